Source: an optimization exercise on an open RTL-to-GDS flow (aim: small area). Production flows keep margins and buffers that such runs may drop. Where RTL was checked, it was by simulation tests only, not by an equivalence proof against the original. The runs stand in the order in which they began. Some may have run side by side, so a run need not build on the results above it, and the first need not be the original design. The series may have gaps, and a smaller design here may also do less where the tests do not look. The RTL of run 1 was laid out without a check of its function. Power figures rest on the tool's default switching activity, not on a simulated workload.

===== flow/run.sh =====
#!/bin/bash
# synth_recipe.tcl (not shown) runs the flow's synth.tcl, then flattens the netlist and writes it again
# the make line also repeats each setting of config.mk as NAME=value (left out here)
make -C /OpenROAD-flow-scripts/flow DESIGN_CONFIG=/design/flow/config.mk WORK_HOME=/design/flow/orfs CLKGATE_MAP_FILE= SYNTH_SCRIPT=/design/flow/synth_recipe.tcl finish

===== flow/config.mk =====
export PLATFORM = sky130hd
export DESIGN_NAME = pcie_cfg_top
export DESIGN_NICKNAME = pcie_cfg_top
export VERILOG_FILES = /design/flow/design.v
export SDC_FILE = /design/flow/constraint.sdc
export NUM_CORES = 4
export LEC_CHECK = 0
export CAP_MARGIN = 20
export CORE_AREA = 10 10 280 280
export DIE_AREA = 0 0 290 290
export SLEW_MARGIN = 20

===== flow/constraint.sdc =====
create_clock -name core_clock -period 5.0 [get_ports {clk_pcie}]
set_input_delay 1.0000 -clock core_clock [delete_from_list [all_inputs] [get_ports {clk_pcie}]]
set_output_delay 1.0000 -clock core_clock [all_outputs]
set_load 0.01 [all_outputs]

===== flow/design.v =====
package pcie_cfg_pkg;
    typedef logic [63:0] cmd_word_t;     
    typedef logic [31:0] rsp_word_t;     
    typedef logic [15:0] word16_t;
    typedef logic [15:0] byte_addr_t;    
    typedef logic [31:0] dword_t;
    typedef logic [9:0]  dwaddr_t;       
    typedef logic [3:0]  byte_en_t;
    localparam logic [1:0] IDLE  = 2'd0;
    localparam logic [1:0] READ  = 2'd1;
    localparam logic [1:0] WRITE = 2'd2;
    localparam int CMD_BIT_RD      = 12;
    localparam int CMD_BIT_WR      = 13;
    localparam int ADDR_BIT_RW_MAP = 15;
    localparam int      RW_MAP_BITS = 256;
    localparam int      RO_MAP_BITS = 192;
    localparam logic [15:0] RW_MAGIC    = 16'h6745;
    localparam logic [15:0] RO_MAGIC    = 16'h2301;
    localparam logic [31:0]      CLEAR_INTERVAL_DEFAULT = 32'd62500;    
    localparam logic [63:0] DSN_DEFAULT            = 64'h0000000101000A35;
    localparam logic [3:0]     BYTE_EN_DEFAULT        = 4'hf;
    localparam int RW_POS_MAGIC           = 0;
    localparam int RW_POS_CFG_RD_EN       = 16;
    localparam int RW_POS_CFG_WR_EN       = 17;
    localparam int RW_POS_WAIT_COMPLETE   = 18;
    localparam int RW_POS_STATUS_CLEAR_EN = 19;
    localparam int RW_POS_BYTE_COUNT      = 32;
    localparam int RW_POS_DSN             = 64;
    localparam int RW_POS_MGMT_DI         = 128;
    localparam int RW_POS_MGMT_DWADDR     = 160;
    localparam int RW_POS_WR_READONLY     = 170;
    localparam int RW_POS_WR_RW1C         = 171;
    localparam int RW_POS_MGMT_BYTE_EN    = 172;
    localparam int RW_POS_CLEAR_INTERVAL  = 192;
    localparam int RO_POS_MAGIC       = 0;
    localparam int RO_POS_SPECIAL     = 16;
    localparam int RO_POS_BYTE_COUNT  = 32;
    localparam int RO_POS_FUNC_ID     = 64;
    localparam int RO_POS_LINK_STATUS = 80;
    localparam int RO_POS_MGMT_DO     = 96;
    localparam int RO_POS_READBACK    = 128;
    localparam int RO_POS_RB_DATA     = 160;
    localparam logic [31:0]   CLEAR_DI      = 32'hff000000;
    localparam logic [9:0]   CLEAR_DWADDR  = 10'd1;
    localparam logic [3:0]  CLEAR_BYTE_EN = 4'b1000;
endpackage
`timescale 1ns/1ps
import pcie_cfg_pkg::*;
module pcie_cfg_top
#(
    parameter logic [31:0] CLEAR_INTERVAL = CLEAR_INTERVAL_DEFAULT
)
(
    input  logic        clk_pcie,
    input  logic        rst,
    input  logic        i_cmd_valid,
    input  logic [63:0] i_cmd_data,
    input  logic        i_rsp_full,
    input  logic        i_mgmt_done,
    input  logic [31:0] i_mgmt_do,
    input  logic [15:0] i_func_id,
    input  logic [15:0] i_link_status,
    output logic        o_cmd_ready,
    output logic        o_rsp_valid,
    output logic [31:0] o_rsp_data,
    output logic        o_mgmt_rd_en,
    output logic        o_mgmt_wr_en,
    output logic [31:0] o_mgmt_di,
    output logic [9:0]  o_mgmt_dwaddr,
    output logic [3:0]  o_mgmt_byte_en,
    output logic        o_mgmt_wr_readonly,
    output logic        o_mgmt_wr_rw1c,
    output logic [63:0] o_dsn
);
    localparam logic [255:0] RW_RESET =
        (256'(RW_MAGIC)               << RW_POS_MAGIC) |
        (256'(32'(RW_MAP_BITS / 8))   << RW_POS_BYTE_COUNT) |
        (256'(DSN_DEFAULT)            << RW_POS_DSN) |
        (256'(BYTE_EN_DEFAULT)        << RW_POS_MGMT_BYTE_EN) |
        (256'(CLEAR_INTERVAL)         << RW_POS_CLEAR_INTERVAL);
    localparam logic [255:0] LOAD_MASK =
        (256'(32'hffffffff) << RW_POS_MGMT_DI) |
        (256'(16'hffff)     << RW_POS_MGMT_DWADDR) |
        (256'(1)            << RW_POS_CFG_WR_EN);
    localparam logic [255:0] LOAD_VAL =
        (256'(CLEAR_DI)      << RW_POS_MGMT_DI) |
        (256'(CLEAR_DWADDR)  << RW_POS_MGMT_DWADDR) |
        (256'(CLEAR_BYTE_EN) << RW_POS_MGMT_BYTE_EN) |
        (256'(1)             << RW_POS_CFG_WR_EN);
    logic [255:0] rw_map;
    logic         st_rd, st_wr;      
    logic         rb_valid;
    logic [9:0]   rb_dwaddr;
    logic [3:0]   rb_byte_en;
    logic [31:0]  rb_data;
    logic [31:0]  count;
    logic [15:0] addr;
    logic        in_map;             
    logic [3:0]  w;                  
    logic        a0;
    logic [4:0]  u;                  
    logic        start_rd, start_wr, wait_cmp, clear_en;
    logic        busy, pending, accept, rd_accept, wr_strobe;
    logic        clear_rd_start, clear_wr_start, idle, step, load;
    logic [7:0]  mask_lo, mask_hi, val_lo, val_hi;
    logic [7:0]  mask_e, mask_o, val_e, val_o;
    assign addr   = i_cmd_data[31:16];
    assign in_map = (addr[14:5] == 10'd0);
    assign a0     = addr[0];
    assign w      = addr[4:1];
    assign u      = {1'b0, w} + {4'd0, a0};
    assign start_rd = rw_map[RW_POS_CFG_RD_EN];
    assign start_wr = rw_map[RW_POS_CFG_WR_EN];
    assign wait_cmp = rw_map[RW_POS_WAIT_COMPLETE];
    assign clear_en = rw_map[RW_POS_STATUS_CLEAR_EN];
    assign busy        = st_rd | st_wr;
    assign pending     = start_rd | start_wr | busy;
    assign o_cmd_ready = ~i_rsp_full & ~(wait_cmp & pending);
    assign accept      = i_cmd_valid & o_cmd_ready;
    assign rd_accept   = accept & i_cmd_data[CMD_BIT_RD];
    assign wr_strobe   = accept & i_cmd_data[CMD_BIT_WR] & addr[ADDR_BIT_RW_MAP] & in_map;
    assign mask_lo = i_cmd_data[47:40];
    assign mask_hi = i_cmd_data[39:32];
    assign val_lo  = i_cmd_data[63:56];
    assign val_hi  = i_cmd_data[55:48];
    assign mask_e = a0 ? mask_hi : mask_lo;
    assign val_e  = a0 ? val_hi  : val_lo;
    assign mask_o = a0 ? mask_lo : mask_hi;
    assign val_o  = a0 ? val_lo  : val_hi;
    assign clear_rd_start = ~busy & start_rd;
    assign clear_wr_start = ~busy & ~start_rd & start_wr;
    assign o_mgmt_rd_en   = st_rd & ~i_mgmt_done;
    assign o_mgmt_wr_en   = st_wr & ~i_mgmt_done;
    always_ff @(posedge clk_pcie)
    begin
        if (rst)
        begin
            st_rd <= 1'b0;
            st_wr <= 1'b0;
        end
        else if (busy)
        begin
            if (i_mgmt_done)
            begin
                st_rd <= 1'b0;
                st_wr <= 1'b0;
            end
        end
        else
        begin
            st_rd <= start_rd;
            st_wr <= ~start_rd & start_wr;
        end
    end
    assign idle = ~accept & ~pending;
    assign step = clear_en & idle;
    assign load = step & (count >= rw_map[RW_POS_CLEAR_INTERVAL +: 32]);
    always_ff @(posedge clk_pcie)
    begin
        if (rst || load)
            count <= '0;
        else if (step)
            count <= count + 32'd1;
    end
    logic [31:0]  byte_sel;          
    logic [255:0] wr_en, wr_dat;
    for (genvar k = 0; k < 16; k++)
    begin : g_sel
        assign byte_sel[2*k]   = wr_strobe & (u == 5'(k));
        assign byte_sel[2*k+1] = wr_strobe & (w == 4'(k));
        assign wr_en[16*k +: 8]    = {8{byte_sel[2*k]}} & mask_e;
        assign wr_en[16*k+8 +: 8]  = {8{byte_sel[2*k+1]}} & mask_o;
        assign wr_dat[16*k +: 8]   = val_e;
        assign wr_dat[16*k+8 +: 8] = val_o;
    end
    logic [255:0] rw_nxt;
    always_comb
    begin
        rw_nxt = (rw_map & ~wr_en) | (wr_dat & wr_en);
        if (clear_rd_start)
            rw_nxt[RW_POS_CFG_RD_EN] = 1'b0;
        if (clear_wr_start)
            rw_nxt[RW_POS_CFG_WR_EN] = 1'b0;
        if (load)
            rw_nxt = (rw_nxt & ~LOAD_MASK) | LOAD_VAL;
    end
    always_ff @(posedge clk_pcie)
    begin
        if (rst)
            rw_map <= RW_RESET;
        else
            rw_map <= rw_nxt;
    end
    assign o_dsn              = rw_map[RW_POS_DSN +: 64];
    assign o_mgmt_di          = rw_map[RW_POS_MGMT_DI +: 32];
    assign o_mgmt_dwaddr      = rw_map[RW_POS_MGMT_DWADDR +: 10];
    assign o_mgmt_wr_readonly = rw_map[RW_POS_WR_READONLY];
    assign o_mgmt_wr_rw1c     = rw_map[RW_POS_WR_RW1C];
    assign o_mgmt_byte_en     = rw_map[RW_POS_MGMT_BYTE_EN +: 4];
    always_ff @(posedge clk_pcie)
    begin
        if (rst)
            rb_valid <= 1'b0;
        else if (busy)
            rb_valid <= i_mgmt_done;
    end
    always_ff @(posedge clk_pcie)
    begin
        if (rst)
        begin
            rb_dwaddr  <= '0;
            rb_byte_en <= '0;
            rb_data    <= '0;
        end
        else if (busy && i_mgmt_done)
        begin
            rb_dwaddr  <= o_mgmt_dwaddr;
            rb_byte_en <= o_mgmt_byte_en;
            rb_data    <= i_mgmt_do;
        end
    end
    logic [191:0] ro_map;
    logic [7:0]   rd_e, rd_o;
    assign ro_map[RO_POS_MAGIC +: 16]       = RO_MAGIC;
    assign ro_map[RO_POS_SPECIAL +: 16]     = {14'd0, o_mgmt_wr_en, o_mgmt_rd_en};
    assign ro_map[RO_POS_BYTE_COUNT +: 32]  = 32'(RO_MAP_BITS / 8);
    assign ro_map[RO_POS_FUNC_ID +: 16]     = i_func_id;
    assign ro_map[RO_POS_LINK_STATUS +: 16] = i_link_status;
    assign ro_map[RO_POS_MGMT_DO +: 32]     = i_mgmt_do;
    assign ro_map[RO_POS_READBACK +: 32]    = {16'd0, rb_byte_en, rb_valid, 1'b0, rb_dwaddr};
    assign ro_map[RO_POS_RB_DATA +: 32]     = rb_data;
    logic [263:0] rw_ext;            
    logic [255:0] ro_ext;
    assign rw_ext = {8'd0, rw_map};
    assign ro_ext = {64'd0, ro_map};
    always_comb
    begin
        rd_e = '0;
        rd_o = '0;
        if (in_map)
        begin
            if (addr[ADDR_BIT_RW_MAP])
            begin
                rd_e = rw_ext[{u, 4'd0} +: 8];
                rd_o = rw_ext[{w, 4'd8} +: 8];
            end
            else
            begin
                rd_e = ro_ext[{u[3:0], 4'd0} +: 8] & {8{~u[4]}};
                rd_o = ro_ext[{w, 4'd8} +: 8];
            end
        end
    end
    always_ff @(posedge clk_pcie)
    begin
        if (rst)
            o_rsp_valid <= 1'b0;
        else
            o_rsp_valid <= rd_accept;
    end
    always_ff @(posedge clk_pcie)
    begin
        o_rsp_data[31:16] <= addr;
        o_rsp_data[15:8]  <= a0 ? rd_o : rd_e;
        o_rsp_data[7:0]   <= a0 ? rd_e : rd_o;
    end
endmodule

==> results.tsv, run 1 <==
metric	value	unit
final_cell_area	24290	um2
synthCells	2336	
pin_count	281	
synth_cell_type_count	67	
fin_cells	3409	
path_buf_inv	2	
cpPeakStageDelay	0.58	ns
rsz0062_at_grt	false	
clock_path_buffers	3	
grt_pass1_vias	17840	
htree_levels	2	
coreArea	71850	um2
crit_path_top_delay_cell	or4_1	
drt-total-wl	86370	um
critPathMaxFanout	7	
dp_hpwl	62430	um
arrival	2.53	ns
die-area	84100	um2
tightest_slew	1.049	ns
final-setup-viol-count	0	
clkTransAtPathRegs	0.06	ns
gp_congestion	0.8998	
status	no timing/DRC/antenna violations	
slew_headroom	29.79	%
port_buffers	266	
cp-end-kind	output pin	
wl_per_cell	25.34	um
cts_setup_buffers	0	
fmax	283.5	MHz
min_from	rb_data[15]	
via_per_inst	5.522	
pre_cts_ws	1.029	ns
die_y	290	um
initial_utilization	27.84	%
clock_sinks	370	
die_w	290	um
dr_total_vias	18830	
holdBufCountCts	0	
drc_errors	0	
worst_clock_skew	0.01959	ns
ys_warn_count	1	
final-hold-violation-count	0	
fin_ws	1.473	ns
yosys-top-cells-area	dfxtp_1 (37%), mux4_2 (8.4%), a21oi_1 (5.9%)	
placed_cell_area	22910	um2
ys_top_cells_by_count	dfxtp_1 (370), nand2_1 (245), a21oi_1 (236), nand3_1 (175), o21ai_0 (156)	
ys.flop_type	dfxtp_1	
num_rows	98	
grt_max_degree	142	
critPathKind	flip-flop to output pin	
reg2reg_slack	1.97	ns
synth-seq-cells	370	
synthMostInstantiatedCell	dfxtp_1	
total_power	6.911	mW
avgSynthCellArea	8.563	um2
synthesis.area	20000	um2
hold_class	flip-flop to flip-flop	
antenna_found_initial	14	
synth_edf_count	0	
worstPathRequired	4.00	ns
leakage	8.387	nW
synth-seq-area-share	37.03	%
fin_util	33.80	%
areaGrowthSynthToFinish	21.42	%
p_per_area	284.5	nW/um2
cts_resized	0	
max_cap_viol_count	0	
min_period	3.527	ns
yosysTopAreaCellShare	37.03	%
drt_first_iter_violations	2397	
critPathTopFamily	buffers and inverters	
insertion_delay	0.60	ns
grt_pass1_wl	125300	um
cp-start-kind	flip-flop	
drtAntennaViolNets	0	
overflow	0	
slew_violations	0	
nets	2594	
dp.cells	3330	
tns	0	ns
cts-root-buf	clkbuf_16	
synth.largest_area_cell	dfxtp_1	
period_share	70.54	%
crit_path_cell_trace	or4_1 -> a21o_1 -> inv_2 -> clkdlybuf4s50_1	
cts_buffers	44	
synth-async-reset-ratio	0	%
drive_gt1_share	11.58	%
grt_usage	19.44	%
whs	0.4518	ns
cts_tree	done	
ir_drop	0.2225	mV
firstDrtPassIters	6	
## metal layers
layer	part of all wire [%]	global-route usage (%)	routed length (um)
met4	3.6	7.479	3078
met1	43	26.57	37470
met5	0.064	0	55
met3	10	5.457	8784
met2	43	28.47	36980
## cell type report
class | instances | area [um2]
Inverter | 46 | 172.7
Multi-Input combinational cell | 1634 | 10940
Fill cell | 7571 | 47570
Tap cell | 950 | 1189
Sequential cell | 370 | 7407
Clock inverter | 12 | 156.4
Clock buffer | 61 | 1205
Timing Repair Buffer | 330 | 3204
Antenna cell | 6 | 15.01
## tightest hold or removal path, cell delays in order (launching register included)
cell	delay, ns
dfxtp_1	0.30
nand2_1	0.05
a21oi_1	0.05
## cell families after synthesis
| group | share of synthesized area (%) |
|---|---|
| buf+inv | 8.632 |
| compound gates | 16.17 |
| mux | 15.80 |
| simple gates | 18.65 |
| flops | 37.03 |
| xor+xnor | 1.533 |
| fa+ha+maj | 2.189 |
## cells in the final DEF, fill, tap and decap left out, types with 9 or more instances in the layout
| cell | instances |
|---|---|
| dfxtp_1 | 370 |
| clkdlybuf4s50_1 | 261 |
| nand2_1 | 245 |
| a21oi_1 | 236 |
| nand3_1 | 175 |
| o21ai_0 | 155 |
| nor2_1 | 147 |
| nor3_1 | 110 |
| mux2i_1 | 102 |
| mux4_2 | 75 |
| buf_4 | 59 |
| inv_1 | 45 |
| clkbuf_16 | 44 |
| mux2_2 | 40 |
| ha_1 | 33 |
| a211oi_1 | 24 |
| o21bai_1 | 23 |
| a31oi_1 | 22 |
| xor2_1 | 20 |
| nand4_1 | 17 |
| nor3_2 | 17 |
| and3_1 | 16 |
| xnor2_1 | 15 |
| nor4_1 | 15 |
| o211ai_1 | 13 |
| clkbuf_1 | 13 |
| a221oi_1 | 10 |
| nand2b_1 | 9 |
| a22oi_1 | 9 |
## report_power, final
part,total [mW],internal (mW),switching (mW)
registers,2.96,2.96,0.00230
clock network,3.17,1.79,1.37
logic,0.788,0.282,0.507
## path summary, 6_finish.rpt
kind	cells past startpoint	endpoint
max	4	o_cmd_ready
min	2	rb_data[15]
max reg2reg	8	flip-flop
min reg2reg	2	rb_data[15]
==> inputs of run 2 (changes only) <==
--- a/flow/design.v
+++ b/flow/design.v
@@ -46,4 +46,153 @@
 endpackage
 `timescale 1ns/1ps
+module cfg_rw_next
+#(
+    parameter int W = 256
+)
+(
+    input  logic [W-1:0] i_q,
+    input  logic [W-1:0] i_sel_n,    
+    input  logic [W-1:0] i_set_n,    
+    input  logic [W-1:0] i_clr_n,    
+    output logic [W-1:0] o_d
+);
+    assign o_d = ~(i_sel_n | i_set_n) | (i_q & (i_sel_n | i_clr_n));
+endmodule
+module cfg_ld_next
+#(
+    parameter int W = 46
+)
+(
+    input  logic [W-1:0] i_q,
+    input  logic         i_hold,
+    input  logic [W-1:0] i_d,
+    input  logic         i_load,
+    output logic [W-1:0] o_d
+);
+    assign o_d = (i_q & {W{i_hold}}) | (i_d & {W{i_load}});
+endmodule
+`timescale 1ns/1ps
+import pcie_cfg_pkg::*;
+module cfg_rd_sel
+(
+    input  logic [RW_MAP_BITS-1:0] i_rw_map,
+    input  logic                   i_mgmt_rd_en,
+    input  logic                   i_mgmt_wr_en,
+    input  logic [15:0]            i_func_id,
+    input  logic [15:0]            i_link_status,
+    input  logic [31:0]            i_mgmt_do,
+    input  logic                   i_rb_valid,
+    input  logic [9:0]             i_rb_dwaddr,
+    input  logic [3:0]             i_rb_byte_en,
+    input  logic [31:0]            i_rb_data,
+    input  logic [15:0]            i_rw_sel_e,      
+    input  logic [15:0]            i_rw_sel_o,      
+    input  logic [11:0]            i_ro_sel_e,
+    input  logic [11:0]            i_ro_sel_o,
+    output logic [7:0]             o_even,
+    output logic [7:0]             o_odd
+);
+    logic [RO_MAP_BITS-1:0] ro_map;
+    assign ro_map[RO_POS_MAGIC +: 16]       = RO_MAGIC;
+    assign ro_map[RO_POS_SPECIAL +: 16]     = {14'd0, i_mgmt_wr_en, i_mgmt_rd_en};
+    assign ro_map[RO_POS_BYTE_COUNT +: 32]  = 32'(RO_MAP_BITS / 8);
+    assign ro_map[RO_POS_FUNC_ID +: 16]     = i_func_id;
+    assign ro_map[RO_POS_LINK_STATUS +: 16] = i_link_status;
+    assign ro_map[RO_POS_MGMT_DO +: 32]     = i_mgmt_do;
+    assign ro_map[RO_POS_READBACK +: 32]    = {16'd0, i_rb_byte_en, i_rb_valid, 1'b0, i_rb_dwaddr};
+    assign ro_map[RO_POS_RB_DATA +: 32]     = i_rb_data;
+    always_comb
+    begin
+        o_even = '0;
+        o_odd  = '0;
+        for (int k = 0; k < 16; k++)
+        begin
+            o_even = o_even | (i_rw_map[16*k +: 8]     & {8{i_rw_sel_e[k]}});
+            o_odd  = o_odd  | (i_rw_map[16*k + 8 +: 8] & {8{i_rw_sel_o[k]}});
+        end
+        for (int k = 0; k < 12; k++)
+        begin
+            o_even = o_even | (ro_map[16*k +: 8]     & {8{i_ro_sel_e[k]}});
+            o_odd  = o_odd  | (ro_map[16*k + 8 +: 8] & {8{i_ro_sel_o[k]}});
+        end
+    end
+endmodule
+`timescale 1ns/1ps
+module cfg_inc4
+(
+    input  logic [3:0] i_q,
+    input  logic       i_cin,
+    input  logic       i_clr,
+    output logic [3:0] o_d,
+    output logic       o_all1
+);
+    logic [4:0] c;
+    assign c[0] = i_cin;
+    for (genvar i = 0; i < 4; i++)
+    begin : g_bit
+        assign c[i+1] = c[i] & i_q[i];
+    end
+    assign o_d    = ~{4{i_clr}} & (i_q ^ c[3:0]);
+    assign o_all1 = &i_q;
+endmodule
+module cfg_cmp4
+(
+    input  logic [3:0] i_a,
+    input  logic [3:0] i_b,
+    output logic       o_gt,
+    output logic       o_ge
+);
+    logic [3:0] g, p;
+    assign g = i_a & ~i_b;
+    assign p = i_a | ~i_b;
+    assign o_gt = g[3] | (p[3] & g[2]) | (p[3] & p[2] & g[1]) | (p[3] & p[2] & p[1] & g[0]);
+    assign o_ge = o_gt | &p;
+endmodule
+module cfg_cnt_next
+(
+    input  logic        i_rst,
+    input  logic        i_step,
+    input  logic [31:0] i_count,
+    input  logic [31:0] i_interval,
+    output logic        o_load,
+    output logic [31:0] o_count
+);
+    logic [7:0] gt, ge, all1;
+    logic [8:0] c_ge;        
+    logic [7:0] a_low;       
+    logic       clr;
+    for (genvar k = 0; k < 8; k++)
+    begin : g_cmp
+        cfg_cmp4 u_cmp (
+            .i_a  (i_count[4*k +: 4]),
+            .i_b  (i_interval[4*k +: 4]),
+            .o_gt (gt[k]),
+            .o_ge (ge[k])
+        );
+    end
+    assign c_ge[0] = 1'b1;
+    for (genvar k = 0; k < 8; k++)
+    begin : g_chain
+        assign c_ge[k+1] = gt[k] | (ge[k] & c_ge[k]);
+    end
+    assign o_load = i_step & c_ge[8];
+    assign clr    = i_rst | o_load;
+    assign a_low[0] = 1'b1;
+    for (genvar k = 1; k < 8; k++)
+    begin : g_all
+        assign a_low[k] = a_low[k-1] & all1[k-1];
+    end
+    for (genvar k = 0; k < 8; k++)
+    begin : g_inc
+        cfg_inc4 u_inc (
+            .i_q    (i_count[4*k +: 4]),
+            .i_cin  (i_step & a_low[k]),
+            .i_clr  (clr),
+            .o_d    (o_count[4*k +: 4]),
+            .o_all1 (all1[k])
+        );
+    end
+endmodule
+`timescale 1ns/1ps
 import pcie_cfg_pkg::*;
 module pcie_cfg_top
@@ -155,41 +304,56 @@
     assign idle = ~accept & ~pending;
     assign step = clear_en & idle;
-    assign load = step & (count >= rw_map[RW_POS_CLEAR_INTERVAL +: 32]);
+    logic [31:0] count_nxt;
+    cfg_cnt_next u_cnt_next (
+        .i_rst      (rst),
+        .i_step     (step),
+        .i_count    (count),
+        .i_interval (rw_map[RW_POS_CLEAR_INTERVAL +: 32]),
+        .o_load     (load),
+        .o_count    (count_nxt)
+    );
     always_ff @(posedge clk_pcie)
-    begin
-        if (rst || load)
-            count <= '0;
-        else if (step)
-            count <= count + 32'd1;
-    end
+        count <= count_nxt;
     logic [31:0]  byte_sel;          
-    logic [255:0] wr_en, wr_dat;
-    for (genvar k = 0; k < 16; k++)
-    begin : g_sel
-        assign byte_sel[2*k]   = wr_strobe & (u == 5'(k));
-        assign byte_sel[2*k+1] = wr_strobe & (w == 4'(k));
-        assign wr_en[16*k +: 8]    = {8{byte_sel[2*k]}} & mask_e;
-        assign wr_en[16*k+8 +: 8]  = {8{byte_sel[2*k+1]}} & mask_o;
-        assign wr_dat[16*k +: 8]   = val_e;
-        assign wr_dat[16*k+8 +: 8] = val_o;
-    end
+    logic [16:0]  u_oh;              
+    logic [15:0]  w_oh;
+    assign u_oh = 17'd1 << u;
+    assign w_oh = 16'd1 << w;
+    function automatic logic [31:0] interleave(input logic [15:0] e, input logic [15:0] o);
+        for (int k = 0; k < 16; k++)
+            interleave[2*k +: 2] = {o[k], e[k]};
+    endfunction
+    assign byte_sel = {32{wr_strobe}} & interleave(u_oh[15:0], w_oh);
     logic [255:0] rw_nxt;
+    logic [31:0]  sel_r;             
+    logic [255:0] set_v, clr_v;      
+    assign sel_r = byte_sel | {32{rst}};
+    assign set_v = rst ? RW_RESET  : ({16{mask_o, mask_e}} & {16{val_o, val_e}});
+    assign clr_v = rst ? ~RW_RESET : ({16{mask_o, mask_e}} & ~{16{val_o, val_e}});
+    logic [255:0] rw_cell, sel_n_v;
+    function automatic logic [255:0] spread8(input logic [31:0] x);
+        for (int b = 0; b < 32; b++)
+            spread8[8*b +: 8] = {8{x[b]}};
+    endfunction
+    assign sel_n_v = ~spread8(sel_r);
+    cfg_rw_next #(.W(256)) u_rw_next (
+        .i_q     (rw_map),
+        .i_sel_n (sel_n_v),
+        .i_set_n (~set_v),
+        .i_clr_n (~clr_v),
+        .o_d     (rw_cell)
+    );
     always_comb
     begin
-        rw_nxt = (rw_map & ~wr_en) | (wr_dat & wr_en);
-        if (clear_rd_start)
+        rw_nxt = rw_cell;
+        if (~rst & clear_rd_start)
             rw_nxt[RW_POS_CFG_RD_EN] = 1'b0;
-        if (clear_wr_start)
+        if (~rst & clear_wr_start)
             rw_nxt[RW_POS_CFG_WR_EN] = 1'b0;
-        if (load)
+        if (~rst & load)
             rw_nxt = (rw_nxt & ~LOAD_MASK) | LOAD_VAL;
     end
     always_ff @(posedge clk_pcie)
-    begin
-        if (rst)
-            rw_map <= RW_RESET;
-        else
-            rw_map <= rw_nxt;
-    end
+        rw_map <= rw_nxt;
     assign o_dsn              = rw_map[RW_POS_DSN +: 64];
     assign o_mgmt_di          = rw_map[RW_POS_MGMT_DI +: 32];
@@ -198,58 +362,53 @@
     assign o_mgmt_wr_rw1c     = rw_map[RW_POS_WR_RW1C];
     assign o_mgmt_byte_en     = rw_map[RW_POS_MGMT_BYTE_EN +: 4];
+    logic        rb_hold, rb_load, rbv_hold, rbv_load;
+    logic [46:0] rb_q, rb_in, rb_nxt;
+    assign rb_load  = ~rst & busy & i_mgmt_done;
+    assign rb_hold  = ~rst & ~(busy & i_mgmt_done);
+    assign rbv_load = ~rst & busy;
+    assign rbv_hold = ~rst & ~busy;
+    assign rb_q     = {rb_valid, rb_dwaddr, rb_byte_en, rb_data};
+    assign rb_in    = {i_mgmt_done, o_mgmt_dwaddr, o_mgmt_byte_en, i_mgmt_do};
+    cfg_ld_next #(.W(46)) u_rb_next (
+        .i_q    (rb_q[45:0]),
+        .i_hold (rb_hold),
+        .i_d    (rb_in[45:0]),
+        .i_load (rb_load),
+        .o_d    (rb_nxt[45:0])
+    );
+    cfg_ld_next #(.W(1)) u_rbv_next (
+        .i_q    (rb_q[46]),
+        .i_hold (rbv_hold),
+        .i_d    (rb_in[46]),
+        .i_load (rbv_load),
+        .o_d    (rb_nxt[46])
+    );
     always_ff @(posedge clk_pcie)
-    begin
-        if (rst)
-            rb_valid <= 1'b0;
-        else if (busy)
-            rb_valid <= i_mgmt_done;
-    end
-    always_ff @(posedge clk_pcie)
-    begin
-        if (rst)
-        begin
-            rb_dwaddr  <= '0;
-            rb_byte_en <= '0;
-            rb_data    <= '0;
-        end
-        else if (busy && i_mgmt_done)
-        begin
-            rb_dwaddr  <= o_mgmt_dwaddr;
-            rb_byte_en <= o_mgmt_byte_en;
-            rb_data    <= i_mgmt_do;
-        end
-    end
-    logic [191:0] ro_map;
+        {rb_valid, rb_dwaddr, rb_byte_en, rb_data} <= rb_nxt;
     logic [7:0]   rd_e, rd_o;
-    assign ro_map[RO_POS_MAGIC +: 16]       = RO_MAGIC;
-    assign ro_map[RO_POS_SPECIAL +: 16]     = {14'd0, o_mgmt_wr_en, o_mgmt_rd_en};
-    assign ro_map[RO_POS_BYTE_COUNT +: 32]  = 32'(RO_MAP_BITS / 8);
-    assign ro_map[RO_POS_FUNC_ID +: 16]     = i_func_id;
-    assign ro_map[RO_POS_LINK_STATUS +: 16] = i_link_status;
-    assign ro_map[RO_POS_MGMT_DO +: 32]     = i_mgmt_do;
-    assign ro_map[RO_POS_READBACK +: 32]    = {16'd0, rb_byte_en, rb_valid, 1'b0, rb_dwaddr};
-    assign ro_map[RO_POS_RB_DATA +: 32]     = rb_data;
-    logic [263:0] rw_ext;            
-    logic [255:0] ro_ext;
-    assign rw_ext = {8'd0, rw_map};
-    assign ro_ext = {64'd0, ro_map};
-    always_comb
-    begin
-        rd_e = '0;
-        rd_o = '0;
-        if (in_map)
-        begin
-            if (addr[ADDR_BIT_RW_MAP])
-            begin
-                rd_e = rw_ext[{u, 4'd0} +: 8];
-                rd_o = rw_ext[{w, 4'd8} +: 8];
-            end
-            else
-            begin
-                rd_e = ro_ext[{u[3:0], 4'd0} +: 8] & {8{~u[4]}};
-                rd_o = ro_ext[{w, 4'd8} +: 8];
-            end
-        end
-    end
+    logic [15:0] rw_u, rw_w;         
+    logic [11:0] ro_u, ro_w;
+    assign rw_u = {16{in_map &  addr[ADDR_BIT_RW_MAP]}} & u_oh[15:0];
+    assign rw_w = {16{in_map &  addr[ADDR_BIT_RW_MAP]}} & w_oh;
+    assign ro_u = {12{in_map & ~addr[ADDR_BIT_RW_MAP]}} & u_oh[11:0];
+    assign ro_w = {12{in_map & ~addr[ADDR_BIT_RW_MAP]}} & w_oh[11:0];
+    cfg_rd_sel u_rd_sel (
+        .i_rw_map      (rw_map),
+        .i_mgmt_rd_en  (o_mgmt_rd_en),
+        .i_mgmt_wr_en  (o_mgmt_wr_en),
+        .i_func_id     (i_func_id),
+        .i_link_status (i_link_status),
+        .i_mgmt_do     (i_mgmt_do),
+        .i_rb_valid    (rb_valid),
+        .i_rb_dwaddr   (rb_dwaddr),
+        .i_rb_byte_en  (rb_byte_en),
+        .i_rb_data     (rb_data),
+        .i_rw_sel_e    (rw_u),
+        .i_rw_sel_o    (rw_w),
+        .i_ro_sel_e    (ro_u),
+        .i_ro_sel_o    (ro_w),
+        .o_even        (rd_e),
+        .o_odd         (rd_o)
+    );
     always_ff @(posedge clk_pcie)
     begin
==> flow/flow/run.sh (new file) <==
#!/bin/bash
# Standard layout, with the ports buffered by the smallest buffer and a lighter clock tree
set -o pipefail
cat >> config.mk <<'EOC'
export BUFFER_PORTS_ARGS = -buffer_cell sky130_fd_sc_hd__buf_1
export CTS_ARGS = -sink_clustering_enable -repair_clock_nets -dont_use_dummy_load -buf_list {sky130_fd_sc_hd__clkbuf_16} -sink_clustering_size 32 -sink_clustering_max_diameter 80
EOC
bash standard.sh > standard_run.log 2>&1
==> flow/standard.sh (new file) <==
#!/bin/bash
# synth_recipe.tcl (not shown) runs the flow's synth.tcl, then flattens the netlist and writes it again
# the make line also repeats each setting of config.mk as NAME=value (left out here)
make -C /OpenROAD-flow-scripts/flow DESIGN_CONFIG=/design/flow/config.mk WORK_HOME=/design/flow/orfs CLKGATE_MAP_FILE= SYNTH_SCRIPT=/design/flow/synth_recipe.tcl "${@:-finish}"
--- a/flow/config.mk
+++ b/flow/config.mk
@@ -10,2 +10,5 @@
 export DIE_AREA = 0 0 290 290
 export SLEW_MARGIN = 20
+export SYNTH_HIERARCHICAL = 1
+export BUFFER_PORTS_ARGS = -buffer_cell sky130_fd_sc_hd__buf_1
+export CTS_ARGS = -sink_clustering_enable -repair_clock_nets -dont_use_dummy_load -buf_list {sky130_fd_sc_hd__clkbuf_16} -sink_clustering_size 32 -sink_clustering_max_diameter 80
removed: flow/run.sh
==> results.tsv, run 2 <==
metric	value	unit	change
cpPeakStageDelay	0.50	ns	-0.08 ns
gp_congestion	0.9346		+3.9%
fin_util	27.24	%	-6.6 points
grt_usage	16.82	%	-2.6 points
largest_reg_flops	256		
die_y	290	um	unchanged
clock_sinks	370		unchanged
wl_per_cell	24.45	um	-3.5%
dr_total_vias	16250		-14%
drtAntennaViolNets	0		unchanged
dp_hpwl	56790	um	-9.0%
slew_headroom	19.06	%	-11 points
overflow	0		unchanged
insertion_delay	0.62	ns	+0.02 ns
met3_usage	3.821	%	-1.6 points
critPathKind	input pin to flip-flop		
drt-total-wl	75180	um	-13%
p_comb_share	14.4	%	+3.0 points
areaGrowthSynthToFinish	13.45	%	
power_frac_seq	54.8	%	+12 points
initial_utilization	24.01	%	-3.8 points
clock_path_buffers	3		unchanged
avgSynthCellArea	8.917	um2	+4.1%
firstDrtPassIters	6		unchanged
slew_violations	0		unchanged
status	no timing/DRC/antenna violations		
fmax	270.9	MHz	-4.4%
pin_count	281		unchanged
use_met1	22.39	%	-4.2 points
die-area	84100	um2	unchanged
grt_util_met2	25.98	%	-2.5 points
cts_setup_buffers	0		unchanged
nets	2286		-12%
num_rows	98		unchanged
clkTransAtPathRegs	0.10	ns	+0.04 ns
port_buffers	266		unchanged
htree_levels	1		-1
antenna_found_initial	6		-8
cts_buffers	25		-43%
via_per_inst	5.283		-4.3%
max_cap_viol_count	0		unchanged
die_w	290	um	unchanged
final_common_cell	o21ai_1		
final-hold-violation-count	0		unchanged
min_period	3.691	ns	+0.1642 ns
busiest_layer	met2		
p_int	4.380	mW	-13%
synthCells	1935		-17%
crit_path_top_delay_cell	buf_1		
regMostFlops	rw_map		
p_clk_share	30.8	%	-15 points
arrival	4.16	ns	+1.63 ns
switchingPower	1.853	mW	-1.6%
worst_clock_skew	0.1023	ns	+0.08275 ns
hold_class	flip-flop to flip-flop		
ys_warn_count	8		+7
grt_pass1_vias	15060		-16%
cts_resized	0		unchanged
ir_drop	0.2607	mV	+17%
drc_errors	0		unchanged
cp-end-kind	flip-flop		
cp-start-kind	input pin		
coreArea	71850	um2	unchanged
leakage	6.920	nW	-17%
holdBufCountCts	0		unchanged
final-setup-viol-count	0		unchanged
grt_pass1_wl	107900	um	-14%
rsz0062_at_grt	false		
tightest_slew	1.214	ns	+0.1655 ns
drt_first_iter_violations	1732		-28%
synthesis.area	17250	um2	-14%
cts-root-buf	clkbuf_16		
worstPathRequired	5.47	ns	+1.47 ns
drive_gt1_share	10.35	%	-1.2 points
critPathMaxFanout	10		+3
p_per_area	318.4	nW/um2	+12%
most-common-layout-cells	o21ai_1 (515), dfxtp_1 (370), buf_1 (264)		
antenna_cells	0		-6
grt_max_degree	72		-49%
power.share.switching	29.73	%	+2.5 points
cts_tree	done		
crit_path_cell_trace	buf_1 -> nor2b_1 -> a31o_2 -> nand2_1 -> nor2_1 -> buf_4 -> a22o_1 -> a221oi_1 -> and4_1 -> nand4_1 -> mux2_2		
period_share	73.83	%	+3.3 points
tns	0	ns	unchanged
==> run 2: final timing paths <==
check	from	to	slack, ns	cells after the start
worst min-delay path	rw_map[226]	rw_map[226]	0.48	2
worst max register to register	rw_map[193]	rw_map[155]	1.93	9
worst max-delay path	i_cmd_data[20]	o_rsp_data[6]	1.31	11
worst min register to register	rw_map[226]	rw_map[226]	0.48	2
==> run 2: metrics by stage <==
step	setup WS (ns)	std cells	total power [mW]	hold slack [ns]	instance area [um2]
6_report	1.309	3075	6.233	0.4763	19580
5_1_grt	1.291	3075	6.472	0.4914	19580
4_1_cts	1.463	3075	6.257	0.4771	19580
3_5_place_dp	0.8438	3050	4.370	0.4609	18950
3_3_place_gp	0.8979	3050	4.351	0.4522	18950
2_1_floorplan	0.9593	1935	4.010	0.4383	17250
==> run 2: per-layer routing <==
layer  routed length, um  up-vias
met2               32600      846
li1                    -     7511
met5                  52        -
met3                7184      131
met4                3125        8
met1               32220     7749
==> run 2: layout make-up <==
cell class | count | area, um2
Timing Repair Buffer | 369 | 1789
Sequential cell | 370 | 7407
Clock buffer | 25 | 625.6
Inverter | 14 | 52.55
Multi-Input combinational cell | 1347 | 8512
Fill cell | 7873 | 52280
Tap cell | 950 | 1189
==> run 2: worst max-delay path, delay by kind of cell <==
kind | cells | cell delay [ns]
and+or+nand+nor | 5 | 1.23
muxes | 1 | 0.40
buffers and inverters | 2 | 0.73
AOI/OAI and AO/OA | 3 | 0.78
==> run 2: power groups by stage <==
stage	Combinational, mW	Sequential, mW	Clock [mW]
after floorplan	0.633	3.38	0
after global placement	0.878	3.47	0
after detailed placement	0.893	3.48	0
after CTS	0.895	3.41	1.95
after global routing	0.985	3.44	2.05
final	0.896	3.42	1.92
==> inputs of run 3 (changes only) <==
==> flow/flow/run.sh (replaced) <==
#!/bin/bash
# Standard layout, with the ports buffered by the smallest buffer and a lighter clock tree
set -o pipefail
cat >> config.mk <<'EOC'
export BUFFER_PORTS_ARGS = -buffer_cell sky130_fd_sc_hd__buf_1
export CTS_ARGS = -sink_clustering_enable -repair_clock_nets -dont_use_dummy_load -buf_list {sky130_fd_sc_hd__clkbuf_8} -sink_clustering_size 16 -sink_clustering_max_diameter 60
EOC
bash standard.sh > standard_run.log 2>&1
--- a/flow/config.mk
+++ b/flow/config.mk
@@ -12,3 +12,3 @@
 export SYNTH_HIERARCHICAL = 1
 export BUFFER_PORTS_ARGS = -buffer_cell sky130_fd_sc_hd__buf_1
-export CTS_ARGS = -sink_clustering_enable -repair_clock_nets -dont_use_dummy_load -buf_list {sky130_fd_sc_hd__clkbuf_16} -sink_clustering_size 32 -sink_clustering_max_diameter 80
+export CTS_ARGS = -sink_clustering_enable -repair_clock_nets -dont_use_dummy_load -buf_list {sky130_fd_sc_hd__clkbuf_8} -sink_clustering_size 16 -sink_clustering_max_diameter 60
==> results.tsv, run 3 <==
metric	value	unit	change
p_per_area	308.2	nW/um2	-3.2%
pin_count	281		unchanged
critPathTopFamily	simple AND/OR/NAND/NOR gates		
worstPathRequired	5.50	ns	+0.03 ns
clock_sinks	370		unchanged
via_per_inst	5.279		about the same
dr_total_vias	16290		+0.29%
tightest_slew	1.192	ns	-0.02251 ns
most-common-layout-cells	o21ai_1 (515), dfxtp_1 (370), buf_1 (264)		
final-setup-viol-count	0		unchanged
leakage	6.863	nW	-0.82%
fin_cells	3086		+0.36%
grt_max_degree	72		unchanged
insertion_delay	0.64	ns	+0.02 ns
firstDrtPassIters	6		unchanged
arrival	4.19	ns	+0.03 ns
drive_gt1_share	10.77	%	+0.42 points
die_y	290	um	unchanged
cp-end-kind	flip-flop		
ys_warn_count	8		unchanged
path_buf_inv	2		unchanged
dp_hpwl	56790	um	unchanged
wl_per_cell	24.58	um	+0.52%
die-area	84100	um2	unchanged
cts_tree	done		
clkTransAtPathRegs	0.10	ns	about the same
grt_pass1_wl	108400	um	+0.52%
grt_pass1_vias	15060		+0.013%
final_common_cell	o21ai_1		
initial_utilization	24.01	%	unchanged
busiest_layer	met2		
min_period	3.691	ns	-0.0003900 ns
cts_buffers	35		+40%
drc_errors	0		unchanged
period_share	73.82	%	about the same
placed_cell_area	18950	um2	unchanged
status	no timing/DRC/antenna violations		
overflow	0		unchanged
holdBufCountCts	0		unchanged
nFillCells	7901		+0.36%
cts-root-buf	clkbuf_8		
port_buffers	266		unchanged
met3_usage	4.239	%	+0.42 points
cpPeakStageDelay	0.51	ns	about the same
multiInputGateArea	8512	um2	unchanged
use_met1	22.33	%	-0.062 points
max_cap_viol_count	0		unchanged
drtAntennaViolNets	0		unchanged
grt_usage	16.98	%	+0.16 points
rsz0062_at_grt	false		
fmax	270.9	MHz	about the same
drt_first_iter_violations	1899		+9.6%
ir_drop	0.1879	mV	-28%
cts_resized	0		unchanged
crit_path_top_delay_cell	buf_1		
tns	0	ns	unchanged
critPathMaxFanout	10		unchanged
grt_util_met2	26.31	%	+0.34 points
drt-total-wl	75840	um	+0.88%
slew_headroom	20.57	%	+1.5 points
nets	2296		+0.44%
synthCells	1935		unchanged
gp_congestion	0.9346		unchanged
coreArea	71850	um2	unchanged
final_cell_area	19430	um2	-0.72%
cts_setup_buffers	0		unchanged
areaGrowthSynthToFinish	12.63	%	
seqCellArea	7407	um2	unchanged
critPathKind	input pin to flip-flop		
avgSynthCellArea	8.917	um2	unchanged
cp-start-kind	input pin		
crit_path_cell_trace	buf_1 -> nor2b_1 -> a31o_2 -> nand2_1 -> nor2_1 -> buf_4 -> a22o_1 -> a221oi_1 -> and4_1 -> nand4_1 -> mux2_2		
num_rows	98		unchanged
hold_class	flip-flop to flip-flop		
synthesis.area	17250	um2	unchanged
antenna_found_initial	8		+2
worst_clock_skew	0.08594	ns	-0.01641 ns
final-hold-violation-count	0		unchanged
dp.cells	3050		unchanged
die_w	290	um	unchanged
clock_path_buffers	3		unchanged
largest_reg_flops	256		unchanged
htree_levels	2		+1
slew_violations	0		unchanged
regMostFlops	rw_map		
run 3: changes by cell type in the layout (fill, tap and decap cells not counted):
cell	delta
clkbuf_8	+35
clkbuf_16	-25
diode_2	+1
run 3: final cells by class:
| class | instances | area share [%] |
|---|---|---|
| Timing Repair Buffer | 369 | 9.207 |
| Clock buffer | 35 | 2.479 |
| Antenna cell | 1 | 0.01288 |
| Tap cell | 950 | 6.116 |
| Multi-Input combinational cell | 1347 | 43.80 |
| Sequential cell | 370 | 38.11 |
| Inverter | 14 | 0.2704 |
run 3: worst paths after layout:
path,startpoint,end,slack [ns],depth (start not counted)
max,i_cmd_data[20],o_rsp_data[6],1.31,11
min,rw_map[182],rw_map[182],0.48,2
max reg2reg,st_rd,rw_map[170],1.93,10
min reg2reg,rw_map[182],rw_map[182],0.48,2
run 3: worst reg2reg max path: stages, from the launching register on:
cell,delay (ns)
dfxtp_1,0.32
or2_4,0.28
nor2_1,0.12
nor4bb_1,0.39
buf_4,0.22
o21a_1,0.15
o21ai_0,0.17
o31ai_1,0.29
nand2b_2,0.47
buf_12,0.36
and2_1,0.20
run 3: per-stage QoR:
stage	power, mW	setup WS [ns]	utilization, %	hold WS, ns
after detailed placement	4.370	0.8438	26.37	0.4609
after CTS	6.012	1.499	27.04	0.4736
after global routing	6.226	1.314	27.05	0.4885
after floorplan	4.010	0.9593	-	0.4383
after global placement	4.351	0.8979	26.37	0.4522
final	5.990	1.309	27.05	0.4760
run 3: per-layer routing:
metal  wire length (um)  vias up  share of wire, %
met3               7509      139               9.9
met1              32210     7760                42
met2              33130      857                44
met4               2944        8               3.9
met5                 52        -             0.069
li1                   -     7528                 -
run 3: power by group:
part | total, mW | internal, mW | switching (mW) | leakage [nW]
clock | 1.67 | 0.628 | 1.05 | 0.252
sequential | 3.42 | 3.19 | 0.228 | 3.04
combinational | 0.897 | 0.307 | 0.590 | 3.57
==> inputs of run 4 (changes only) <==
--- a/flow/flow/run.sh
+++ b/flow/flow/run.sh
@@ -3,4 +3,5 @@
 set -o pipefail
 cat >> config.mk <<'EOC'
+export REMOVE_ABC_BUFFERS = 1
 export BUFFER_PORTS_ARGS = -buffer_cell sky130_fd_sc_hd__buf_1
 export CTS_ARGS = -sink_clustering_enable -repair_clock_nets -dont_use_dummy_load -buf_list {sky130_fd_sc_hd__clkbuf_8} -sink_clustering_size 16 -sink_clustering_max_diameter 60
--- a/flow/config.mk
+++ b/flow/config.mk
@@ -6,9 +6,11 @@
 export NUM_CORES = 4
 export LEC_CHECK = 0
-export CAP_MARGIN = 20
+export CAP_MARGIN = 10
 export CORE_AREA = 10 10 280 280
 export DIE_AREA = 0 0 290 290
-export SLEW_MARGIN = 20
+export GPL_TIMING_DRIVEN = 0
+export SLEW_MARGIN = 10
 export SYNTH_HIERARCHICAL = 1
+export REMOVE_ABC_BUFFERS = 1
 export BUFFER_PORTS_ARGS = -buffer_cell sky130_fd_sc_hd__buf_1
 export CTS_ARGS = -sink_clustering_enable -repair_clock_nets -dont_use_dummy_load -buf_list {sky130_fd_sc_hd__clkbuf_8} -sink_clustering_size 16 -sink_clustering_max_diameter 60
==> results.tsv, run 4 <==
metric	value	unit	change
rsz0062_at_grt	false		
insertion_delay	0.63	ns	about the same
multiInputGateArea	8752	um2	+2.8%
grt_pass1_wl	103000	um	-5.0%
final_cell_area	19390	um2	-0.23%
die_w	290	um	unchanged
min_period	4.848	ns	+1.157 ns
cp-end-kind	flip-flop		
p_clk_share	28.2	%	+0.2 points
antenna_found_initial	9		+1
p_comb_share	14.9	%	about the same
cts_resized	0		unchanged
max_cap_viol_count	0		unchanged
die-area	84100	um2	unchanged
cts-root-buf	clkbuf_8		
cp-startpoint	i_cmd_data[17]		
overflow	0		unchanged
ir_drop	0.1954	mV	+4.0%
cts_setup_buffers	0		unchanged
ys_warn_count	8		unchanged
r2r-start	st_rd		
cp-start-kind	input pin		
reg2reg_to	rw_map[163]		
worstPathRequired	5.52	ns	+0.02 ns
fin_ws	0.1520	ns	-1.157 ns
clkTransAtPathRegs	0.06	ns	-0.04 ns
slew_violations	0		unchanged
tightest_slew	1.358	ns	+0.1662 ns
leakage	6.617	nW	-3.6%
dr_total_vias	15970		-2.0%
p_int	4.149	mW	+0.57%
reg2reg_slack	1.34	ns	-0.59 ns
arrival	5.37	ns	+1.18 ns
drive_gt1_share	9.609	%	-1.2 points
final-hold-violation-count	0		unchanged
grt_pass1_vias	14580		-3.2%
clock_path_buffers	3		unchanged
htree_levels	2		unchanged
seqCellArea	7407	um2	unchanged
status	no timing/DRC/antenna violations		
cts_buffers	36		+2.9%
pin_count	281		unchanged
dp_hpwl	54000	um	-4.9%
synthCells	1935		unchanged
most-common-layout-cells	o21ai_1 (515), dfxtp_1 (370), buf_1 (264)		
critPathMaxFanout	16		+6
crit_path_cell_trace	buf_1 -> ha_1 -> ha_1 -> nand2b_1 -> o32ai_2 -> nand2_1 -> nor2_1 -> a22oi_1 -> nand3_1 -> nor2_1 -> nand4_1 -> mux2_2		
cts_tree	done		
wl_per_cell	23.91	um	-2.7%
nets	2232		-2.8%
hold_class	flip-flop to flip-flop		
gp_congestion	0.8826		-5.6%
hold_depth	2		unchanged
period_share	96.96	%	+23 points
drt-total-wl	72250	um	-4.7%
pre_cts_ws	-0.1699	ns	-1.014 ns
clock_sinks	370		unchanged
grt_usage	16.14	%	-0.84 points
holdBufCountCts	0		unchanged
power.share.switching	30.50	%	-0.62 points
port_buffers	266		unchanged
placed_cell_area	18890	um2	-0.34%
largest_reg_flops	256		unchanged
nFillCells	7804		-1.2%
regMostFlops	rw_map		
areaGrowthSynthToFinish	12.38	%	
num_rows	98		unchanged
firstDrtPassIters	7		+1
worstHoldEndpoint	rw_map[243]		
initial_utilization	24.01	%	unchanged
final-setup-viol-count	0		unchanged
avgSynthCellArea	8.917	um2	unchanged
critPathKind	input pin to flip-flop		
via_per_inst	5.284		about the same
coreArea	71850	um2	unchanged
rr_worst_depth	8		-2
die_y	290	um	unchanged
crit_path_top_delay_cell	nor2_1		
drtAntennaViolNets	0		unchanged
min_from	rw_map[243]		
final_common_cell	o21ai_1		
power_frac_seq	56.9	%	-0.2 points
fmax	206.3	MHz	-24%
grt_max_degree	50		-31%
synthesis.area	17250	um2	unchanged
switchingPower	1.821	mW	-2.3%
drc_errors	0		unchanged
drt_first_iter_violations	2072		+9.1%
p_per_area	307.9	nW/um2	-0.11%
worst_clock_skew	0.06988	ns	-0.01606 ns
cpPeakStageDelay	1.05	ns	+0.54 ns
slew_headroom	9.153	%	-11 points
## run 4: cell type report
cell class / instances / share of cell area [%]
repair buffers: 304 / 7.692
well taps: 950 / 6.130
inverters: 14 / 0.2710
multi-input cells: 1347 / 45.14
flip-flops and latches: 370 / 38.20
clock buffers: 36 / 2.555
diodes: 1 / 0.01291
## run 4: power groups by stage
stage          Clock, mW  Combinational (mW)  Sequential (mW)
2_1_floorplan          0               0.428             3.43
5_1_grt             1.82               0.975             3.42
3_5_place_dp           0               0.886             3.46
6_report            1.68               0.887             3.40
4_1_cts             1.72               0.889             3.39
3_3_place_gp           0               0.812             3.46
## run 4: critical path, delay by kind of cell
family / cells / cell delay [ns]
compound gates: 2 / 0.91
fa+ha+maj: 2 / 0.70
buf+inv: 1 / 0.43
mux: 1 / 0.26
simple gates: 6 / 2.04
## run 4: layer usage
metal,vias up,wire [um],track usage (%)
met5,-,69,0
met1,7510,30670,21.63
met4,10,2121,4.629
met3,156,7986,4.795
met2,920,31410,24.64
li1,7373,-,-
## run 4: worst max-delay path by stage
stage | cells past startpoint | to
final | 12 | o_rsp_data[7]
after global routing | 12 | o_rsp_data[7]
after CTS | 12 | o_rsp_data[7]
after detailed placement | 12 | o_rsp_data[7]
after global placement | 3 | rb_data[4]
after floorplan | 6 | count[11]
## run 4: metrics by stage
stage / total power, mW / cells / hold WS, ns / utilization, % / setup TNS [ns]
final: 5.970 / 3022 / 0.4692 / 26.99 / 0
after global routing: 6.222 / 3022 / 0.4914 / 26.99 / 0
after CTS: 6.002 / 3021 / 0.4713 / 26.97 / 0
after detailed placement: 4.344 / 2985 / 0.4597 / 26.28 / -0.8299
after global placement: 4.268 / 2947 / 0.4516 / 25.17 / -538.30
after floorplan: 3.857 / 1731 / 0.4383 / - / 0
==> inputs of run 5 (changes only) <==
--- a/flow/flow/run.sh
+++ b/flow/flow/run.sh
@@ -3,5 +3,4 @@
 set -o pipefail
 cat >> config.mk <<'EOC'
-export REMOVE_ABC_BUFFERS = 1
 export BUFFER_PORTS_ARGS = -buffer_cell sky130_fd_sc_hd__buf_1
 export CTS_ARGS = -sink_clustering_enable -repair_clock_nets -dont_use_dummy_load -buf_list {sky130_fd_sc_hd__clkbuf_8} -sink_clustering_size 16 -sink_clustering_max_diameter 60
==> flow/config.mk (replaced) <==
export PLATFORM = sky130hd
export DESIGN_NAME = pcie_cfg_top
export DESIGN_NICKNAME = pcie_cfg_top
export VERILOG_FILES = /design/flow/design.v
export SDC_FILE = /design/flow/constraint.sdc
export NUM_CORES = 4
export LEC_CHECK = 0
export CAP_MARGIN = 20
export CORE_AREA = 10 10 180 180
export DIE_AREA = 0 0 190 190
export PLACE_DENSITY = 0.7
export SLEW_MARGIN = 20
export SYNTH_HIERARCHICAL = 1
export BUFFER_PORTS_ARGS = -buffer_cell sky130_fd_sc_hd__buf_1
export CTS_ARGS = -sink_clustering_enable -repair_clock_nets -dont_use_dummy_load -buf_list {sky130_fd_sc_hd__clkbuf_8} -sink_clustering_size 16 -sink_clustering_max_diameter 60
==> results.tsv, run 5 <==
metric	value	unit	change
status	no timing/DRC/antenna violations		
ir_drop	0.2578	mV	+32%
wl_per_cell	26.24	um	+9.7%
grt_pass1_wl	96680	um	-6.1%
most-common-layout-cells	o21ai_1 (515), dfxtp_1 (370), buf_1 (264)		
grt_usage	34.96	%	+19 points
grt_pass1_vias	15720		+7.8%
worst_clock_skew	0.06422	ns	-0.005654 ns
cts-root-buf	clkbuf_8		
clock_sinks	370		unchanged
cp-start-kind	input pin		
leakage	6.749	nW	+2.0%
p_per_area	316.0	nW/um2	+2.6%
cp-end-kind	flip-flop		
synthesis.area	17250	um2	unchanged
coreArea	28630	um2	-60%
htree_levels	2		unchanged
fin_cells	2499		-17%
min_from	rw_map[43]		
ys_warn_count	8		unchanged
pin_count	281		unchanged
final-setup-viol-count	0		unchanged
avgSynthCellArea	8.917	um2	unchanged
antenna_found_initial	1		-8
dp.cells	2465		-17%
overflow	0		unchanged
tightest_slew	1.194	ns	-0.1633 ns
total_power	5.858	mW	-1.9%
gp_congestion	1.025		+16%
insertion_delay	0.56	ns	-0.07 ns
slew_violations	0		unchanged
antenna_cells	0		-1
dr_total_vias	16350		+2.4%
dp_hpwl	47900	um	-11%
drt_first_iter_violations	1853		-11%
firstDrtPassIters	6		-1
hold_class	flip-flop to flip-flop		
cpPeakStageDelay	1.22	ns	+0.17 ns
die_y	190	um	-34%
cts_tree	done		
rsz0062_at_grt	false		
synthCells	1935		unchanged
regMostFlops	rw_map		
critPathMaxFanout	16		unchanged
cts_setup_buffers	0		unchanged
initial_utilization	60.28	%	+36 points
r2r-start	rw_map[193]		
critPathKind	input pin to flip-flop		
areaGrowthSynthToFinish	7.462	%	
min_period	3.869	ns	-0.9786 ns
crit_path_top_delay_cell	nor2_1		
grt_max_degree	76		+52%
nets	2276		+2.0%
drtAntennaViolNets	0		unchanged
drt-total-wl	65570	um	-9.3%
num_rows	62		-37%
port_buffers	266		unchanged
die_w	190	um	-34%
final-hold-violation-count	0		unchanged
cp-startpoint	i_cmd_data[26]		
critPathTopFamily	simple AND/OR/NAND/NOR gates		
nFillCells	2563		-67%
path_buf_inv	1		unchanged
largest_reg_flops	256		unchanged
period_share	77.39	%	-20 points
via_per_inst	6.543		+24%
drc_errors	0		unchanged
drive_gt1_share	9.835	%	+0.23 points
clkTransAtPathRegs	0.07	ns	about the same
fmax	258.4	MHz	+25%
final_common_cell	o21ai_1		
arrival	4.36	ns	-1.01 ns
cts_resized	0		unchanged
die-area	36100	um2	-57%
clock_path_buffers	3		unchanged
holdBufCountCts	0		unchanged
max_cap_viol_count	0		unchanged
slew_headroom	20.08	%	+11 points
cts_buffers	34		-5.6%
tns	0	ns	unchanged
crit_path_cell_trace	buf_1 -> nor4_2 -> nand4b_1 -> nor2_1 -> a22oi_1 -> nand4_1 -> nor2_1 -> nand4_1 -> mux2_2		
worstPathRequired	5.49	ns	-0.03 ns
-- run 5: worst reg2reg max path, delay by kind of cell, from the launching register on --
kind	cells	cell delay, ns
and+or+nand+nor	5	1.73
AOI/OAI and AO/OA	3	0.49
buffers and inverters	1	0.45
DFF	1	0.41
-- run 5: metal layers --
layer	up-vias	GRT usage (%)	routed length (um)
met2	1000	54.97	29310
met1	7650	42.98	24980
met4	2	19.47	3853
met5	-	0	13
li1	7483	-	-
met3	217	8.989	7414
-- run 5: path summary, 6_finish.rpt --
path	end	slack, ns	cells after the start
min	rw_map[43]	0.48	2
min reg2reg	rw_map[43]	0.48	2
max	o_rsp_data[7]	1.13	9
max reg2reg	rw_map[162]	1.84	9
-- run 5: area by class of cell --
cell class | instances | area, um2 | area share, %
Clock buffer | 34 | 467.9 | 2.524
Inverter | 14 | 52.55 | 0.2834
Multi-Input combinational cell | 1347 | 8499 | 45.84
Sequential cell | 370 | 7407 | 39.95
Tap cell | 384 | 480.5 | 2.591
Timing Repair Buffer | 350 | 1634 | 8.813
-- run 5: stage by stage --
step                      hold WS [ns]  instance area [um2]  worst slack, ns  utilization, %
final                           0.4777                18540            1.131           64.77
after global routing            0.4922                18540            1.101           64.77
after CTS                       0.4761                18540            1.301           64.75
after detailed placement        0.4609                18070           0.7370           63.12
after global placement          0.4523                18070           0.8109           63.12
after floorplan                 0.4383                17250           0.9593               -
-- run 5: report_power, final --
part / leakage, nW / internal [mW] / switching [mW]
registers: 3.04 / 3.19 / 0.229
logic: 3.46 / 0.302 / 0.541
clock network: 0.244 / 0.612 / 0.984
total: 6.75 / 4.10 / 1.75
==> inputs of run 6 (changes only) <==
==> flow/flow/run.sh (replaced) <==
#!/bin/bash
# Standard layout, with the ports buffered by the smallest buffer and a lighter clock tree
set -o pipefail
cat >> config.mk <<'EOC'
export BUFFER_PORTS_ARGS = -buffer_cell sky130_fd_sc_hd__buf_1
export CTS_ARGS = -sink_clustering_enable -repair_clock_nets -dont_use_dummy_load -buf_list {sky130_fd_sc_hd__clkbuf_8} -sink_clustering_size 20 -sink_clustering_max_diameter 50
EOC
bash standard.sh > standard_run.log 2>&1
--- a/flow/config.mk
+++ b/flow/config.mk
@@ -13,3 +13,3 @@
 export SYNTH_HIERARCHICAL = 1
 export BUFFER_PORTS_ARGS = -buffer_cell sky130_fd_sc_hd__buf_1
-export CTS_ARGS = -sink_clustering_enable -repair_clock_nets -dont_use_dummy_load -buf_list {sky130_fd_sc_hd__clkbuf_8} -sink_clustering_size 16 -sink_clustering_max_diameter 60
+export CTS_ARGS = -sink_clustering_enable -repair_clock_nets -dont_use_dummy_load -buf_list {sky130_fd_sc_hd__clkbuf_8} -sink_clustering_size 20 -sink_clustering_max_diameter 50
==> results.tsv, run 6 <==
metric	value	unit	change
port_buffers	266		unchanged
dr_total_vias	16400		+0.27%
coreArea	28630	um2	unchanged
firstDrtPassIters	8		+2
overflow	0		unchanged
avgSynthCellArea	8.917	um2	unchanged
ir_drop	0.2451	mV	-4.9%
cts_resized	0		unchanged
final_cell_area	18570	um2	+0.18%
cts_buffers	36		+5.9%
num_rows	62		unchanged
leakage	6.764	nW	+0.21%
fin_ws	1.181	ns	+0.04994 ns
cts_setup_buffers	0		unchanged
die_w	190	um	unchanged
cts_tree	done		
tightest_slew	1.197	ns	+0.002362 ns
met3_usage	7.744	%	-1.2 points
worst_clock_skew	0.07498	ns	+0.01076 ns
drc_errors	0		unchanged
hold_class	flip-flop to flip-flop		
ys_warn_count	8		unchanged
grt_pass1_vias	15750		+0.18%
whs	0.4740	ns	-0.003690 ns
slew_violations	0		unchanged
grt_usage	35.00	%	+0.041 points
arrival	4.33	ns	-0.03 ns
nFillCells	2557		-0.23%
areaGrowthSynthToFinish	7.651	%	
grt_util_met2	54.64	%	-0.33 points
critPathKind	input pin to flip-flop		
final_common_cell	o21ai_1		
fin_util	64.89	%	+0.11 points
clock_sinks	370		unchanged
nets	2278		+0.088%
worstPathRequired	5.51	ns	+0.02 ns
busiest_layer	met2		
drt_first_iter_violations	1918		+3.5%
status	no timing/DRC/antenna violations		
rsz0062_at_grt	false		
final-hold-violation-count	0		unchanged
cts-root-buf	clkbuf_8		
holdBufCountCts	0		unchanged
initial_utilization	60.28	%	unchanged
clkTransAtPathRegs	0.09	ns	+0.02 ns
tns	0	ns	unchanged
largest_reg_flops	256		unchanged
antenna_found_initial	1		unchanged
pre_cts_ws	0.7370	ns	unchanged
grt_pass1_wl	96900	um	+0.22%
drive_gt1_share	9.920	%	+0.085 points
wl_per_cell	26.21	um	-0.10%
synthesis.area	17250	um2	unchanged
via_per_inst	6.551		+0.11%
cp-end-kind	flip-flop		
pin_count	281		unchanged
critPathMaxFanout	16		unchanged
cp-start-kind	input pin		
drtAntennaViolNets	0		unchanged
slew_headroom	19.92	%	-0.16 points
insertion_delay	0.59	ns	+0.03 ns
regMostFlops	rw_map		
dp_hpwl	47900	um	unchanged
min_period	3.819	ns	-0.04994 ns
grt_max_degree	76		unchanged
most-common-layout-cells	o21ai_1 (515), dfxtp_1 (370), buf_1 (264)		
die-area	36100	um2	unchanged
use_met1	43.90	%	+0.92 points
max_cap_viol_count	0		unchanged
placed_cell_area	18070	um2	unchanged
final-setup-viol-count	0		unchanged
p_per_area	317.2	nW/um2	+0.39%
fmax	261.8	MHz	+1.3%
die_y	190	um	unchanged
period_share	76.39	%	-1.0 points
gp_congestion	1.025		unchanged
synthCells	1935		unchanged
clock_path_buffers	3		unchanged
drt-total-wl	65600	um	about the same
htree_levels	2		unchanged
==> run 6: cell types whose count changed in the layout (fill, tap and decap cells not counted) <==
cell,previous run,this run
clkbuf_8,34,36
diode_2,0,2
==> run 6: worst paths after layout <==
path	startpoint	to	slack (ns)	cells after the start
worst max-delay path	i_cmd_data[26]	o_rsp_data[15]	1.18	9
worst max register to register	rw_map[193]	rw_map[162]	1.85	9
worst min register to register	rw_map[249]	rw_map[249]	0.47	2
worst min-delay path	rw_map[249]	rw_map[249]	0.47	2
==> run 6: power breakdown <==
group / total, mW / switching (mW) / internal (mW)
Clock: 1.63 / 0.984 / 0.645
Sequential: 3.42 / 0.228 / 3.19
Combinational: 0.844 / 0.542 / 0.302
==> run 6: layout make-up <==
class	instances	area, um2	share of cell area (%)
tap	384	480.5	2.587
antenna	2	5.005	0.02695
sequential	370	7407	39.88
timing repair buffer	350	1634	8.798
multi-input combinational	1347	8499	45.76
clock buffer	36	495.5	2.668
inverter	14	52.55	0.2829
==> run 6: stage by stage <==
stage	std cells	power (mW)
final	2503	5.892
after global routing	2501	6.115
after CTS	2501	5.876
after detailed placement	2465	4.301
after global placement	2465	4.270
after floorplan	1935	4.010
==> run 6: critical path: stages <==
cell	delay, ns
buf_1	0.09
nor4_2	0.34
nand4b_1	0.78
nor2_1	1.20
a22oi_1	0.18
nand4_1	0.16
nor2_1	0.05
nand4_1	0.28
mux2_2	0.23
==> run 6: metal layers <==
layer / vias to the layer above / share of wire, %
met5: - / 0
li1: 7486 / -
met1: 7653 / 38
met2: 1033 / 44
met4: 0 / 6.4
met3: 224 / 11
==> inputs of run 7 (changes only) <==
==> flow/flow/run.sh (replaced) <==
#!/bin/bash
# Standard layout, with the ports buffered by the smallest buffer and a lighter clock tree
set -o pipefail
cat >> config.mk <<'EOC'
export BUFFER_PORTS_ARGS = -buffer_cell sky130_fd_sc_hd__buf_1
export CTS_ARGS = -sink_clustering_enable -repair_clock_nets -dont_use_dummy_load -buf_list {sky130_fd_sc_hd__clkbuf_8} -sink_clustering_size 16 -sink_clustering_max_diameter 60
EOC
bash standard.sh > standard_run.log 2>&1
==> flow/config.mk (replaced) <==
export PLATFORM = sky130hd
export DESIGN_NAME = pcie_cfg_top
export DESIGN_NICKNAME = pcie_cfg_top
export VERILOG_FILES = /design/flow/design.v
export SDC_FILE = /design/flow/constraint.sdc
export NUM_CORES = 4
export LEC_CHECK = 0
export CAP_MARGIN = 0
export CORE_AREA = 10 10 180 180
export DIE_AREA = 0 0 190 190
export PLACE_DENSITY = 0.7
export SLEW_MARGIN = 0
export SYNTH_HIERARCHICAL = 1
export BUFFER_PORTS_ARGS = -buffer_cell sky130_fd_sc_hd__buf_1
export CTS_ARGS = -sink_clustering_enable -repair_clock_nets -dont_use_dummy_load -buf_list {sky130_fd_sc_hd__clkbuf_8} -sink_clustering_size 16 -sink_clustering_max_diameter 60
==> results.tsv, run 7 <==
metric	value	unit	change
status	no timing/DRC/antenna violations		
hold_class	flip-flop to flip-flop		
whs	0.4795	ns	+0.005448 ns
num_rows	62		unchanged
ir_drop	0.2551	mV	+4.1%
insertion_delay	0.57	ns	-0.02 ns
cp-start-kind	input pin		
multiInputGateArea	8493	um2	about the same
die_w	190	um	unchanged
final-setup-viol-count	0		unchanged
largest_reg_flops	256		unchanged
leakage	6.747	nW	-0.24%
seqCellArea	7407	um2	unchanged
cts_buffers	34		-5.6%
areaGrowthSynthToFinish	7.426	%	
synthCells	1935		unchanged
final-hold-violation-count	0		unchanged
slew_violations	0		unchanged
total_power	5.861	mW	-0.52%
drive_gt1_share	9.787	%	-0.13 points
cpPeakStageDelay	1.20	ns	about the same
fmax	260.2	MHz	-0.60%
period_share	76.85	%	+0.46 points
critPathTopFamily	simple AND/OR/NAND/NOR gates		
regMostFlops	rw_map		
drtAntennaViolNets	0		unchanged
fin_cells	2499		-0.16%
clock_sinks	370		unchanged
nFillCells	2563		+0.23%
most-common-layout-cells	o21ai_1 (515), dfxtp_1 (370), buf_1 (264)		
via_per_inst	6.556		about the same
dp.cells	2465		unchanged
drt-total-wl	65650	um	about the same
die_y	190	um	unchanged
avgSynthCellArea	8.917	um2	unchanged
grt_max_degree	76		unchanged
drt_first_iter_violations	1858		-3.1%
critPathKind	input pin to flip-flop		
grt_usage	34.96	%	-0.041 points
overflow	0		unchanged
arrival	4.33	ns	about the same
coreArea	28630	um2	unchanged
clock_path_buffers	3		unchanged
pin_count	281		unchanged
clkTransAtPathRegs	0.07	ns	-0.02 ns
port_buffers	266		unchanged
synthesis.area	17250	um2	unchanged
antenna_cells	0		-2
final_common_cell	o21ai_1		
die-area	36100	um2	unchanged
worst_clock_skew	0.06593	ns	-0.009050 ns
cts_tree	done		
worstPathRequired	5.49	ns	-0.02 ns
dp_hpwl	47900	um	unchanged
grt_pass1_vias	15720		-0.18%
fin_util	64.75	%	-0.14 points
drc_errors	0		unchanged
firstDrtPassIters	6		-2
grt_pass1_wl	96680	um	-0.22%
min_period	3.843	ns	+0.02315 ns
cts_resized	0		unchanged
cts-root-buf	clkbuf_8		
dr_total_vias	16380		-0.073%
crit_path_top_delay_cell	nor2_1		
cts_setup_buffers	0		unchanged
crit_path_cell_trace	buf_1 -> nor4_2 -> nand4b_1 -> nor2_1 -> a22oi_1 -> nand3_1 -> nor2_1 -> nand4_1 -> mux2_2		
nets	2276		-0.088%
holdBufCountCts	0		unchanged
htree_levels	2		unchanged
cp-end-kind	flip-flop		
tns	0	ns	unchanged
ys_warn_count	8		unchanged
path_buf_inv	1		unchanged
wl_per_cell	26.27	um	+0.23%
rsz0062_at_grt	false		
p_per_area	316.2	nW/um2	-0.31%
antenna_found_initial	1		unchanged
slew_headroom	14.91	%	-5.0 points
max_cap_viol_count	0		unchanged
tightest_slew	1.276	ns	+0.07970 ns
gp_congestion	1.025		unchanged
crit_top_cell	nor2_1		
critPathMaxFanout	16		unchanged
initial_utilization	60.28	%	unchanged
## run 7: metrics by stage
step / instance area (um2) / setup slack (ns)
after floorplan: 17250 / 0.9593
after global placement: 18070 / 0.8109
after detailed placement: 18070 / 0.7370
after CTS: 18540 / 1.301
after global routing: 18540 / 1.101
final: 18540 / 1.157
## run 7: routing by layer
metal,vias to the layer above,track usage (%),share of wire [%]
met3,236,8.989,12
met4,2,19.47,6.0
met1,7645,42.98,38
met5,-,0,0.020
met2,1025,54.97,45
li1,7476,-,-
## run 7: area by class of cell
type	count	share of cell area, %
inverter	14	0.2835
timing repair buffer	350	8.816
multi-input combinational	1347	45.82
tap	384	2.592
clock buffer	34	2.525
sequential	370	39.96
## run 7: final timing paths
kind / startpoint / endpoint / slack, ns / cells after the start
max reg2reg: rw_map[193] / rw_map[162] / 1.84 / 9
min reg2reg: rw_map[43] / rw_map[43] / 0.48 / 2
max: i_cmd_data[26] / o_rsp_data[3] / 1.16 / 9
min: rw_map[43] / rw_map[43] / 0.48 / 2
## run 7: power breakdown
part           total [mW]  switching [mW]  leakage (nW)  internal, mW
logic               0.844           0.542          3.46         0.302
registers            3.42           0.230          3.04          3.19
clock network        1.60           0.986         0.244         0.612
total                5.86            1.76          6.75          4.10
## run 7: worst reg2reg max path: stages, from the launching register on
cell      delay [ns]
dfxtp_1         0.41
or2b_2          0.33
nand4b_1        0.10
a31oi_1         0.08
o21ai_0         0.23
nor4b_1         0.63
o31ai_1         0.19
nand2b_2        0.48
buf_4           0.45
and2_1          0.18
==> inputs of run 8 (changes only) <==
==> flow/flow/run.sh (replaced) <==
#!/bin/bash
# Standard layout, with the ports buffered by the smallest buffer and a lighter clock tree
set -o pipefail
cat >> config.mk <<'EOC'
export BUFFER_PORTS_ARGS = -buffer_cell sky130_fd_sc_hd__buf_1
export CTS_ARGS = -sink_clustering_enable -repair_clock_nets -dont_use_dummy_load -buf_list {sky130_fd_sc_hd__clkbuf_4} -sink_clustering_size 9 -sink_clustering_max_diameter 40
EOC
bash standard.sh > standard_run.log 2>&1
==> flow/config.mk (replaced) <==
export PLATFORM = sky130hd
export DESIGN_NAME = pcie_cfg_top
export DESIGN_NICKNAME = pcie_cfg_top
export VERILOG_FILES = /design/flow/design.v
export SDC_FILE = /design/flow/constraint.sdc
export NUM_CORES = 4
export LEC_CHECK = 0
export CAP_MARGIN = 20
export CORE_AREA = 10 10 165 165
export DIE_AREA = 0 0 175 175
export PLACE_DENSITY = 0.8
export SLEW_MARGIN = 20
export SYNTH_HIERARCHICAL = 1
export BUFFER_PORTS_ARGS = -buffer_cell sky130_fd_sc_hd__buf_1
export CTS_ARGS = -sink_clustering_enable -repair_clock_nets -dont_use_dummy_load -buf_list {sky130_fd_sc_hd__clkbuf_4} -sink_clustering_size 9 -sink_clustering_max_diameter 40
==> results.tsv, run 8 <==
metric	value	unit	change
reg2reg_slack	1.38	ns	-0.46 ns
p_per_area	310.5	nW/um2	-1.8%
fmax	266.0	MHz	+2.2%
nets	2285		+0.40%
port_buffers	266		unchanged
critPathKind	input pin to flip-flop		
fin_ws	1.241	ns	+0.08320 ns
insertion_delay	0.70	ns	+0.13 ns
crit_top_cell	ha_1		
regMostFlops	rw_map		
ys_warn_count	8		unchanged
cts_setup_buffers	0		unchanged
worstPathRequired	5.64	ns	+0.15 ns
final-setup-viol-count	0		unchanged
grt_usage	40.17	%	+5.2 points
p_clk_share	24.8	%	-2.5 points
switchingPower	1.744	mW	-0.72%
grt_pass1_wl	96480	um	-0.21%
clkTransAtPathRegs	0.09	ns	+0.02 ns
period_share	75.19	%	-1.7 points
clock_sinks	370		unchanged
drtAntennaViolNets	0		unchanged
initial_utilization	73.29	%	+13 points
drive_gt1_share	10.26	%	+0.48 points
holdBufCountCts	0		unchanged
most-common-layout-cells	o21ai_1 (515), dfxtp_1 (370), buf_1 (264)		
gp_congestion	1.064		+3.8%
min_from	i_cmd_data[29]		
hold_depth	1		-1
wl_per_cell	26.56	um	+1.1%
p_int	3.943	mW	-3.9%
die-area	30630	um2	-15%
num_rows	56		-9.7%
critPathMaxFanout	16		unchanged
coreArea	23540	um2	-18%
critPathTopFamily	simple AND/OR/NAND/NOR gates		
cpPeakStageDelay	0.82	ns	-0.38 ns
die_y	175	um	-7.9%
worstHoldEndpoint	o_rsp_data[29]		
cp-end-kind	flip-flop		
path_buf_inv	2		+1
tightest_slew	1.308	ns	+0.03156 ns
crit_path_cell_trace	buf_1 -> buf_4 -> ha_1 -> ha_1 -> nand2b_1 -> o32ai_2 -> nand2_1 -> nor2_1 -> a22oi_1 -> nand4_1 -> or3_1 -> mux2_2		
rsz0062_at_grt	false		
ir_drop	0.2544	mV	-0.25%
cts_buffers	49		+44%
dr_total_vias	17280		+5.5%
reg2reg_to	rw_map[168]		
largest_reg_flops	256		unchanged
max_cap_viol_count	0		unchanged
avgSynthCellArea	8.917	um2	unchanged
die_w	175	um	-7.9%
via_per_inst	7.069		+7.8%
final_common_cell	o21ai_1		
pre_cts_ws	0.8108	ns	+0.07379 ns
clock_path_buffers	3		unchanged
pin_count	281		unchanged
cts_tree	done		
power_frac_seq	60.1	%	+1.8 points
drc_errors	0		unchanged
min_period	3.759	ns	-0.08320 ns
cts_resized	0		unchanged
grt_max_degree	72		-5.3%
arrival	4.40	ns	+0.07 ns
r2r-start	rw_map[194]		
status	no timing/DRC/antenna violations		
grt_pass1_vias	16270		+3.5%
slew_headroom	12.48	%	-2.4 points
final-hold-violation-count	0		unchanged
crit_path_top_delay_cell	nor2_1		
drt-total-wl	64930	um	-1.1%
drt_first_iter_violations	2860		+54%
power.share.switching	30.67	%	+0.69 points
worst_clock_skew	0.07571	ns	+0.009785 ns
synthCells	1935		unchanged
leakage	6.692	nW	-0.81%
hold_class	input pin to flip-flop		
cts-root-buf	clkbuf_4		
dp_hpwl	47200	um	-1.4%
antenna_found_initial	1		unchanged
overflow	0		unchanged
cp-start-kind	input pin		
rr_worst_depth	8		-1
slew_violations	0		unchanged
p_comb_share	15.1	%	+0.7 points
htree_levels	2		unchanged
firstDrtPassIters	8		+2
tns	0	ns	unchanged
areaGrowthSynthToFinish	6.157	%	
synthesis.area	17250	um2	unchanged
==> run 8: worst max-delay path by stage <==
| stage | startpoint | endpoint | slack [ns] | cells after the start |
|---|---|---|---|---|
| 6_report | i_cmd_data[17] | o_rsp_data[12] | 1.24 | 12 |
| 5_1_grt | rw_map[194] | rw_map[171] | 1.22 | 8 |
| 4_1_cts | rw_map[194] | rw_map[168] | 1.52 | 8 |
| 3_5_place_dp | i_cmd_data[17] | o_rsp_data[6] | 0.81 | 12 |
| 3_3_place_gp | i_cmd_data[17] | o_rsp_data[6] | 0.89 | 12 |
| 2_1_floorplan | i_cmd_valid | count[11] | 0.96 | 6 |
==> run 8: routing by layer <==
metal,wire (um),part of all wire [%],up-vias,track usage (%)
li1,-,-,7496,-
met1,23500,36,7991,50.78
met2,27500,42,1498,59.19
met3,10620,16,299,15.33
met4,3311,5.1,0,19.22
met5,0,0,-,0
==> run 8: power groups by stage <==
stage,logic [mW],clock network [mW],registers (mW)
floorplan,0.633,0,3.38
global placement,0.796,0,3.45
detailed placement,0.830,0,3.47
CTS,0.832,1.40,3.40
global route,0.926,1.51,3.43
finish,0.861,1.41,3.42
==> run 8: layout make-up <==
cell class,instances,area [um2]
Multi-Input combinational cell,1347,8498
Sequential cell,370,7407
Fill cell,1698,5226
Timing Repair Buffer,344,1587
Tap cell,319,399.1
Clock buffer,49,367.9
Inverter,14,52.55
Antenna cell,2,5.005
==> run 8: stage by stage <==
stage               area, um2  utilization, %  hold WS [ns]  cells  total power, mW
detailed placement      17940           76.19        0.4612   2394            4.298
global route            18310           77.79        0.4474   2444            5.866
CTS                     18300           77.75        0.4350   2443            5.629
global placement        17940           76.19        0.4518   2394            4.249
floorplan               17250               -        0.4383   1935            4.010
finish                  18320           77.80        0.4718   2445            5.688
==> inputs of run 9 (changes only) <==
--- a/flow/design.v
+++ b/flow/design.v
@@ -86,8 +86,8 @@
     input  logic [3:0]             i_rb_byte_en,
     input  logic [31:0]            i_rb_data,
-    input  logic [15:0]            i_rw_sel_e,      
-    input  logic [15:0]            i_rw_sel_o,      
-    input  logic [11:0]            i_ro_sel_e,
-    input  logic [11:0]            i_ro_sel_o,
+    input  logic [15:0]            i_sel_e,         
+    input  logic [15:0]            i_sel_o,         
+    input  logic                   i_en_rw,         
+    input  logic                   i_en_ro,         
     output logic [7:0]             o_even,
     output logic [7:0]             o_odd
@@ -102,19 +102,24 @@
     assign ro_map[RO_POS_READBACK +: 32]    = {16'd0, i_rb_byte_en, i_rb_valid, 1'b0, i_rb_dwaddr};
     assign ro_map[RO_POS_RB_DATA +: 32]     = i_rb_data;
+    logic [7:0] rw_e, rw_o, ro_e, ro_o;
     always_comb
     begin
-        o_even = '0;
-        o_odd  = '0;
+        rw_e = '0;
+        rw_o = '0;
+        ro_e = '0;
+        ro_o = '0;
         for (int k = 0; k < 16; k++)
         begin
-            o_even = o_even | (i_rw_map[16*k +: 8]     & {8{i_rw_sel_e[k]}});
-            o_odd  = o_odd  | (i_rw_map[16*k + 8 +: 8] & {8{i_rw_sel_o[k]}});
+            rw_e = rw_e | (i_rw_map[16*k +: 8]     & {8{i_sel_e[k]}});
+            rw_o = rw_o | (i_rw_map[16*k + 8 +: 8] & {8{i_sel_o[k]}});
         end
         for (int k = 0; k < 12; k++)
         begin
-            o_even = o_even | (ro_map[16*k +: 8]     & {8{i_ro_sel_e[k]}});
-            o_odd  = o_odd  | (ro_map[16*k + 8 +: 8] & {8{i_ro_sel_o[k]}});
+            ro_e = ro_e | (ro_map[16*k +: 8]     & {8{i_sel_e[k]}});
+            ro_o = ro_o | (ro_map[16*k + 8 +: 8] & {8{i_sel_o[k]}});
         end
     end
+    assign o_even = (rw_e & {8{i_en_rw}}) | (ro_e & {8{i_en_ro}});
+    assign o_odd  = (rw_o & {8{i_en_rw}}) | (ro_o & {8{i_en_ro}});
 endmodule
 `timescale 1ns/1ps
@@ -387,10 +392,4 @@
         {rb_valid, rb_dwaddr, rb_byte_en, rb_data} <= rb_nxt;
     logic [7:0]   rd_e, rd_o;
-    logic [15:0] rw_u, rw_w;         
-    logic [11:0] ro_u, ro_w;
-    assign rw_u = {16{in_map &  addr[ADDR_BIT_RW_MAP]}} & u_oh[15:0];
-    assign rw_w = {16{in_map &  addr[ADDR_BIT_RW_MAP]}} & w_oh;
-    assign ro_u = {12{in_map & ~addr[ADDR_BIT_RW_MAP]}} & u_oh[11:0];
-    assign ro_w = {12{in_map & ~addr[ADDR_BIT_RW_MAP]}} & w_oh[11:0];
     cfg_rd_sel u_rd_sel (
         .i_rw_map      (rw_map),
@@ -404,8 +403,8 @@
         .i_rb_byte_en  (rb_byte_en),
         .i_rb_data     (rb_data),
-        .i_rw_sel_e    (rw_u),
-        .i_rw_sel_o    (rw_w),
-        .i_ro_sel_e    (ro_u),
-        .i_ro_sel_o    (ro_w),
+        .i_sel_e       (u_oh[15:0]),
+        .i_sel_o       (w_oh),
+        .i_en_rw       (in_map &  addr[ADDR_BIT_RW_MAP]),
+        .i_en_ro       (in_map & ~addr[ADDR_BIT_RW_MAP]),
         .o_even        (rd_e),
         .o_odd         (rd_o)
==> results.tsv, run 9 <==
metric	value	unit	change
status	no timing/DRC/antenna violations		
power.share.switching	30.96	%	+0.29 points
final-setup-viol-count	0		unchanged
drt-total-wl	55660	um	-14%
num_rows	56		unchanged
nets	2210		-3.3%
slew_headroom	23.69	%	+11 points
overflow	0		unchanged
wl_per_cell	23.47	um	-12%
final-hold-violation-count	0		unchanged
switchingPower	1.790	mW	+2.7%
reg2reg_slack	1.83	ns	+0.45 ns
avgSynthCellArea	9.097	um2	+2.0%
worst_clock_skew	0.09886	ns	+0.02315 ns
p_clk_share	24.5	%	-0.3 points
pin_count	281		unchanged
cp-end-kind	flip-flop		
clock_path_buffers	3		unchanged
slew_violations	0		unchanged
insertion_delay	0.74	ns	+0.04 ns
hold_class	input pin to flip-flop		
drive_gt1_share	10.25	%	-0.015 points
die_w	175	um	unchanged
whs	0.4467	ns	-0.02510 ns
tns	0	ns	unchanged
fin_util	76.87	%	-0.94 points
dp_hpwl	39990	um	-15%
cp-startpoint	i_cmd_data[16]		
synthesis.area	17080	um2	-1.0%
tightest_slew	1.140	ns	-0.1676 ns
leakage	6.643	nW	-0.74%
drt_first_iter_violations	2119		-26%
coreArea	23540	um2	unchanged
p_per_area	319.6	nW/um2	+2.9%
die-area	30630	um2	unchanged
gp_congestion	0.9648		-9.3%
max_cap_viol_count	0		unchanged
grt_max_degree	72		unchanged
nFillCells	1781		+4.9%
endpoint	o_rsp_data[2]		
rr_worst_depth	9		+1
cts_tree	done		
antenna_found_initial	3		+2
die_y	175	um	unchanged
drtAntennaViolNets	0		unchanged
port_buffers	266		unchanged
cts_buffers	50		+2.0%
reg2reg_to	rw_map[172]		
via_per_inst	6.746		-4.6%
cts_setup_buffers	0		unchanged
clock_sinks	370		unchanged
fin_ws	1.513	ns	+0.2721 ns
regMostFlops	rw_map		
worstPathRequired	5.58	ns	-0.06 ns
most-common-layout-cells	o21ai_1 (513), dfxtp_1 (370), buf_1 (264)		
power_frac_seq	58.8	%	-1.3 points
arrival	4.07	ns	-0.33 ns
ys_warn_count	8		unchanged
cts-root-buf	clkbuf_4		
drc_errors	0		unchanged
critPathMaxFanout	12		-4
total_power	5.783	mW	+1.7%
pre_cts_ws	0.5498	ns	-0.2610 ns
r2r-start	rw_map[16]		
htree_levels	2		unchanged
initial_utilization	72.53	%	-0.76 points
grt_usage	34.31	%	-5.9 points
areaGrowthSynthToFinish	5.979	%	
min_period	3.487	ns	-0.2721 ns
holdBufCountCts	0		unchanged
fmax	286.8	MHz	+7.8%
ir_drop	0.2827	mV	+11%
p_comb_share	16.7	%	+1.6 points
rsz0062_at_grt	false		
cp-start-kind	input pin		
dr_total_vias	15990		-7.5%
firstDrtPassIters	8		unchanged
grt_pass1_vias	15250		-6.3%
final_common_cell	o21ai_1		
cts_resized	0		unchanged
largest_reg_flops	256		unchanged
clkTransAtPathRegs	0.10	ns	about the same
grt_pass1_wl	84830	um	-12%
period_share	69.75	%	-5.4 points
critPathKind	input pin to flip-flop		
p_int	3.993	mW	+1.2%
synthCells	1877		-3.0%
run 9: worst min path at each step:
stage,startpoint,to,slack [ns],depth (start not counted)
floorplan,rw_map[6],rw_map[6],0.44,2
global placement,rw_map[26],rw_map[26],0.45,2
detailed placement,rw_map[232],rw_map[232],0.46,2
CTS,i_cmd_data[24],o_rsp_data[24],0.41,1
global route,i_cmd_data[24],o_rsp_data[24],0.42,1
finish,i_cmd_data[24],o_rsp_data[24],0.45,1
run 9: worst max-delay path: stages:
cell and delay [ns]:
clkbuf_2 0.11, ha_1 0.27, ha_1 0.55, nand2b_1 0.23, nor2_1 0.23, buf_4 0.25
a22o_1 0.21, a221oi_1 0.49, nand4_1 0.21, a22o_1 0.25, mux2_2 0.27
run 9: through the flow:
step           cells  instance area [um2]
2_1_floorplan   1877                17080
3_3_place_gp    2318                17640
3_5_place_dp    2318                17650
4_1_cts         2368                18020
5_1_grt         2371                18100
6_report        2371                18100
run 9: final cells by class:
cell class | instances | area (um2) | area share [%]
repair buffers | 321 | 1416 | 7.827
clock buffers | 50 | 375.4 | 2.074
inverters | 13 | 48.80 | 0.2697
multi-input cells | 1295 | 8442 | 46.65
flip-flops and latches | 370 | 7407 | 40.93
well taps | 319 | 399.1 | 2.206
diodes | 3 | 7.507 | 0.04149
run 9: power groups by stage:
stage	Clock (mW)	Sequential (mW)	Combinational [mW]
after floorplan	0	3.38	0.718
after global placement	0	3.45	0.903
after detailed placement	0	3.46	0.934
after CTS	1.42	3.39	0.937
after global routing	1.52	3.42	1.05
final	1.42	3.40	0.966
run 9: per-layer routing:
layer / GRT usage, % / share of wire [%] / up-vias
met5: 0 / 0 / -
met4: 19.46 / 5.8 / 0
met3: 8.644 / 11 / 212
met2: 55.28 / 46 / 1036
met1: 41.02 / 37 / 7412
li1: - / - / 7334
==> inputs of run 10 (changes only) <==
--- a/flow/config.mk
+++ b/flow/config.mk
@@ -7,7 +7,7 @@
 export LEC_CHECK = 0
 export CAP_MARGIN = 20
-export CORE_AREA = 10 10 165 165
-export DIE_AREA = 0 0 175 175
-export PLACE_DENSITY = 0.8
+export CORE_AREA = 10 10 158 158
+export DIE_AREA = 0 0 168 168
+export PLACE_DENSITY = 0.85
 export SLEW_MARGIN = 20
 export SYNTH_HIERARCHICAL = 1
==> results.tsv, run 10 <==
metric	value	unit	change
status	no timing/DRC/antenna violations		
tns	0	ns	unchanged
r2r-start	rw_map[17]		
worstPathRequired	5.63	ns	+0.05 ns
final-hold-violation-count	0		unchanged
cts_tree	done		
die-area	28220	um2	-7.8%
coreArea	21690	um2	-7.9%
power.share.switching	31.07	%	+0.11 points
switchingPower	1.807	mW	+0.94%
fin_ws	1.474	ns	-0.03892 ns
min_period	3.526	ns	+0.03892 ns
synthesis.area	17080	um2	unchanged
arrival	4.16	ns	+0.09 ns
seqCellArea	7407	um2	unchanged
synthCells	1877		unchanged
critPathKind	input pin to flip-flop		
slew_violations	0		unchanged
antenna_found_initial	5		+2
dp.cells	2275		-1.9%
wl_per_cell	24.43	um	+4.1%
rsz0062_at_grt	false		
fin_cells	2332		-1.6%
firstDrtPassIters	8		unchanged
drt-total-wl	56960	um	+2.3%
leakage	6.632	nW	-0.16%
tightest_slew	1.146	ns	+0.006119 ns
die_w	168	um	-4.0%
pre_cts_ws	0.8242	ns	+0.2744 ns
initial_utilization	78.73	%	+6.2 points
grt_max_degree	100		+39%
largest_reg_flops	256		unchanged
cp-end-kind	flip-flop		
worst_clock_skew	0.07776	ns	-0.02110 ns
ir_drop	0.2774	mV	-1.9%
grt_pass1_vias	15710		+3.0%
most-common-layout-cells	o21ai_1 (513), dfxtp_1 (370), buf_1 (264)		
overflow	0		unchanged
clkTransAtPathRegs	0.09	ns	about the same
gp_congestion	1.039		+7.7%
drt_first_iter_violations	2382		+12%
cts-root-buf	clkbuf_4		
port_buffers	266		unchanged
clock_path_buffers	3		unchanged
drc_errors	0		unchanged
period_share	70.52	%	+0.78 points
clock_sinks	370		unchanged
cts_buffers	52		+4.0%
holdBufCountCts	0		unchanged
hold_class	input pin to flip-flop		
dr_total_vias	16500		+3.2%
critPathMaxFanout	15		+3
die_y	168	um	-4.0%
power_frac_seq	58.5	%	-0.3 points
cp-start-kind	input pin		
ys_warn_count	8		unchanged
regMostFlops	rw_map		
rr_worst_depth	9		unchanged
final_common_cell	o21ai_1		
slew_headroom	23.57	%	-0.13 points
nFillCells	1391		-22%
avgSynthCellArea	9.097	um2	unchanged
dp_hpwl	40800	um	+2.0%
pin_count	281		unchanged
p_int	4.010	mW	+0.44%
num_rows	54		-3.6%
htree_levels	2		unchanged
grt_pass1_wl	86570	um	+2.1%
drtAntennaViolNets	0		unchanged
p_per_area	322.1	nW/um2	+0.78%
drive_gt1_share	10.41	%	+0.16 points
reg2reg_slack	1.76	ns	-0.07 ns
cp-startpoint	i_cmd_data[20]		
endpoint	o_rsp_data[12]		
fmax	283.6	MHz	-1.1%
p_clk_share	24.8	%	+0.3 points
p_comb_share	16.7	%	about the same
reg2reg_to	rw_map[168]		
grt_usage	37.69	%	+3.4 points
cts_setup_buffers	0		unchanged
cts_resized	0		unchanged
via_per_inst	7.075		+4.9%
multiInputGateArea	8459	um2	+0.21%
max_cap_viol_count	0		unchanged
final-setup-viol-count	0		unchanged
nets	2208		-0.090%
areaGrowthSynthToFinish	5.781	%	
insertion_delay	0.73	ns	about the same
run 10: layer usage:
layer | routed length, um | GRT usage, % | up-vias
met2 | 26250 | 60.23 | 1241
met5 | 0 | 0 | -
met4 | 4225 | 26.00 | 0
li1 | - | - | 7341
met1 | 20010 | 44.17 | 7626
met3 | 6473 | 8.731 | 292
run 10: worst min path at each step:
| stage | startpoint | end | slack, ns | depth (start not counted) |
|---|---|---|---|---|
| after floorplan | rw_map[6] | rw_map[6] | 0.44 | 2 |
| after global placement | rw_map[43] | rw_map[43] | 0.45 | 2 |
| after detailed placement | rw_map[58] | rw_map[58] | 0.46 | 2 |
| after CTS | i_cmd_data[22] | o_rsp_data[22] | 0.40 | 1 |
| after global routing | i_cmd_data[30] | o_rsp_data[30] | 0.43 | 1 |
| final | i_cmd_data[27] | o_rsp_data[27] | 0.46 | 1 |
run 10: per-stage QoR:
stage	hold slack [ns]	power [mW]	cell area [um2]	util, %
final	0.4557	5.817	18060	83.28
after global routing	0.4293	6.011	18060	83.28
after CTS	0.3979	5.763	17960	82.83
after detailed placement	0.4600	4.390	17570	81.03
after global placement	0.4514	4.337	17550	80.94
after floorplan	0.4393	4.096	17080	-
run 10: final cells by class:
class                   count  share of cell area (%)
diodes                      5                 0.06927
inverters                  13                  0.2702
flip-flops and latches    370                   41.01
repair buffers            317                   7.717
clock buffers              52                   2.161
multi-input cells        1295                   46.83
well taps                 280                   1.940
run 10: power groups by stage:
| stage | combinational (mW) | clock, mW | sequential [mW] |
|---|---|---|---|
| after floorplan | 0.718 | 0 | 3.38 |
| after global placement | 0.894 | 0 | 3.44 |
| after detailed placement | 0.935 | 0 | 3.46 |
| after CTS | 0.941 | 1.43 | 3.39 |
| after global routing | 1.05 | 1.54 | 3.42 |
| final | 0.974 | 1.44 | 3.40 |
run 10: critical path, cell delays in order:
cell and delay, ns:
buf_1 0.59, or3b_2 0.51, o31a_1 0.17, nor2_1 0.73, buf_4 0.30, a22o_1 0.14
a221oi_1 0.08, nand4_1 0.29, a22o_1 0.19, mux2_2 0.16
==> inputs of run 11 (changes only) <==
==> flow/flow/run.sh (replaced) <==
#!/bin/bash
# Standard layout, with the ports buffered by the smallest buffer and a lighter clock tree
set -o pipefail
cat >> config.mk <<'EOC'
export BUFFER_PORTS_ARGS = -buffer_cell sky130_fd_sc_hd__buf_1
export CTS_ARGS = -sink_clustering_enable -repair_clock_nets -dont_use_dummy_load -buf_list {sky130_fd_sc_hd__clkbuf_4} -sink_clustering_size 11 -sink_clustering_max_diameter 32
EOC
bash standard.sh > standard_run.log 2>&1
==> flow/config.mk (replaced) <==
export PLATFORM = sky130hd
export DESIGN_NAME = pcie_cfg_top
export DESIGN_NICKNAME = pcie_cfg_top
export VERILOG_FILES = /design/flow/design.v
export SDC_FILE = /design/flow/constraint.sdc
export NUM_CORES = 4
export LEC_CHECK = 0
export CAP_MARGIN = 20
export CORE_AREA = 10 10 165 165
export DIE_AREA = 0 0 175 175
export PLACE_DENSITY = 0.8
export SLEW_MARGIN = 20
export SYNTH_HIERARCHICAL = 1
export BUFFER_PORTS_ARGS = -buffer_cell sky130_fd_sc_hd__buf_1
export CTS_ARGS = -sink_clustering_enable -repair_clock_nets -dont_use_dummy_load -buf_list {sky130_fd_sc_hd__clkbuf_4} -sink_clustering_size 11 -sink_clustering_max_diameter 32
==> results.tsv, run 11 <==
metric	value	unit	change
drtAntennaViolNets	0		unchanged
grt_usage	34.33	%	-3.4 points
tightest_slew	1.136	ns	-0.01037 ns
reg2reg_to	rw_map[138]		
holdBufCountCts	0		unchanged
critPathMaxFanout	12		-3
arrival	4.09	ns	-0.07 ns
final-hold-violation-count	0		unchanged
slew_headroom	23.98	%	+0.41 points
reg2reg_slack	1.92	ns	+0.16 ns
cp-start-kind	input pin		
max_cap_viol_count	0		unchanged
grt_max_degree	72		-28%
placed_cell_area	17650	um2	+0.42%
hold_depth	1		unchanged
synthCells	1877		unchanged
cts_setup_buffers	0		unchanged
cts_resized	0		unchanged
regMostFlops	rw_map		
leakage	6.675	nW	+0.65%
min_period	3.499	ns	-0.02764 ns
most-common-layout-cells	o21ai_1 (513), dfxtp_1 (370), buf_1 (264)		
cpPeakStageDelay	0.56	ns	-0.17 ns
areaGrowthSynthToFinish	6.287	%	
drive_gt1_share	10.55	%	+0.15 points
fmax	285.8	MHz	+0.79%
nets	2217		+0.41%
final_common_cell	o21ai_1		
clock_sinks	370		unchanged
overflow	0		unchanged
firstDrtPassIters	6		-2
cts-root-buf	clkbuf_4		
synthesis.area	17080	um2	unchanged
htree_levels	2		unchanged
cts_buffers	57		+9.6%
r2r-start	rw_map[16]		
insertion_delay	0.75	ns	+0.02 ns
cp-end-kind	flip-flop		
dp.cells	2318		+1.9%
ys_warn_count	8		unchanged
cp-startpoint	i_cmd_data[16]		
worstPathRequired	5.59	ns	-0.04 ns
critPathTopFamily	compound AO/OA/AOI/OAI gates		
use_met1	41.00	%	-3.2 points
grt_util_met2	54.26	%	-6.0 points
initial_utilization	72.53	%	-6.2 points
grt_pass1_wl	84850	um	-2.0%
nFillCells	1792		+29%
grt_pass1_vias	15330		-2.4%
met3_usage	9.506	%	+0.78 points
gp_congestion	0.9648		-7.1%
antenna_found_initial	3		-2
dp_hpwl	39990	um	-2.0%
cts_tree	done		
drc_errors	0		unchanged
total_power	5.857	mW	+0.68%
via_per_inst	6.762		-4.4%
worstHoldEndpoint	o_rsp_data[29]		
port_buffers	266		unchanged
critPathKind	input pin to flip-flop		
min_from	i_cmd_data[29]		
clock_path_buffers	3		unchanged
dr_total_vias	16080		-2.6%
worst_clock_skew	0.1020	ns	+0.02423 ns
drt-total-wl	55650	um	-2.3%
period_share	69.97	%	-0.55 points
crit_path_top_delay_cell	ha_1		
ir_drop	0.2513	mV	-9.4%
drt_first_iter_violations	2211		-7.2%
fin_util	77.09	%	-6.2 points
largest_reg_flops	256		unchanged
rr_worst_depth	9		unchanged
rsz0062_at_grt	false		
coreArea	23540	um2	+8.5%
hold_class	input pin to flip-flop		
fin_cells	2378		+2.0%
num_rows	56		+3.7%
slew_violations	0		unchanged
pin_count	281		unchanged
tns	0	ns	unchanged
wl_per_cell	23.40	um	-4.2%
status	no timing/DRC/antenna violations		
final_cell_area	18150	um2	+0.48%
die_w	175	um	+4.2%
crit_path_cell_trace	clkbuf_2 -> ha_1 -> ha_1 -> nand2b_1 -> nor2_1 -> buf_4 -> a22o_1 -> a221oi_1 -> nand4_1 -> a22o_1 -> mux2_2		
p_per_area	322.7	nW/um2	+0.20%
die_y	175	um	+4.2%
avgSynthCellArea	9.097	um2	unchanged
clkTransAtPathRegs	0.11	ns	+0.02 ns
busiest_layer	met2		
die-area	30630	um2	+8.5%
path_buf_inv	2		unchanged
final-setup-viol-count	0		unchanged
## run 11: cell type report
type                    count  area [um2]  share of cell area, %
multi-input cells        1295        8442                  46.51
inverters                  13       48.80                 0.2689
clock buffers              57       427.9                  2.358
repair buffers            321        1416                  7.804
diodes                      3       7.507                0.04136
flip-flops and latches    370        7407                  40.81
well taps                 319       399.1                  2.199
## run 11: worst max path at each step
stage                     to  slack (ns)  cells past startpoint
2_1_floorplan      count[11]        1.22                      7
3_3_place_gp     rw_map[160]        0.64                     10
3_5_place_dp     rw_map[160]        0.55                     10
4_1_cts          rw_map[160]        1.30                     10
5_1_grt        o_rsp_data[2]        1.42                     12
6_report       o_rsp_data[2]        1.50                     11
## run 11: power by group
group          switching (mW)  leakage, nW  internal, mW
Sequential              0.207         3.04          3.19
Combinational           0.623         3.37         0.345
Clock                   0.972        0.262         0.519
Total                    1.80         6.67          4.05
## run 11: metal layers
metal  wire (um)  up-vias
met5           0        -
met4        3518        0
met3        6760      227
met2       25100     1103
met1       20270     7403
li1            -     7346
## run 11: stage by stage
step / hold slack [ns] / setup WS (ns)
after floorplan: 0.4393 / 1.223
after global placement: 0.4525 / 0.6381
after detailed placement: 0.4614 / 0.5498
after CTS: 0.3803 / 1.297
after global routing: 0.3877 / 1.419
final: 0.4175 / 1.501

[afterwards: timing with drivers on the ports]
Ports are ideal in the flow. The routed layouts listed here were re-timed in OpenROAD.
Step 1 (the two cells are an assumption about what drives the block):
set clk [get_ports {clk_pcie}]
set_driving_cell -lib_cell sky130_fd_sc_hd__clkbuf_16 $clk
set_driving_cell -lib_cell sky130_fd_sc_hd__buf_2 [delete_from_list [all_inputs] $clk]
Step 2 times the ports against the registers' clock, not the clock port: input delays grow and output delays shrink by t, the midpoint of the rising clock arrivals with the driver on.
Slacks: no drivers / after step 1 / after step 2; pairs: no drivers / after step 1.
| run | shift t [ns] | slack for setup (ns) | hold WS [ns] | latest minus earliest clock arrival (ns) | worst data-port slew with drivers (ns) |
|---|---|---|---|---|---|
| run 1 | 0.651 | 1.473 / 1.412 / 0.893 | 0.452 / 0.452 / 0.452 | 0.021 / 0.021 | 0.21 |
| run 2 | 0.619 | 1.309 / 1.319 / 0.700 | 0.476 / 0.476 / 0.476 | 0.108 / 0.108 | 0.14 |
| run 3 | 0.650 | 1.309 / 1.315 / 0.665 | 0.476 / 0.476 / 0.476 | 0.092 / 0.092 | 0.14 |
| run 4 | 0.650 | 0.152 / 0.176 / -0.474 | 0.469 / 0.469 / 0.469 | 0.070 / 0.070 | 0.17 |
| run 5 | 0.585 | 1.131 / 1.155 / 0.570 | 0.478 / 0.478 / 0.478 | 0.064 / 0.065 | 0.06 |
| run 6 | 0.596 | 1.181 / 1.200 / 0.604 | 0.474 / 0.474 / 0.474 | 0.075 / 0.076 | 0.07 |
| run 7 | 0.585 | 1.157 / 1.181 / 0.596 | 0.479 / 0.479 / 0.479 | 0.066 / 0.066 | 0.06 |
| run 8 | 0.712 | 1.241 / 1.264 / 0.552 | 0.472 / 0.450 / 0.478 | 0.076 / 0.076 | 0.06 |
| run 9 | 0.736 | 1.513 / 1.526 / 0.791 | 0.447 / 0.432 / 0.477 | 0.099 / 0.099 | 0.08 |
| run 10 | 0.744 | 1.474 / 1.485 / 0.741 | 0.456 / 0.433 / 0.479 | 0.078 / 0.078 | 0.08 |
| run 11 | 0.744 | 1.501 / 1.517 / 0.773 | 0.417 / 0.400 / 0.476 | 0.102 / 0.102 | 0.08 |
With both steps, setup timing fails in run 4, where it was met with ideal ports. The setup slack of run 10, which loses most, moves by +0.011 ns with the drivers and by -0.733 ns with both steps.
